This design comes from an exercise in tuning for small area, a short achievable clock period and few clock cycles per item on the open sky130 flow, not from production work. Function was checked by simulation only, so behaviour that the tests miss may differ from the original. The runs stand in the order in which they began. Some may have run side by side, so a run need not build on the results above it, and the first need not be the original design. Not every run is shown, and edits may drop behaviour that the tests do not exercise. Power and IR drop assume default switching activity.

## flow/run.sh

```bash
#!/bin/bash
# synth_recipe.tcl (not shown) runs the flow's synth.tcl, then flattens the netlist and writes it again
# the make line also repeats each setting of config.mk as NAME=value (left out here)
make -C /OpenROAD-flow-scripts/flow DESIGN_CONFIG=/design/flow/config.mk WORK_HOME=/design/flow/orfs CLKGATE_MAP_FILE= SYNTH_SCRIPT=/design/flow/synth_recipe.tcl finish
```

## flow/config.mk

```make
export PLATFORM = sky130hd
export DESIGN_NAME = cholesky_top
export DESIGN_NICKNAME = cholesky_top
export VERILOG_FILES = /design/flow/design.v
export SDC_FILE = /design/flow/constraint.sdc
export NUM_CORES = 4
export LEC_CHECK = 0
export CAP_MARGIN = 20
export CORE_MARGIN = 2
export CORE_UTILIZATION = 40
export SLEW_MARGIN = 20
```

## flow/constraint.sdc

```tcl
create_clock -name core_clock -period 16.5 [get_ports {clk}]
set_input_delay 3.3000 -clock core_clock [delete_from_list [all_inputs] [get_ports {clk}]]
set_output_delay 3.3000 -clock core_clock [all_outputs]
set_load 0.01 [all_outputs]
```

## flow/design.v

```verilog
package chol_pkg;
    localparam int FIXED_W = 32;
    typedef logic signed [FIXED_W-1:0] fixed_t;
    localparam int FRAC_BITS = 16;
    localparam int WIDE_W    = 64;      
    typedef logic [3:0] idx_t;          
    typedef enum logic [1:0] {
        OP_LOAD = 2'd0,                 
        OP_MSUB = 2'd1,                 
        OP_SQRT = 2'd2,                 
        OP_DIV  = 2'd3                  
    } op_kind_t;
    typedef struct packed {
        op_kind_t kind;
        idx_t     row;
        idx_t     col;
    } chol_op_t;
    typedef struct packed {
        idx_t   row;
        idx_t   col;
        fixed_t value;
    } chol_wr_t;
endpackage
`timescale 1ns/1ps
module matrix_store #(
    parameter int N = 5
) (
    input  logic                             clk,
    input  logic                             rst,
    input  logic                             load,
    input  chol_pkg::fixed_t [N*(N+1)/2-1:0] a_in,
    input  chol_pkg::idx_t                   rd_a_row,
    input  chol_pkg::idx_t                   rd_a_col,
    input  chol_pkg::idx_t                   rd_b_row,
    input  chol_pkg::idx_t                   rd_b_col,
    input  chol_pkg::chol_wr_t               wr,
    input  logic                             wr_valid,
    output chol_pkg::fixed_t                 x,
    output chol_pkg::fixed_t                 y,
    output chol_pkg::fixed_t [N*(N+1)/2-1:0] l_out
);
    localparam int NUM_EL = N * (N + 1) / 2;
    chol_pkg::fixed_t [NUM_EL-1:0] mem;           
    function automatic logic [7:0] slot(input chol_pkg::idx_t r, input chol_pkg::idx_t c);
        slot = {4'd0, r} * ({4'd0, r} + 8'd1) / 8'd2 + {4'd0, c};
    endfunction
    always_ff @(posedge clk) begin
        if (rst) begin
            mem <= '0;
        end else if (load) begin
            mem <= a_in;                                   
        end else if (wr_valid) begin
            mem[slot(wr.row, wr.col)] <= wr.value;         
        end
    end
    assign x = mem[slot(rd_a_row, rd_a_col)];
    assign y = mem[slot(rd_b_row, rd_b_col)];
    assign l_out = mem;
endmodule
`timescale 1ns/1ps
module col_sequencer #(
    parameter int N = 5
) (
    input  logic               clk,
    input  logic               rst,
    input  logic               start,
    input  logic               op_ready,
    output chol_pkg::chol_op_t op,
    output logic               op_valid,
    output chol_pkg::idx_t     rd_a_row,
    output chol_pkg::idx_t     rd_a_col,
    output chol_pkg::idx_t     rd_b_row,
    output chol_pkg::idx_t     rd_b_col,
    output logic               done
);
    localparam chol_pkg::idx_t LAST = chol_pkg::idx_t'(N - 1);
    typedef enum logic [2:0] {
        S_IDLE,
        S_LOAD,                         
        S_MSUB,                         
        S_FIN,                          
        S_DRAIN                         
    } state_t;
    state_t state;
    chol_pkg::idx_t   j;                          
    chol_pkg::idx_t   i;                          
    chol_pkg::idx_t   k;                          
    logic   fire;
    assign op_valid = (state == S_LOAD) || (state == S_MSUB) || (state == S_FIN);
    assign fire     = op_valid && op_ready;
    always_comb begin
        op.row   = i;
        op.col   = j;
        rd_a_row = i;
        rd_a_col = j;
        rd_b_row = j;
        rd_b_col = k;
        case (state)
            S_MSUB: begin
                op.kind  = chol_pkg::OP_MSUB;
                rd_a_col = k;                              
            end
            S_FIN: begin
                op.kind  = (i == j) ? chol_pkg::OP_SQRT : chol_pkg::OP_DIV;
                rd_a_row = j;                              
            end
            default: begin
                op.kind = chol_pkg::OP_LOAD;
            end
        endcase
    end
    always_ff @(posedge clk) begin
        if (rst) begin
            state <= S_IDLE;
            done  <= 1'b0;
            j     <= '0;
            i     <= '0;
            k     <= '0;
        end else begin
            done <= 1'b0;
            case (state)
                S_IDLE: begin
                    if (start) begin
                        j     <= '0;
                        i     <= '0;
                        state <= S_LOAD;
                    end
                end
                S_LOAD: begin
                    if (fire) begin
                        k     <= '0;
                        state <= (j == '0) ? S_FIN : S_MSUB;   
                    end
                end
                S_MSUB: begin
                    if (fire) begin
                        if (k == j - 1'b1) begin
                            state <= S_FIN;
                        end else begin
                            k <= k + 1'b1;
                        end
                    end
                end
                S_FIN: begin
                    if (fire) begin
                        if (i != LAST) begin
                            i     <= i + 1'b1;
                            state <= S_LOAD;
                        end else if (j != LAST) begin
                            j     <= j + 1'b1;
                            i     <= j + 1'b1;             
                            state <= S_LOAD;
                        end else begin
                            state <= S_DRAIN;
                        end
                    end
                end
                S_DRAIN: begin
                    if (op_ready) begin
                        done  <= 1'b1;                     
                        state <= S_IDLE;
                    end
                end
                default: begin
                    state <= S_IDLE;
                end
            endcase
        end
    end
endmodule
`timescale 1ns/1ps
module fixed_sqrt (
    input  logic             clk,
    input  logic             rst,
    input  logic             start,
    input  chol_pkg::fixed_t radicand,
    output chol_pkg::fixed_t root,
    output logic             done
);
    localparam int OP_W  = chol_pkg::FIXED_W + chol_pkg::FRAC_BITS;     
    localparam int STEPS = OP_W / 2;                       
    localparam int CNT_W = $clog2(STEPS);
    logic [OP_W-1:0]    op_q, op_in;
    logic [STEPS-1:0]   root_q, root_in;
    logic [STEPS+2:0]   rem_q, rem_in, cand, trial;
    logic [CNT_W-1:0]   cnt;
    logic               fit;
    always_comb begin
        op_in   = start ? {radicand, {chol_pkg::FRAC_BITS{1'b0}}} : op_q;
        root_in = start ? '0 : root_q;
        rem_in  = start ? '0 : rem_q;
        cand    = {rem_in[STEPS:0], op_in[OP_W-1 -: 2]};   
        trial   = {1'b0, root_in, 2'b01};                  
        fit     = cand >= trial;
    end
    always_ff @(posedge clk) begin
        if (start || cnt != '0) begin
            op_q   <= op_in << 2;
            rem_q  <= fit ? cand - trial : cand;
            root_q <= {root_in[STEPS-2:0], fit};
        end
    end
    always_ff @(posedge clk) begin
        if (rst) begin
            cnt  <= '0;
            done <= 1'b0;
        end else begin
            done <= !start && cnt == CNT_W'(1);            
            if (start) begin
                cnt <= CNT_W'(STEPS - 1);
            end else if (cnt != '0) begin
                cnt <= cnt - 1'b1;
            end
        end
    end
    assign root = {{(chol_pkg::FIXED_W - STEPS){1'b0}}, root_q};
endmodule
`timescale 1ns/1ps
module fixed_div (
    input  logic             clk,
    input  logic             rst,
    input  logic             start,
    input  chol_pkg::fixed_t dividend,
    input  chol_pkg::fixed_t divisor,
    output chol_pkg::fixed_t quotient,
    output logic             done
);
    localparam int EL_W  = chol_pkg::FIXED_W;
    localparam int STEPS = EL_W + chol_pkg::FRAC_BITS;               
    localparam int CNT_W = $clog2(STEPS);
    logic [STEPS-1:0] qd_q, qd_in;      
    logic [EL_W:0]    rem_q, rem_in, cand;
    logic [EL_W-1:0]  dvs_q, dvs_in;
    logic [EL_W-1:0]  mag;
    logic [CNT_W-1:0] cnt;
    logic             neg_q, fit;
    always_comb begin
        mag    = dividend[EL_W-1] ? EL_W'(-dividend) : EL_W'(dividend);
        qd_in  = start ? {mag, {chol_pkg::FRAC_BITS{1'b0}}} : qd_q;
        rem_in = start ? '0 : rem_q;
        dvs_in = start ? divisor : dvs_q;
        cand   = {rem_in[EL_W-1:0], qd_in[STEPS-1]};
        fit    = cand >= {1'b0, dvs_in};
    end
    always_ff @(posedge clk) begin
        if (start || cnt != '0) begin
            qd_q  <= {qd_in[STEPS-2:0], fit};
            rem_q <= fit ? cand - {1'b0, dvs_in} : cand;
        end
        if (start) begin
            dvs_q <= divisor;                              
            neg_q <= dividend[EL_W-1];
        end
    end
    always_ff @(posedge clk) begin
        if (rst) begin
            cnt  <= '0;
            done <= 1'b0;
        end else begin
            done <= !start && cnt == CNT_W'(1);
            if (start) begin
                cnt <= CNT_W'(STEPS - 1);
            end else if (cnt != '0) begin
                cnt <= cnt - 1'b1;
            end
        end
    end
    assign quotient = neg_q ? -qd_q[EL_W-1:0] : qd_q[EL_W-1:0];
endmodule
`timescale 1ns/1ps
module chol_datapath (
    input  logic               clk,
    input  logic               rst,
    input  chol_pkg::chol_op_t op,
    input  logic               op_valid,
    input  chol_pkg::fixed_t   x,
    input  chol_pkg::fixed_t   y,
    input  logic               clear_error,
    output logic               op_ready,
    output chol_pkg::chol_wr_t wr,
    output logic               wr_valid,
    output logic               error
);
    logic signed [chol_pkg::WIDE_W-1:0] acc;
    logic signed [chol_pkg::WIDE_W-1:0] product;
    chol_pkg::fixed_t acc_fixed;
    chol_pkg::fixed_t root;
    chol_pkg::fixed_t quotient;
    chol_pkg::idx_t   dest_row;
    chol_pkg::idx_t   dest_col;
    logic   busy, take;
    logic   sqrt_start, div_start, sqrt_done, div_done;
    logic   acc_nonpos, root_bad;
    assign op_ready   = !busy;
    assign take       = op_valid && op_ready;
    assign sqrt_start = take && op.kind == chol_pkg::OP_SQRT;
    assign div_start  = take && op.kind == chol_pkg::OP_DIV;
    assign product    = x * y;                             
    assign acc_fixed  = acc[31:0];
    assign acc_nonpos = acc[chol_pkg::WIDE_W-1] || acc == '0;
    always_ff @(posedge clk) begin
        if (take && op.kind == chol_pkg::OP_LOAD) begin
            acc <= chol_pkg::WIDE_W'(x);
        end else if (take && op.kind == chol_pkg::OP_MSUB) begin
            acc <= acc - (product >>> chol_pkg::FRAC_BITS);          
        end
    end
    fixed_sqrt u_sqrt (
        .clk      (clk),
        .rst      (rst),
        .start    (sqrt_start),
        .radicand (acc_fixed),
        .root     (root),
        .done     (sqrt_done)
    );
    fixed_div u_div (
        .clk      (clk),
        .rst      (rst),
        .start    (div_start),
        .dividend (acc_fixed),
        .divisor  (x),                                     
        .quotient (quotient),
        .done     (div_done)
    );
    always_ff @(posedge clk) begin
        if (rst) begin
            busy     <= 1'b0;
            wr_valid <= 1'b0;
            error    <= 1'b0;
        end else begin
            wr_valid <= sqrt_done || div_done;
            if (sqrt_start || div_start) begin
                busy <= 1'b1;
            end else if (sqrt_done || div_done) begin
                busy <= 1'b0;
            end
            if (clear_error) begin
                error <= 1'b0;
            end else if (sqrt_start && acc_nonpos) begin
                error <= 1'b1;                             
            end
        end
    end
    always_ff @(posedge clk) begin
        if (sqrt_start || div_start) begin
            dest_row <= op.row;
            dest_col <= op.col;
        end
        if (sqrt_start) begin
            root_bad <= acc_nonpos;
        end
        if (sqrt_done || div_done) begin
            wr.row   <= dest_row;
            wr.col   <= dest_col;
            wr.value <= div_done ? quotient : (root_bad ? '0 : root);
        end
    end
endmodule
`timescale 1ns/1ps
module cholesky_top #(
    parameter int N = 5
) (
    input  logic                             clk,
    input  logic                             rst,
    input  chol_pkg::fixed_t [N*(N+1)/2-1:0] a_in,
    input  logic                             a_valid,
    output logic                             a_ready,
    output chol_pkg::fixed_t [N*(N+1)/2-1:0] l_out,
    output logic                             l_valid,
    output logic                             l_error
);
    chol_pkg::chol_op_t op;
    chol_pkg::chol_wr_t wr;
    chol_pkg::fixed_t   x, y;
    chol_pkg::idx_t     rd_a_row, rd_a_col, rd_b_row, rd_b_col;
    logic     accept, idle, done;
    logic     op_valid, op_ready, wr_valid;
    assign accept  = a_valid && a_ready;
    assign a_ready = idle || done;                         
    assign l_valid = done;
    always_ff @(posedge clk) begin
        if (rst) begin
            idle <= 1'b1;
        end else if (accept) begin
            idle <= 1'b0;
        end else if (done) begin
            idle <= 1'b1;
        end
    end
    matrix_store #(.N(N)) u_store (
        .clk      (clk),
        .rst      (rst),
        .load     (accept),
        .a_in     (a_in),
        .rd_a_row (rd_a_row),
        .rd_a_col (rd_a_col),
        .rd_b_row (rd_b_row),
        .rd_b_col (rd_b_col),
        .wr       (wr),
        .wr_valid (wr_valid),
        .x        (x),
        .y        (y),
        .l_out    (l_out)
    );
    col_sequencer #(.N(N)) u_seq (
        .clk      (clk),
        .rst      (rst),
        .start    (accept),
        .op_ready (op_ready),
        .op       (op),
        .op_valid (op_valid),
        .rd_a_row (rd_a_row),
        .rd_a_col (rd_a_col),
        .rd_b_row (rd_b_row),
        .rd_b_col (rd_b_col),
        .done     (done)
    );
    chol_datapath u_dp (
        .clk         (clk),
        .rst         (rst),
        .op          (op),
        .op_valid    (op_valid),
        .x           (x),
        .y           (y),
        .clear_error (accept),                             
        .op_ready    (op_ready),
        .wr          (wr),
        .wr_valid    (wr_valid),
        .error       (l_error)
    );
endmodule
```

==> results of run 1 <==
[metrics by stage]
step	power (W)	utilization (%)	hold WS, ns	TNS [ns]	instances
2_1_floorplan	0.01553	-	0.4003	0	9295
3_3_place_gp	0.02340	48.25	0.4037	0	13198
3_5_place_dp	0.02356	48.26	0.4147	0	13200
4_1_cts	0.02607	49.78	0.4050	0	13383
5_1_grt	0.02856	49.92	0.4102	-0.1158	13437
6_report	0.02648	49.95	0.4151	0	13466
[area by class of cell]
class / count / area (µm²)
Clock inverter: 33 / 326.6
Fill cell: 20180 / 107500
Clock buffer: 150 / 2924
Timing Repair Buffer: 1689 / 15580
Inverter: 1143 / 4290
Tap cell: 2838 / 3551
Multi-Input combinational cell: 6715 / 61330
Antenna cell: 80 / 200.2
Sequential cell: 818 / 19110
[Yosys cell counts, drive strengths merged (106+ instances only)]
library cell  number  area share [%]
nand2            947             4.1
a21o             107            0.93
o21ai            228             1.3
mux2i            616             7.1
ha               346             5.0
inv             1136             4.9
and2             110            0.80
xnor2            152             1.5
mux4             193             5.0
edfxtp           273             9.5
nor2            1261             5.5
a21oi            283             1.6
fa              1105              26
dfxtp            545              13
xor2             106             1.1
a211oi           528             4.6
clkbuf           561             2.4
[sequential cells by signal, summed over array words and instances (netlist names), 24 cells and up]
register,cells
u_dp.u_sqrt.op_q,30
u_dp.acc,64
u_store.mem,480
u_dp.wr,40
u_dp.u_div.rem_q,32
u_dp.u_sqrt.rem_q,25
u_dp.u_sqrt.root_q,24
u_dp.u_div.qd_q,48
u_dp.u_div.dvs_q,32
[cell families (layout without fill, tap and decap cells)]
logic type	after synthesis	count (layout)	share of synthesized area (%)
other cells	0	80	0
buf+inv	1764	3015	7.687
simple gates	2739	2741	13.33
mux	823	823	12.36
flops	818	818	22.10
compound gates	1440	1440	11.26
fa+ha+maj	1451	1451	30.59
xor+xnor	260	260	2.674
[cells in the final DEF, fill, tap and decap left out, drive strengths merged, types with 35 or more instances in the layout]
cell | Yosys | final
a211oi | 528 | 528
a21boi | 40 | 40
a21o | 107 | 107
a21oi | 283 | 283
and2 | 110 | 110
and3 | 37 | 37
buf | 60 | 725
clkbuf | 561 | 150
clkdlybuf4s50 | 0 | 964
clkinv | 7 | 35
dfxtp | 545 | 545
diode | 0 | 80
edfxtp | 273 | 273
fa | 1105 | 1105
ha | 346 | 346
inv | 1136 | 1140
mux2i | 616 | 616
mux4 | 193 | 193
nand2 | 947 | 947
nand2b | 51 | 51
nand3 | 91 | 91
nand4 | 36 | 36
nor2 | 1261 | 1263
nor2b | 38 | 38
nor3 | 54 | 54
o21ai | 228 | 228
or3 | 39 | 39
xnor2 | 152 | 152
xor2 | 106 | 106
[worst max path at each step]
stage	start	to	slack, ns	depth (start not counted)
floorplan	u_seq.j[0]	u_dp.acc[52]	0.59	60
CTS	u_seq.state[0]	u_dp.acc[60]	0.32	56
finish	u_seq.j[0]	u_dp.acc[51]	0.50	54
global placement	u_seq.state[1]	u_dp.acc[52]	0.45	59
global route	u_seq.state[2]	u_dp.acc[52]	-0.09	64
detailed placement	u_seq.state[0]	u_dp.acc[60]	0.43	56
[timing repair]
item	CTS	global route
setup endpoints to repair	0	24
hold buffers	0	0
setup buffers	0	1
gates resized for setup	0	38
[power breakdown]
part,leakage [nW],switching [W],internal (W),total (W)
clock network,1.60,0.00103,0.00125,0.00227
registers,7.20,0.000548,0.00313,0.00368
logic,37.2,0.0113,0.00925,0.0205
total,46.0,0.0128,0.0136,0.0265
[critical path: cells and delay by family, from the launching register on]
| family | cells | cell delay [ns] |
|---|---|---|
| AOI/OAI and AO/OA | 19 | 5.02 |
| xor gates and xnor gates | 2 | 0.41 |
| adders and majority gates | 16 | 6.94 |
| DFF | 1 | 0.33 |
| and+or+nand+nor | 8 | 1.58 |
| buffers and inverters | 9 | 1.38 |
[per-layer routing]
| metal | track usage, % | share of wire [%] | up-vias |
|---|---|---|---|
| met5 | 2.186 | 0.25 | - |
| met4 | 25.35 | 6.9 | 52 |
| met3 | 22.82 | 16 | 1145 |
| met2 | 57.61 | 39 | 5201 |
| met1 | 53.38 | 38 | 40739 |
| li1 | - | - | 33306 |
==> run notes, run 1 <==
* Outcome: no timing/DRC/antenna violations
* Area grow syn2layout at 24.11%
* Post-synth cell types at 83
* Clock root buffer: clkbuf_16
* TritonCTS clock tree: done
* Share of cells above drive strength 1 at 11.43%
* Reg-to-Reg Start: u_seq.j[0]
* Total grt overflow at 0
* Slew HR at 14.07%
* Max clock buf depth at 3
* Nets at 12402
* Mapped Cells at 9295
* Synthesis-stage register bit count at 818
* First-pass GRT wire length at 647.0 mm
* FF-to-FF setup slack at 0.50 ns
* DRT iter0 DRCs at 9735
* Post-synth ARST share at 0%
* Global placer's final weighted congestion at 1.164
* VDD IR-drop max at 0.4961 mV
* Post-synth EDFFs at 273
* Final period utilization at 96.98%
* Final Hold Viols at 0
* Ports at 966
* Vias per cell at 5.974
* Reg-to-Reg End: u_dp.acc[51]
* DRT Wirelength at 475.2 mm
* Crit-path slowest cell: o21ai_0
* Final critical-path setup slack at 0.4978 ns
* Initial Util at 40.25%
* Layout Skew at 0.05566 ns
* Achievable frequency at 62.49 MHz
* FP Rows at 170
* Largest net degree at the start of global routing at 230
* Hold/Removal Path Class: flip-flop to flip-flop
* Max-slew violations at 0
* Post-layout min period at 16.00 ns
* Input/output buffers at 965
* Worst slack, placed at 0.4270 ns
* Gr usage total at 42.76%
* CP most frequent cell: fa_1
* CTS buffer count at 101
* DR vias at 80443
* RSZ-0062 raised after global routing: yes
* Arr. time, crit path at 16.55 ns
* Drc violations at 0
* PD cells at 246.7 mW/mm²
* Initial antenna violation count at 143
* Core ar. at 0.2148 mm²
* R2R depth at 54
* Hold Path Origin: u_dp.dest_row[0]
* Number of nets with antenna violations after routing at 0
* DR WL/cell at 35.29 µm
* Clock Latency Late Sink at 0.80 ns
* Worst-path clk slew at 0.07 ns
* CP peak stage delay at 1.00 ns
* Max-Cap Viols at 0
* Die area at 0.2199 mm²
* CP max FO at 30
* Syn_area_per_cell at 9.302 µm²
* Clock sinks at 818
* DP Wirelength at 381.5 mm
* Crit. End Element: flip-flop
* Tightest Pin Transition at 1.253 ns
* Post-synthesis sequential area ratio at 22.10%
* Vias in the first global route at 78782
* Die W at 468.9 µm
* Nature of the critical path startpoint: flip-flop
* Final setup viols at 0
* Post-route cell area at 0.1073 mm²
* Die height at 468.9 µm
* Worst hold path depth at 0
* Worst hold endpoint: u_dp.wr[36]
* DP Area at 0.1037 mm²
* Most used DFF post-synth: dfxtp_1
* Worst setup path category: flip-flop to flip-flop
* DR pass1 iterations at 8
* Warnings, synthesis at 6
* Pleak at 46.05 nW
* Worst Path Required at 17.05 ns
* H-tree levels at 3
* Mapped Area at 0.08646 mm²
Testbench counts, summed over its fixed seeds: cycles 83,456, items 128.
==> run 2: changes to the inputs <==
==> flow/design.v (replaced) <==
package chol_pkg;
    localparam int FIXED_W = 32;
    typedef logic signed [FIXED_W-1:0] fixed_t;
    localparam int FRAC_BITS = 16;
    localparam int WIDE_W    = 64;      
    typedef logic [3:0] idx_t;          
    typedef enum logic [1:0] {
        OP_LOAD = 2'd0,                 
        OP_MSUB = 2'd1,                 
        OP_SQRT = 2'd2,                 
        OP_DIV  = 2'd3                  
    } op_kind_t;
    typedef struct packed {
        op_kind_t kind;
        idx_t     row;
        idx_t     col;
    } chol_op_t;
    typedef struct packed {
        idx_t   row;
        idx_t   col;
        fixed_t value;
    } chol_wr_t;
endpackage
module chol_mulb (
    input  logic neg,
    input  logic [31:0] x,
    input  logic [16:0] h,
    output logic [49:0] s,
    output logic [49:0] c
);
    logic [18:0] hx;
    assign hx = {{1{h[16]}}, h, 1'b0};
    logic s1_0, s2_0, ng_0;
    logic [32:0] pv_0;
    assign s1_0 = hx[1] ^ hx[0];
    assign s2_0 = (hx[2] & ~hx[1] & ~hx[0]) | (~hx[2] & hx[1] & hx[0]);
    assign ng_0 = hx[2] ^ neg;
    assign pv_0 = ({33{s1_0}} & {x[31], x} | {33{s2_0}} & {x, 1'b0}) ^ {33{ng_0}};
    logic s1_1, s2_1, ng_1;
    logic [32:0] pv_1;
    assign s1_1 = hx[3] ^ hx[2];
    assign s2_1 = (hx[4] & ~hx[3] & ~hx[2]) | (~hx[4] & hx[3] & hx[2]);
    assign ng_1 = hx[4] ^ neg;
    assign pv_1 = ({33{s1_1}} & {x[31], x} | {33{s2_1}} & {x, 1'b0}) ^ {33{ng_1}};
    logic s1_2, s2_2, ng_2;
    logic [32:0] pv_2;
    assign s1_2 = hx[5] ^ hx[4];
    assign s2_2 = (hx[6] & ~hx[5] & ~hx[4]) | (~hx[6] & hx[5] & hx[4]);
    assign ng_2 = hx[6] ^ neg;
    assign pv_2 = ({33{s1_2}} & {x[31], x} | {33{s2_2}} & {x, 1'b0}) ^ {33{ng_2}};
    logic s1_3, s2_3, ng_3;
    logic [32:0] pv_3;
    assign s1_3 = hx[7] ^ hx[6];
    assign s2_3 = (hx[8] & ~hx[7] & ~hx[6]) | (~hx[8] & hx[7] & hx[6]);
    assign ng_3 = hx[8] ^ neg;
    assign pv_3 = ({33{s1_3}} & {x[31], x} | {33{s2_3}} & {x, 1'b0}) ^ {33{ng_3}};
    logic s1_4, s2_4, ng_4;
    logic [32:0] pv_4;
    assign s1_4 = hx[9] ^ hx[8];
    assign s2_4 = (hx[10] & ~hx[9] & ~hx[8]) | (~hx[10] & hx[9] & hx[8]);
    assign ng_4 = hx[10] ^ neg;
    assign pv_4 = ({33{s1_4}} & {x[31], x} | {33{s2_4}} & {x, 1'b0}) ^ {33{ng_4}};
    logic s1_5, s2_5, ng_5;
    logic [32:0] pv_5;
    assign s1_5 = hx[11] ^ hx[10];
    assign s2_5 = (hx[12] & ~hx[11] & ~hx[10]) | (~hx[12] & hx[11] & hx[10]);
    assign ng_5 = hx[12] ^ neg;
    assign pv_5 = ({33{s1_5}} & {x[31], x} | {33{s2_5}} & {x, 1'b0}) ^ {33{ng_5}};
    logic s1_6, s2_6, ng_6;
    logic [32:0] pv_6;
    assign s1_6 = hx[13] ^ hx[12];
    assign s2_6 = (hx[14] & ~hx[13] & ~hx[12]) | (~hx[14] & hx[13] & hx[12]);
    assign ng_6 = hx[14] ^ neg;
    assign pv_6 = ({33{s1_6}} & {x[31], x} | {33{s2_6}} & {x, 1'b0}) ^ {33{ng_6}};
    logic s1_7, s2_7, ng_7;
    logic [32:0] pv_7;
    assign s1_7 = hx[15] ^ hx[14];
    assign s2_7 = (hx[16] & ~hx[15] & ~hx[14]) | (~hx[16] & hx[15] & hx[14]);
    assign ng_7 = hx[16] ^ neg;
    assign pv_7 = ({33{s1_7}} & {x[31], x} | {33{s2_7}} & {x, 1'b0}) ^ {33{ng_7}};
    logic s1_8, s2_8, ng_8;
    logic [32:0] pv_8;
    assign s1_8 = hx[17] ^ hx[16];
    assign s2_8 = (hx[18] & ~hx[17] & ~hx[16]) | (~hx[18] & hx[17] & hx[16]);
    assign ng_8 = hx[18] ^ neg;
    assign pv_8 = ({33{s1_8}} & {x[31], x} | {33{s2_8}} & {x, 1'b0}) ^ {33{ng_8}};
    logic w1, w2;
    assign w1 = pv_0[16] ^ pv_1[14];
    assign w2 = pv_0[16] & pv_1[14];
    logic w3, w4;
    assign w3 = pv_0[17] ^ pv_1[15];
    assign w4 = pv_0[17] & pv_1[15];
    logic w5, w6;
    assign w5 = pv_0[18] ^ pv_1[16];
    assign w6 = pv_0[18] & pv_1[16];
    logic w7, w8;
    assign w7 = pv_0[19] ^ pv_1[17];
    assign w8 = pv_0[19] & pv_1[17];
    logic w9, w10;
    assign w9 = pv_0[20] ^ pv_1[18];
    assign w10 = pv_0[20] & pv_1[18];
    logic w11, w12;
    assign w11 = pv_0[21] ^ pv_1[19];
    assign w12 = pv_0[21] & pv_1[19];
    logic w13, w14;
    assign w13 = pv_0[22] ^ pv_1[20];
    assign w14 = pv_0[22] & pv_1[20];
    logic w15, w16;
    assign w15 = pv_0[23] ^ pv_1[21];
    assign w16 = pv_0[23] & pv_1[21];
    logic w17, w18;
    assign w17 = pv_0[24] ^ pv_1[22];
    assign w18 = pv_0[24] & pv_1[22];
    logic w19, w20;
    assign w19 = pv_0[25] ^ pv_1[23];
    assign w20 = pv_0[25] & pv_1[23];
    logic w21, w22;
    assign w21 = pv_0[26] ^ pv_1[24];
    assign w22 = pv_0[26] & pv_1[24];
    logic w23, w24;
    assign w23 = pv_0[27] ^ pv_1[25];
    assign w24 = pv_0[27] & pv_1[25];
    logic w25, w26;
    assign w25 = pv_0[28] ^ pv_1[26];
    assign w26 = pv_0[28] & pv_1[26];
    logic w27, w28;
    assign w27 = pv_0[29] ^ pv_1[27];
    assign w28 = pv_0[29] & pv_1[27];
    logic w29, w30;
    assign w29 = pv_0[30] ^ pv_1[28];
    assign w30 = pv_0[30] & pv_1[28];
    logic w31, w32;
    assign w31 = pv_0[31] ^ pv_1[29];
    assign w32 = pv_0[31] & pv_1[29];
    logic w33, w34;
    assign w33 = ~pv_0[32] ^ pv_1[30];
    assign w34 = ~pv_0[32] & pv_1[30];
    logic w35, w36;
    assign w35 = pv_0[10] ^ pv_1[8];
    assign w36 = pv_0[10] & pv_1[8];
    logic w37, w38;
    assign w37 = pv_0[11] ^ pv_1[9];
    assign w38 = pv_0[11] & pv_1[9];
    logic w39, w40;
    assign w39 = pv_0[12] ^ pv_1[10] ^ pv_2[8];
    assign w40 = (pv_0[12] & pv_1[10]) | (pv_0[12] & pv_2[8]) | (pv_1[10] & pv_2[8]);
    logic w41, w42;
    assign w41 = pv_3[6] ^ pv_4[4];
    assign w42 = pv_3[6] & pv_4[4];
    logic w43, w44;
    assign w43 = pv_0[13] ^ pv_1[11] ^ pv_2[9];
    assign w44 = (pv_0[13] & pv_1[11]) | (pv_0[13] & pv_2[9]) | (pv_1[11] & pv_2[9]);
    logic w45, w46;
    assign w45 = pv_3[7] ^ pv_4[5];
    assign w46 = pv_3[7] & pv_4[5];
    logic w47, w48;
    assign w47 = pv_0[14] ^ pv_1[12] ^ pv_2[10];
    assign w48 = (pv_0[14] & pv_1[12]) | (pv_0[14] & pv_2[10]) | (pv_1[12] & pv_2[10]);
    logic w49, w50;
    assign w49 = pv_3[8] ^ pv_4[6] ^ pv_5[4];
    assign w50 = (pv_3[8] & pv_4[6]) | (pv_3[8] & pv_5[4]) | (pv_4[6] & pv_5[4]);
    logic w51, w52;
    assign w51 = pv_6[2] ^ pv_7[0];
    assign w52 = pv_6[2] & pv_7[0];
    logic w53, w54;
    assign w53 = pv_0[15] ^ pv_1[13] ^ pv_2[11];
    assign w54 = (pv_0[15] & pv_1[13]) | (pv_0[15] & pv_2[11]) | (pv_1[13] & pv_2[11]);
    logic w55, w56;
    assign w55 = pv_3[9] ^ pv_4[7] ^ pv_5[5];
    assign w56 = (pv_3[9] & pv_4[7]) | (pv_3[9] & pv_5[5]) | (pv_4[7] & pv_5[5]);
    logic w57, w58;
    assign w57 = pv_6[3] ^ pv_7[1];
    assign w58 = pv_6[3] & pv_7[1];
    logic w59, w60;
    assign w59 = pv_2[12] ^ pv_3[10] ^ pv_4[8];
    assign w60 = (pv_2[12] & pv_3[10]) | (pv_2[12] & pv_4[8]) | (pv_3[10] & pv_4[8]);
    logic w61, w62;
    assign w61 = pv_5[6] ^ pv_6[4] ^ pv_7[2];
    assign w62 = (pv_5[6] & pv_6[4]) | (pv_5[6] & pv_7[2]) | (pv_6[4] & pv_7[2]);
    logic w63, w64;
    assign w63 = pv_8[0] ^ ng_8 ^ w1;
    assign w64 = (pv_8[0] & ng_8) | (pv_8[0] & w1) | (ng_8 & w1);
    logic w65, w66;
    assign w65 = pv_2[13] ^ pv_3[11] ^ pv_4[9];
    assign w66 = (pv_2[13] & pv_3[11]) | (pv_2[13] & pv_4[9]) | (pv_3[11] & pv_4[9]);
    logic w67, w68;
    assign w67 = pv_5[7] ^ pv_6[5] ^ pv_7[3];
    assign w68 = (pv_5[7] & pv_6[5]) | (pv_5[7] & pv_7[3]) | (pv_6[5] & pv_7[3]);
    logic w69, w70;
    assign w69 = pv_8[1] ^ w2 ^ w3;
    assign w70 = (pv_8[1] & w2) | (pv_8[1] & w3) | (w2 & w3);
    logic w71, w72;
    assign w71 = pv_2[14] ^ pv_3[12] ^ pv_4[10];
    assign w72 = (pv_2[14] & pv_3[12]) | (pv_2[14] & pv_4[10]) | (pv_3[12] & pv_4[10]);
    logic w73, w74;
    assign w73 = pv_5[8] ^ pv_6[6] ^ pv_7[4];
    assign w74 = (pv_5[8] & pv_6[6]) | (pv_5[8] & pv_7[4]) | (pv_6[6] & pv_7[4]);
    logic w75, w76;
    assign w75 = pv_8[2] ^ w4 ^ w5;
    assign w76 = (pv_8[2] & w4) | (pv_8[2] & w5) | (w4 & w5);
    logic w77, w78;
    assign w77 = pv_2[15] ^ pv_3[13] ^ pv_4[11];
    assign w78 = (pv_2[15] & pv_3[13]) | (pv_2[15] & pv_4[11]) | (pv_3[13] & pv_4[11]);
    logic w79, w80;
    assign w79 = pv_5[9] ^ pv_6[7] ^ pv_7[5];
    assign w80 = (pv_5[9] & pv_6[7]) | (pv_5[9] & pv_7[5]) | (pv_6[7] & pv_7[5]);
    logic w81, w82;
    assign w81 = pv_8[3] ^ w6 ^ w7;
    assign w82 = (pv_8[3] & w6) | (pv_8[3] & w7) | (w6 & w7);
    logic w83, w84;
    assign w83 = pv_2[16] ^ pv_3[14] ^ pv_4[12];
    assign w84 = (pv_2[16] & pv_3[14]) | (pv_2[16] & pv_4[12]) | (pv_3[14] & pv_4[12]);
    logic w85, w86;
    assign w85 = pv_5[10] ^ pv_6[8] ^ pv_7[6];
    assign w86 = (pv_5[10] & pv_6[8]) | (pv_5[10] & pv_7[6]) | (pv_6[8] & pv_7[6]);
    logic w87, w88;
    assign w87 = pv_8[4] ^ w8 ^ w9;
    assign w88 = (pv_8[4] & w8) | (pv_8[4] & w9) | (w8 & w9);
    logic w89, w90;
    assign w89 = pv_2[17] ^ pv_3[15] ^ pv_4[13];
    assign w90 = (pv_2[17] & pv_3[15]) | (pv_2[17] & pv_4[13]) | (pv_3[15] & pv_4[13]);
    logic w91, w92;
    assign w91 = pv_5[11] ^ pv_6[9] ^ pv_7[7];
    assign w92 = (pv_5[11] & pv_6[9]) | (pv_5[11] & pv_7[7]) | (pv_6[9] & pv_7[7]);
    logic w93, w94;
    assign w93 = pv_8[5] ^ w10 ^ w11;
    assign w94 = (pv_8[5] & w10) | (pv_8[5] & w11) | (w10 & w11);
    logic w95, w96;
    assign w95 = pv_2[18] ^ pv_3[16] ^ pv_4[14];
    assign w96 = (pv_2[18] & pv_3[16]) | (pv_2[18] & pv_4[14]) | (pv_3[16] & pv_4[14]);
    logic w97, w98;
    assign w97 = pv_5[12] ^ pv_6[10] ^ pv_7[8];
    assign w98 = (pv_5[12] & pv_6[10]) | (pv_5[12] & pv_7[8]) | (pv_6[10] & pv_7[8]);
    logic w99, w100;
    assign w99 = pv_8[6] ^ w12 ^ w13;
    assign w100 = (pv_8[6] & w12) | (pv_8[6] & w13) | (w12 & w13);
    logic w101, w102;
    assign w101 = pv_2[19] ^ pv_3[17] ^ pv_4[15];
    assign w102 = (pv_2[19] & pv_3[17]) | (pv_2[19] & pv_4[15]) | (pv_3[17] & pv_4[15]);
    logic w103, w104;
    assign w103 = pv_5[13] ^ pv_6[11] ^ pv_7[9];
    assign w104 = (pv_5[13] & pv_6[11]) | (pv_5[13] & pv_7[9]) | (pv_6[11] & pv_7[9]);
    logic w105, w106;
    assign w105 = pv_8[7] ^ w14 ^ w15;
    assign w106 = (pv_8[7] & w14) | (pv_8[7] & w15) | (w14 & w15);
    logic w107, w108;
    assign w107 = pv_2[20] ^ pv_3[18] ^ pv_4[16];
    assign w108 = (pv_2[20] & pv_3[18]) | (pv_2[20] & pv_4[16]) | (pv_3[18] & pv_4[16]);
    logic w109, w110;
    assign w109 = pv_5[14] ^ pv_6[12] ^ pv_7[10];
    assign w110 = (pv_5[14] & pv_6[12]) | (pv_5[14] & pv_7[10]) | (pv_6[12] & pv_7[10]);
    logic w111, w112;
    assign w111 = pv_8[8] ^ w16 ^ w17;
    assign w112 = (pv_8[8] & w16) | (pv_8[8] & w17) | (w16 & w17);
    logic w113, w114;
    assign w113 = pv_2[21] ^ pv_3[19] ^ pv_4[17];
    assign w114 = (pv_2[21] & pv_3[19]) | (pv_2[21] & pv_4[17]) | (pv_3[19] & pv_4[17]);
    logic w115, w116;
    assign w115 = pv_5[15] ^ pv_6[13] ^ pv_7[11];
    assign w116 = (pv_5[15] & pv_6[13]) | (pv_5[15] & pv_7[11]) | (pv_6[13] & pv_7[11]);
    logic w117, w118;
    assign w117 = pv_8[9] ^ w18 ^ w19;
    assign w118 = (pv_8[9] & w18) | (pv_8[9] & w19) | (w18 & w19);
    logic w119, w120;
    assign w119 = pv_2[22] ^ pv_3[20] ^ pv_4[18];
    assign w120 = (pv_2[22] & pv_3[20]) | (pv_2[22] & pv_4[18]) | (pv_3[20] & pv_4[18]);
    logic w121, w122;
    assign w121 = pv_5[16] ^ pv_6[14] ^ pv_7[12];
    assign w122 = (pv_5[16] & pv_6[14]) | (pv_5[16] & pv_7[12]) | (pv_6[14] & pv_7[12]);
    logic w123, w124;
    assign w123 = pv_8[10] ^ w20 ^ w21;
    assign w124 = (pv_8[10] & w20) | (pv_8[10] & w21) | (w20 & w21);
    logic w125, w126;
    assign w125 = pv_2[23] ^ pv_3[21] ^ pv_4[19];
    assign w126 = (pv_2[23] & pv_3[21]) | (pv_2[23] & pv_4[19]) | (pv_3[21] & pv_4[19]);
    logic w127, w128;
    assign w127 = pv_5[17] ^ pv_6[15] ^ pv_7[13];
    assign w128 = (pv_5[17] & pv_6[15]) | (pv_5[17] & pv_7[13]) | (pv_6[15] & pv_7[13]);
    logic w129, w130;
    assign w129 = pv_8[11] ^ w22 ^ w23;
    assign w130 = (pv_8[11] & w22) | (pv_8[11] & w23) | (w22 & w23);
    logic w131, w132;
    assign w131 = pv_2[24] ^ pv_3[22] ^ pv_4[20];
    assign w132 = (pv_2[24] & pv_3[22]) | (pv_2[24] & pv_4[20]) | (pv_3[22] & pv_4[20]);
    logic w133, w134;
    assign w133 = pv_5[18] ^ pv_6[16] ^ pv_7[14];
    assign w134 = (pv_5[18] & pv_6[16]) | (pv_5[18] & pv_7[14]) | (pv_6[16] & pv_7[14]);
    logic w135, w136;
    assign w135 = pv_8[12] ^ w24 ^ w25;
    assign w136 = (pv_8[12] & w24) | (pv_8[12] & w25) | (w24 & w25);
    logic w137, w138;
    assign w137 = pv_2[25] ^ pv_3[23] ^ pv_4[21];
    assign w138 = (pv_2[25] & pv_3[23]) | (pv_2[25] & pv_4[21]) | (pv_3[23] & pv_4[21]);
    logic w139, w140;
    assign w139 = pv_5[19] ^ pv_6[17] ^ pv_7[15];
    assign w140 = (pv_5[19] & pv_6[17]) | (pv_5[19] & pv_7[15]) | (pv_6[17] & pv_7[15]);
    logic w141, w142;
    assign w141 = pv_8[13] ^ w26 ^ w27;
    assign w142 = (pv_8[13] & w26) | (pv_8[13] & w27) | (w26 & w27);
    logic w143, w144;
    assign w143 = pv_2[26] ^ pv_3[24] ^ pv_4[22];
    assign w144 = (pv_2[26] & pv_3[24]) | (pv_2[26] & pv_4[22]) | (pv_3[24] & pv_4[22]);
    logic w145, w146;
    assign w145 = pv_5[20] ^ pv_6[18] ^ pv_7[16];
    assign w146 = (pv_5[20] & pv_6[18]) | (pv_5[20] & pv_7[16]) | (pv_6[18] & pv_7[16]);
    logic w147, w148;
    assign w147 = pv_8[14] ^ w28 ^ w29;
    assign w148 = (pv_8[14] & w28) | (pv_8[14] & w29) | (w28 & w29);
    logic w149, w150;
    assign w149 = pv_2[27] ^ pv_3[25] ^ pv_4[23];
    assign w150 = (pv_2[27] & pv_3[25]) | (pv_2[27] & pv_4[23]) | (pv_3[25] & pv_4[23]);
    logic w151, w152;
    assign w151 = pv_5[21] ^ pv_6[19] ^ pv_7[17];
    assign w152 = (pv_5[21] & pv_6[19]) | (pv_5[21] & pv_7[17]) | (pv_6[19] & pv_7[17]);
    logic w153, w154;
    assign w153 = pv_8[15] ^ w30 ^ w31;
    assign w154 = (pv_8[15] & w30) | (pv_8[15] & w31) | (w30 & w31);
    logic w155, w156;
    assign w155 = pv_2[28] ^ pv_3[26] ^ pv_4[24];
    assign w156 = (pv_2[28] & pv_3[26]) | (pv_2[28] & pv_4[24]) | (pv_3[26] & pv_4[24]);
    logic w157, w158;
    assign w157 = pv_5[22] ^ pv_6[20] ^ pv_7[18];
    assign w158 = (pv_5[22] & pv_6[20]) | (pv_5[22] & pv_7[18]) | (pv_6[20] & pv_7[18]);
    logic w159, w160;
    assign w159 = pv_8[16] ^ w32 ^ w33;
    assign w160 = (pv_8[16] & w32) | (pv_8[16] & w33) | (w32 & w33);
    logic w161, w162;
    assign w161 = pv_1[31] ^ pv_2[29] ^ pv_3[27];
    assign w162 = (pv_1[31] & pv_2[29]) | (pv_1[31] & pv_3[27]) | (pv_2[29] & pv_3[27]);
    logic w163, w164;
    assign w163 = pv_4[25] ^ pv_5[23] ^ pv_6[21];
    assign w164 = (pv_4[25] & pv_5[23]) | (pv_4[25] & pv_6[21]) | (pv_5[23] & pv_6[21]);
    logic w165, w166;
    assign w165 = pv_7[19] ^ pv_8[17] ^ w34;
    assign w166 = (pv_7[19] & pv_8[17]) | (pv_7[19] & w34) | (pv_8[17] & w34);
    logic w167, w168;
    assign w167 = ~pv_1[32] ^ pv_2[30] ^ pv_3[28];
    assign w168 = (~pv_1[32] & pv_2[30]) | (~pv_1[32] & pv_3[28]) | (pv_2[30] & pv_3[28]);
    logic w169, w170;
    assign w169 = pv_4[26] ^ pv_5[24] ^ pv_6[22];
    assign w170 = (pv_4[26] & pv_5[24]) | (pv_4[26] & pv_6[22]) | (pv_5[24] & pv_6[22]);
    logic w171, w172;
    assign w171 = pv_7[20] ^ pv_8[18];
    assign w172 = pv_7[20] & pv_8[18];
    logic w173, w174;
    assign w173 = pv_2[31] ^ pv_3[29] ^ pv_4[27];
    assign w174 = (pv_2[31] & pv_3[29]) | (pv_2[31] & pv_4[27]) | (pv_3[29] & pv_4[27]);
    logic w175, w176;
    assign w175 = pv_5[25] ^ pv_6[23] ^ pv_7[21];
    assign w176 = (pv_5[25] & pv_6[23]) | (pv_5[25] & pv_7[21]) | (pv_6[23] & pv_7[21]);
    logic w177, w178;
    assign w177 = ~pv_2[32] ^ pv_3[30] ^ pv_4[28];
    assign w178 = (~pv_2[32] & pv_3[30]) | (~pv_2[32] & pv_4[28]) | (pv_3[30] & pv_4[28]);
    logic w179, w180;
    assign w179 = pv_5[26] ^ pv_6[24];
    assign w180 = pv_5[26] & pv_6[24];
    logic w181, w182;
    assign w181 = pv_3[31] ^ pv_4[29] ^ pv_5[27];
    assign w182 = (pv_3[31] & pv_4[29]) | (pv_3[31] & pv_5[27]) | (pv_4[29] & pv_5[27]);
    logic w183, w184;
    assign w183 = ~pv_3[32] ^ pv_4[30];
    assign w184 = ~pv_3[32] & pv_4[30];
    logic w185, w186;
    assign w185 = pv_0[6] ^ pv_1[4];
    assign w186 = pv_0[6] & pv_1[4];
    logic w187, w188;
    assign w187 = pv_0[7] ^ pv_1[5];
    assign w188 = pv_0[7] & pv_1[5];
    logic w189, w190;
    assign w189 = pv_0[8] ^ pv_1[6] ^ pv_2[4];
    assign w190 = (pv_0[8] & pv_1[6]) | (pv_0[8] & pv_2[4]) | (pv_1[6] & pv_2[4]);
    logic w191, w192;
    assign w191 = pv_3[2] ^ pv_4[0];
    assign w192 = pv_3[2] & pv_4[0];
    logic w193, w194;
    assign w193 = pv_0[9] ^ pv_1[7] ^ pv_2[5];
    assign w194 = (pv_0[9] & pv_1[7]) | (pv_0[9] & pv_2[5]) | (pv_1[7] & pv_2[5]);
    logic w195, w196;
    assign w195 = pv_3[3] ^ pv_4[1];
    assign w196 = pv_3[3] & pv_4[1];
    logic w197, w198;
    assign w197 = pv_2[6] ^ pv_3[4] ^ pv_4[2];
    assign w198 = (pv_2[6] & pv_3[4]) | (pv_2[6] & pv_4[2]) | (pv_3[4] & pv_4[2]);
    logic w199, w200;
    assign w199 = pv_5[0] ^ ng_5 ^ w35;
    assign w200 = (pv_5[0] & ng_5) | (pv_5[0] & w35) | (ng_5 & w35);
    logic w201, w202;
    assign w201 = pv_2[7] ^ pv_3[5] ^ pv_4[3];
    assign w202 = (pv_2[7] & pv_3[5]) | (pv_2[7] & pv_4[3]) | (pv_3[5] & pv_4[3]);
    logic w203, w204;
    assign w203 = pv_5[1] ^ w36 ^ w37;
    assign w204 = (pv_5[1] & w36) | (pv_5[1] & w37) | (w36 & w37);
    logic w205, w206;
    assign w205 = pv_5[2] ^ pv_6[0] ^ ng_6;
    assign w206 = (pv_5[2] & pv_6[0]) | (pv_5[2] & ng_6) | (pv_6[0] & ng_6);
    logic w207, w208;
    assign w207 = w38 ^ w39 ^ w41;
    assign w208 = (w38 & w39) | (w38 & w41) | (w39 & w41);
    logic w209, w210;
    assign w209 = pv_5[3] ^ pv_6[1] ^ w40;
    assign w210 = (pv_5[3] & pv_6[1]) | (pv_5[3] & w40) | (pv_6[1] & w40);
    logic w211, w212;
    assign w211 = w42 ^ w43 ^ w45;
    assign w212 = (w42 & w43) | (w42 & w45) | (w43 & w45);
    logic w213, w214;
    assign w213 = ng_7 ^ w44 ^ w46;
    assign w214 = (ng_7 & w44) | (ng_7 & w46) | (w44 & w46);
    logic w215, w216;
    assign w215 = w47 ^ w49 ^ w51;
    assign w216 = (w47 & w49) | (w47 & w51) | (w49 & w51);
    logic w217, w218;
    assign w217 = w48 ^ w50 ^ w52;
    assign w218 = (w48 & w50) | (w48 & w52) | (w50 & w52);
    logic w219, w220;
    assign w219 = w53 ^ w55 ^ w57;
    assign w220 = (w53 & w55) | (w53 & w57) | (w55 & w57);
    logic w221, w222;
    assign w221 = w54 ^ w56 ^ w58;
    assign w222 = (w54 & w56) | (w54 & w58) | (w56 & w58);
    logic w223, w224;
    assign w223 = w59 ^ w61 ^ w63;
    assign w224 = (w59 & w61) | (w59 & w63) | (w61 & w63);
    logic w225, w226;
    assign w225 = w60 ^ w62 ^ w64;
    assign w226 = (w60 & w62) | (w60 & w64) | (w62 & w64);
    logic w227, w228;
    assign w227 = w65 ^ w67 ^ w69;
    assign w228 = (w65 & w67) | (w65 & w69) | (w67 & w69);
    logic w229, w230;
    assign w229 = w66 ^ w68 ^ w70;
    assign w230 = (w66 & w68) | (w66 & w70) | (w68 & w70);
    logic w231, w232;
    assign w231 = w71 ^ w73 ^ w75;
    assign w232 = (w71 & w73) | (w71 & w75) | (w73 & w75);
    logic w233, w234;
    assign w233 = w72 ^ w74 ^ w76;
    assign w234 = (w72 & w74) | (w72 & w76) | (w74 & w76);
    logic w235, w236;
    assign w235 = w77 ^ w79 ^ w81;
    assign w236 = (w77 & w79) | (w77 & w81) | (w79 & w81);
    logic w237, w238;
    assign w237 = w78 ^ w80 ^ w82;
    assign w238 = (w78 & w80) | (w78 & w82) | (w80 & w82);
    logic w239, w240;
    assign w239 = w83 ^ w85 ^ w87;
    assign w240 = (w83 & w85) | (w83 & w87) | (w85 & w87);
    logic w241, w242;
    assign w241 = w84 ^ w86 ^ w88;
    assign w242 = (w84 & w86) | (w84 & w88) | (w86 & w88);
    logic w243, w244;
    assign w243 = w89 ^ w91 ^ w93;
    assign w244 = (w89 & w91) | (w89 & w93) | (w91 & w93);
    logic w245, w246;
    assign w245 = w90 ^ w92 ^ w94;
    assign w246 = (w90 & w92) | (w90 & w94) | (w92 & w94);
    logic w247, w248;
    assign w247 = w95 ^ w97 ^ w99;
    assign w248 = (w95 & w97) | (w95 & w99) | (w97 & w99);
    logic w249, w250;
    assign w249 = w96 ^ w98 ^ w100;
    assign w250 = (w96 & w98) | (w96 & w100) | (w98 & w100);
    logic w251, w252;
    assign w251 = w101 ^ w103 ^ w105;
    assign w252 = (w101 & w103) | (w101 & w105) | (w103 & w105);
    logic w253, w254;
    assign w253 = w102 ^ w104 ^ w106;
    assign w254 = (w102 & w104) | (w102 & w106) | (w104 & w106);
    logic w255, w256;
    assign w255 = w107 ^ w109 ^ w111;
    assign w256 = (w107 & w109) | (w107 & w111) | (w109 & w111);
    logic w257, w258;
    assign w257 = w108 ^ w110 ^ w112;
    assign w258 = (w108 & w110) | (w108 & w112) | (w110 & w112);
    logic w259, w260;
    assign w259 = w113 ^ w115 ^ w117;
    assign w260 = (w113 & w115) | (w113 & w117) | (w115 & w117);
    logic w261, w262;
    assign w261 = w114 ^ w116 ^ w118;
    assign w262 = (w114 & w116) | (w114 & w118) | (w116 & w118);
    logic w263, w264;
    assign w263 = w119 ^ w121 ^ w123;
    assign w264 = (w119 & w121) | (w119 & w123) | (w121 & w123);
    logic w265, w266;
    assign w265 = w120 ^ w122 ^ w124;
    assign w266 = (w120 & w122) | (w120 & w124) | (w122 & w124);
    logic w267, w268;
    assign w267 = w125 ^ w127 ^ w129;
    assign w268 = (w125 & w127) | (w125 & w129) | (w127 & w129);
    logic w269, w270;
    assign w269 = w126 ^ w128 ^ w130;
    assign w270 = (w126 & w128) | (w126 & w130) | (w128 & w130);
    logic w271, w272;
    assign w271 = w131 ^ w133 ^ w135;
    assign w272 = (w131 & w133) | (w131 & w135) | (w133 & w135);
    logic w273, w274;
    assign w273 = w132 ^ w134 ^ w136;
    assign w274 = (w132 & w134) | (w132 & w136) | (w134 & w136);
    logic w275, w276;
    assign w275 = w137 ^ w139 ^ w141;
    assign w276 = (w137 & w139) | (w137 & w141) | (w139 & w141);
    logic w277, w278;
    assign w277 = w138 ^ w140 ^ w142;
    assign w278 = (w138 & w140) | (w138 & w142) | (w140 & w142);
    logic w279, w280;
    assign w279 = w143 ^ w145 ^ w147;
    assign w280 = (w143 & w145) | (w143 & w147) | (w145 & w147);
    logic w281, w282;
    assign w281 = w144 ^ w146 ^ w148;
    assign w282 = (w144 & w146) | (w144 & w148) | (w146 & w148);
    logic w283, w284;
    assign w283 = w149 ^ w151 ^ w153;
    assign w284 = (w149 & w151) | (w149 & w153) | (w151 & w153);
    logic w285, w286;
    assign w285 = w150 ^ w152 ^ w154;
    assign w286 = (w150 & w152) | (w150 & w154) | (w152 & w154);
    logic w287, w288;
    assign w287 = w155 ^ w157 ^ w159;
    assign w288 = (w155 & w157) | (w155 & w159) | (w157 & w159);
    logic w289, w290;
    assign w289 = w156 ^ w158 ^ w160;
    assign w290 = (w156 & w158) | (w156 & w160) | (w158 & w160);
    logic w291, w292;
    assign w291 = w161 ^ w163 ^ w165;
    assign w292 = (w161 & w163) | (w161 & w165) | (w163 & w165);
    logic w293, w294;
    assign w293 = w162 ^ w164 ^ w166;
    assign w294 = (w162 & w164) | (w162 & w166) | (w164 & w166);
    logic w295, w296;
    assign w295 = w167 ^ w169 ^ w171;
    assign w296 = (w167 & w169) | (w167 & w171) | (w169 & w171);
    logic w297, w298;
    assign w297 = pv_8[19] ^ w168 ^ w170;
    assign w298 = (pv_8[19] & w168) | (pv_8[19] & w170) | (w168 & w170);
    logic w299, w300;
    assign w299 = w172 ^ w173 ^ w175;
    assign w300 = (w172 & w173) | (w172 & w175) | (w173 & w175);
    logic w301, w302;
    assign w301 = pv_7[22] ^ pv_8[20] ^ w174;
    assign w302 = (pv_7[22] & pv_8[20]) | (pv_7[22] & w174) | (pv_8[20] & w174);
    logic w303, w304;
    assign w303 = w176 ^ w177 ^ w179;
    assign w304 = (w176 & w177) | (w176 & w179) | (w177 & w179);
    logic w305, w306;
    assign w305 = pv_6[25] ^ pv_7[23] ^ pv_8[21];
    assign w306 = (pv_6[25] & pv_7[23]) | (pv_6[25] & pv_8[21]) | (pv_7[23] & pv_8[21]);
    logic w307, w308;
    assign w307 = w178 ^ w180 ^ w181;
    assign w308 = (w178 & w180) | (w178 & w181) | (w180 & w181);
    logic w309, w310;
    assign w309 = pv_5[28] ^ pv_6[26] ^ pv_7[24];
    assign w310 = (pv_5[28] & pv_6[26]) | (pv_5[28] & pv_7[24]) | (pv_6[26] & pv_7[24]);
    logic w311, w312;
    assign w311 = pv_8[22] ^ w182 ^ w183;
    assign w312 = (pv_8[22] & w182) | (pv_8[22] & w183) | (w182 & w183);
    logic w313, w314;
    assign w313 = pv_4[31] ^ pv_5[29] ^ pv_6[27];
    assign w314 = (pv_4[31] & pv_5[29]) | (pv_4[31] & pv_6[27]) | (pv_5[29] & pv_6[27]);
    logic w315, w316;
    assign w315 = pv_7[25] ^ pv_8[23] ^ w184;
    assign w316 = (pv_7[25] & pv_8[23]) | (pv_7[25] & w184) | (pv_8[23] & w184);
    logic w317, w318;
    assign w317 = ~pv_4[32] ^ pv_5[30] ^ pv_6[28];
    assign w318 = (~pv_4[32] & pv_5[30]) | (~pv_4[32] & pv_6[28]) | (pv_5[30] & pv_6[28]);
    logic w319, w320;
    assign w319 = pv_7[26] ^ pv_8[24];
    assign w320 = pv_7[26] & pv_8[24];
    logic w321, w322;
    assign w321 = pv_5[31] ^ pv_6[29] ^ pv_7[27];
    assign w322 = (pv_5[31] & pv_6[29]) | (pv_5[31] & pv_7[27]) | (pv_6[29] & pv_7[27]);
    logic w323, w324;
    assign w323 = ~pv_5[32] ^ pv_6[30];
    assign w324 = ~pv_5[32] & pv_6[30];
    logic w325, w326;
    assign w325 = pv_0[4] ^ pv_1[2];
    assign w326 = pv_0[4] & pv_1[2];
    logic w327, w328;
    assign w327 = pv_0[5] ^ pv_1[3];
    assign w328 = pv_0[5] & pv_1[3];
    logic w329, w330;
    assign w329 = pv_2[2] ^ pv_3[0] ^ ng_3;
    assign w330 = (pv_2[2] & pv_3[0]) | (pv_2[2] & ng_3) | (pv_3[0] & ng_3);
    logic w331, w332;
    assign w331 = pv_2[3] ^ pv_3[1] ^ w186;
    assign w332 = (pv_2[3] & pv_3[1]) | (pv_2[3] & w186) | (pv_3[1] & w186);
    logic w333, w334;
    assign w333 = ng_4 ^ w188 ^ w189;
    assign w334 = (ng_4 & w188) | (ng_4 & w189) | (w188 & w189);
    logic w335, w336;
    assign w335 = w190 ^ w192 ^ w193;
    assign w336 = (w190 & w192) | (w190 & w193) | (w192 & w193);
    logic w337, w338;
    assign w337 = w194 ^ w196 ^ w197;
    assign w338 = (w194 & w196) | (w194 & w197) | (w196 & w197);
    logic w339, w340;
    assign w339 = w198 ^ w200 ^ w201;
    assign w340 = (w198 & w200) | (w198 & w201) | (w200 & w201);
    logic w341, w342;
    assign w341 = w202 ^ w204 ^ w205;
    assign w342 = (w202 & w204) | (w202 & w205) | (w204 & w205);
    logic w343, w344;
    assign w343 = w206 ^ w208 ^ w209;
    assign w344 = (w206 & w208) | (w206 & w209) | (w208 & w209);
    logic w345, w346;
    assign w345 = w210 ^ w212 ^ w213;
    assign w346 = (w210 & w212) | (w210 & w213) | (w212 & w213);
    logic w347, w348;
    assign w347 = w214 ^ w216 ^ w217;
    assign w348 = (w214 & w216) | (w214 & w217) | (w216 & w217);
    logic w349, w350;
    assign w349 = w218 ^ w220 ^ w221;
    assign w350 = (w218 & w220) | (w218 & w221) | (w220 & w221);
    logic w351, w352;
    assign w351 = w222 ^ w224 ^ w225;
    assign w352 = (w222 & w224) | (w222 & w225) | (w224 & w225);
    logic w353, w354;
    assign w353 = w226 ^ w228 ^ w229;
    assign w354 = (w226 & w228) | (w226 & w229) | (w228 & w229);
    logic w355, w356;
    assign w355 = w230 ^ w232 ^ w233;
    assign w356 = (w230 & w232) | (w230 & w233) | (w232 & w233);
    logic w357, w358;
    assign w357 = w234 ^ w236 ^ w237;
    assign w358 = (w234 & w236) | (w234 & w237) | (w236 & w237);
    logic w359, w360;
    assign w359 = w238 ^ w240 ^ w241;
    assign w360 = (w238 & w240) | (w238 & w241) | (w240 & w241);
    logic w361, w362;
    assign w361 = w242 ^ w244 ^ w245;
    assign w362 = (w242 & w244) | (w242 & w245) | (w244 & w245);
    logic w363, w364;
    assign w363 = w246 ^ w248 ^ w249;
    assign w364 = (w246 & w248) | (w246 & w249) | (w248 & w249);
    logic w365, w366;
    assign w365 = w250 ^ w252 ^ w253;
    assign w366 = (w250 & w252) | (w250 & w253) | (w252 & w253);
    logic w367, w368;
    assign w367 = w254 ^ w256 ^ w257;
    assign w368 = (w254 & w256) | (w254 & w257) | (w256 & w257);
    logic w369, w370;
    assign w369 = w258 ^ w260 ^ w261;
    assign w370 = (w258 & w260) | (w258 & w261) | (w260 & w261);
    logic w371, w372;
    assign w371 = w262 ^ w264 ^ w265;
    assign w372 = (w262 & w264) | (w262 & w265) | (w264 & w265);
    logic w373, w374;
    assign w373 = w266 ^ w268 ^ w269;
    assign w374 = (w266 & w268) | (w266 & w269) | (w268 & w269);
    logic w375, w376;
    assign w375 = w270 ^ w272 ^ w273;
    assign w376 = (w270 & w272) | (w270 & w273) | (w272 & w273);
    logic w377, w378;
    assign w377 = w274 ^ w276 ^ w277;
    assign w378 = (w274 & w276) | (w274 & w277) | (w276 & w277);
    logic w379, w380;
    assign w379 = w278 ^ w280 ^ w281;
    assign w380 = (w278 & w280) | (w278 & w281) | (w280 & w281);
    logic w381, w382;
    assign w381 = w282 ^ w284 ^ w285;
    assign w382 = (w282 & w284) | (w282 & w285) | (w284 & w285);
    logic w383, w384;
    assign w383 = w286 ^ w288 ^ w289;
    assign w384 = (w286 & w288) | (w286 & w289) | (w288 & w289);
    logic w385, w386;
    assign w385 = w290 ^ w292 ^ w293;
    assign w386 = (w290 & w292) | (w290 & w293) | (w292 & w293);
    logic w387, w388;
    assign w387 = w294 ^ w296 ^ w297;
    assign w388 = (w294 & w296) | (w294 & w297) | (w296 & w297);
    logic w389, w390;
    assign w389 = w298 ^ w300 ^ w301;
    assign w390 = (w298 & w300) | (w298 & w301) | (w300 & w301);
    logic w391, w392;
    assign w391 = w302 ^ w304 ^ w305;
    assign w392 = (w302 & w304) | (w302 & w305) | (w304 & w305);
    logic w393, w394;
    assign w393 = w306 ^ w308 ^ w309;
    assign w394 = (w306 & w308) | (w306 & w309) | (w308 & w309);
    logic w395, w396;
    assign w395 = w310 ^ w312 ^ w313;
    assign w396 = (w310 & w312) | (w310 & w313) | (w312 & w313);
    logic w397, w398;
    assign w397 = w314 ^ w316 ^ w317;
    assign w398 = (w314 & w316) | (w314 & w317) | (w316 & w317);
    logic w399, w400;
    assign w399 = pv_8[25] ^ w318 ^ w320;
    assign w400 = (pv_8[25] & w318) | (pv_8[25] & w320) | (w318 & w320);
    logic w401, w402;
    assign w401 = pv_7[28] ^ pv_8[26] ^ w322;
    assign w402 = (pv_7[28] & pv_8[26]) | (pv_7[28] & w322) | (pv_8[26] & w322);
    logic w403, w404;
    assign w403 = pv_6[31] ^ pv_7[29] ^ pv_8[27];
    assign w404 = (pv_6[31] & pv_7[29]) | (pv_6[31] & pv_8[27]) | (pv_7[29] & pv_8[27]);
    logic w405, w406;
    assign w405 = ~pv_6[32] ^ pv_7[30];
    assign w406 = ~pv_6[32] & pv_7[30];
    logic w407, w408;
    assign w407 = pv_0[2] ^ pv_1[0];
    assign w408 = pv_0[2] & pv_1[0];
    logic w409, w410;
    assign w409 = pv_0[3] ^ pv_1[1];
    assign w410 = pv_0[3] & pv_1[1];
    logic w411, w412;
    assign w411 = pv_2[0] ^ ng_2 ^ w325;
    assign w412 = (pv_2[0] & ng_2) | (pv_2[0] & w325) | (ng_2 & w325);
    logic w413, w414;
    assign w413 = pv_2[1] ^ w326 ^ w327;
    assign w414 = (pv_2[1] & w326) | (pv_2[1] & w327) | (w326 & w327);
    logic w415, w416;
    assign w415 = w185 ^ w328 ^ w329;
    assign w416 = (w185 & w328) | (w185 & w329) | (w328 & w329);
    logic w417, w418;
    assign w417 = w187 ^ w330 ^ w331;
    assign w418 = (w187 & w330) | (w187 & w331) | (w330 & w331);
    logic w419, w420;
    assign w419 = w191 ^ w332 ^ w333;
    assign w420 = (w191 & w332) | (w191 & w333) | (w332 & w333);
    logic w421, w422;
    assign w421 = w195 ^ w334 ^ w335;
    assign w422 = (w195 & w334) | (w195 & w335) | (w334 & w335);
    logic w423, w424;
    assign w423 = w199 ^ w336 ^ w337;
    assign w424 = (w199 & w336) | (w199 & w337) | (w336 & w337);
    logic w425, w426;
    assign w425 = w203 ^ w338 ^ w339;
    assign w426 = (w203 & w338) | (w203 & w339) | (w338 & w339);
    logic w427, w428;
    assign w427 = w207 ^ w340 ^ w341;
    assign w428 = (w207 & w340) | (w207 & w341) | (w340 & w341);
    logic w429, w430;
    assign w429 = w211 ^ w342 ^ w343;
    assign w430 = (w211 & w342) | (w211 & w343) | (w342 & w343);
    logic w431, w432;
    assign w431 = w215 ^ w344 ^ w345;
    assign w432 = (w215 & w344) | (w215 & w345) | (w344 & w345);
    logic w433, w434;
    assign w433 = w219 ^ w346 ^ w347;
    assign w434 = (w219 & w346) | (w219 & w347) | (w346 & w347);
    logic w435, w436;
    assign w435 = w223 ^ w348 ^ w349;
    assign w436 = (w223 & w348) | (w223 & w349) | (w348 & w349);
    logic w437, w438;
    assign w437 = w227 ^ w350 ^ w351;
    assign w438 = (w227 & w350) | (w227 & w351) | (w350 & w351);
    logic w439, w440;
    assign w439 = w231 ^ w352 ^ w353;
    assign w440 = (w231 & w352) | (w231 & w353) | (w352 & w353);
    logic w441, w442;
    assign w441 = w235 ^ w354 ^ w355;
    assign w442 = (w235 & w354) | (w235 & w355) | (w354 & w355);
    logic w443, w444;
    assign w443 = w239 ^ w356 ^ w357;
    assign w444 = (w239 & w356) | (w239 & w357) | (w356 & w357);
    logic w445, w446;
    assign w445 = w243 ^ w358 ^ w359;
    assign w446 = (w243 & w358) | (w243 & w359) | (w358 & w359);
    logic w447, w448;
    assign w447 = w247 ^ w360 ^ w361;
    assign w448 = (w247 & w360) | (w247 & w361) | (w360 & w361);
    logic w449, w450;
    assign w449 = w251 ^ w362 ^ w363;
    assign w450 = (w251 & w362) | (w251 & w363) | (w362 & w363);
    logic w451, w452;
    assign w451 = w255 ^ w364 ^ w365;
    assign w452 = (w255 & w364) | (w255 & w365) | (w364 & w365);
    logic w453, w454;
    assign w453 = w259 ^ w366 ^ w367;
    assign w454 = (w259 & w366) | (w259 & w367) | (w366 & w367);
    logic w455, w456;
    assign w455 = w263 ^ w368 ^ w369;
    assign w456 = (w263 & w368) | (w263 & w369) | (w368 & w369);
    logic w457, w458;
    assign w457 = w267 ^ w370 ^ w371;
    assign w458 = (w267 & w370) | (w267 & w371) | (w370 & w371);
    logic w459, w460;
    assign w459 = w271 ^ w372 ^ w373;
    assign w460 = (w271 & w372) | (w271 & w373) | (w372 & w373);
    logic w461, w462;
    assign w461 = w275 ^ w374 ^ w375;
    assign w462 = (w275 & w374) | (w275 & w375) | (w374 & w375);
    logic w463, w464;
    assign w463 = w279 ^ w376 ^ w377;
    assign w464 = (w279 & w376) | (w279 & w377) | (w376 & w377);
    logic w465, w466;
    assign w465 = w283 ^ w378 ^ w379;
    assign w466 = (w283 & w378) | (w283 & w379) | (w378 & w379);
    logic w467, w468;
    assign w467 = w287 ^ w380 ^ w381;
    assign w468 = (w287 & w380) | (w287 & w381) | (w380 & w381);
    logic w469, w470;
    assign w469 = w291 ^ w382 ^ w383;
    assign w470 = (w291 & w382) | (w291 & w383) | (w382 & w383);
    logic w471, w472;
    assign w471 = w295 ^ w384 ^ w385;
    assign w472 = (w295 & w384) | (w295 & w385) | (w384 & w385);
    logic w473, w474;
    assign w473 = w299 ^ w386 ^ w387;
    assign w474 = (w299 & w386) | (w299 & w387) | (w386 & w387);
    logic w475, w476;
    assign w475 = w303 ^ w388 ^ w389;
    assign w476 = (w303 & w388) | (w303 & w389) | (w388 & w389);
    logic w477, w478;
    assign w477 = w307 ^ w390 ^ w391;
    assign w478 = (w307 & w390) | (w307 & w391) | (w390 & w391);
    logic w479, w480;
    assign w479 = w311 ^ w392 ^ w393;
    assign w480 = (w311 & w392) | (w311 & w393) | (w392 & w393);
    logic w481, w482;
    assign w481 = w315 ^ w394 ^ w395;
    assign w482 = (w315 & w394) | (w315 & w395) | (w394 & w395);
    logic w483, w484;
    assign w483 = w319 ^ w396 ^ w397;
    assign w484 = (w319 & w396) | (w319 & w397) | (w396 & w397);
    logic w485, w486;
    assign w485 = w321 ^ w398 ^ w399;
    assign w486 = (w321 & w398) | (w321 & w399) | (w398 & w399);
    logic w487, w488;
    assign w487 = w323 ^ w400 ^ w401;
    assign w488 = (w323 & w400) | (w323 & w401) | (w400 & w401);
    logic w489, w490;
    assign w489 = w324 ^ w402 ^ w403;
    assign w490 = (w324 & w402) | (w324 & w403) | (w402 & w403);
    logic w491, w492;
    assign w491 = pv_8[28] ^ w404 ^ w405;
    assign w492 = (pv_8[28] & w404) | (pv_8[28] & w405) | (w404 & w405);
    logic w493, w494;
    assign w493 = pv_7[31] ^ pv_8[29] ^ w406;
    assign w494 = (pv_7[31] & pv_8[29]) | (pv_7[31] & w406) | (pv_8[29] & w406);
    logic w495, w496;
    assign w495 = ~pv_7[32] ^ pv_8[30];
    assign w496 = ~pv_7[32] & pv_8[30];
    assign s = {1'b0, ~pv_8[32], pv_8[31], w494, w492, w490, w488, w486, w484, w482, w480, w478, w476, w474, w472, w470, w468, w466, w464, w462, w460, w458, w456, w454, w452, w450, w448, w446, w444, w442, w440, w438, w436, w434, w432, w430, w428, w426, w424, w422, w420, w418, w416, w414, w412, w410, w408, ng_1, pv_0[1], pv_0[0]};
    assign c = {1'b0, 1'b0, w496, w495, w493, w491, w489, w487, w485, w483, w481, w479, w477, w475, w473, w471, w469, w467, w465, w463, w461, w459, w457, w455, w453, w451, w449, w447, w445, w443, w441, w439, w437, w435, w433, w431, w429, w427, w425, w423, w421, w419, w417, w415, w413, w411, w409, w407, 1'b0, ng_0};
endmodule
`timescale 1ns/1ps
module cholesky_top #(
    parameter int N = 5
) (
    input  logic                             clk,
    input  logic                             rst,
    input  chol_pkg::fixed_t [N*(N+1)/2-1:0] a_in,
    input  logic                             a_valid,
    output logic                             a_ready,
    output chol_pkg::fixed_t [N*(N+1)/2-1:0] l_out,
    output logic                             l_valid,
    output logic                             l_error
);
    localparam int NE = 15;
    function automatic logic [3:0] slot(input logic [2:0] r, input logic [2:0] c);
        logic [3:0] base;
        case (r)
            3'd0:    base = 4'd0;
            3'd1:    base = 4'd1;
            3'd2:    base = 4'd3;
            3'd3:    base = 4'd6;
            default: base = 4'd10;
        endcase
        slot = base + {1'b0, c};
    endfunction
    function automatic logic [5:0] blen32(input logic [31:0] v);
        blen32 = '0;
        for (int b = 0; b < 32; b++) begin
            if (v[b]) blen32 = 6'(b + 1);
        end
    endfunction
    function automatic logic [4:0] blen24(input logic [23:0] v);
        blen24 = '0;
        for (int b = 0; b < 24; b++) begin
            if (v[b]) blen24 = 5'(b + 1);
        end
    endfunction
    logic accept, idle, done;
    assign accept  = a_valid && a_ready;
    assign a_ready = idle || done;
    assign l_valid = done;
    logic [31:0] m [NE];
    logic [NE-1:0] wdone;
    logic        wb_en;
    logic [3:0]  wb_slot;
    logic [31:0] wb_val;
    always_ff @(posedge clk) begin
        for (int s = 0; s < NE; s++) begin
            if (accept) begin
                m[s] <= a_in[s];
            end else if (wb_en && wb_slot == 4'(s)) begin
                m[s] <= wb_val;
            end
        end
    end
    always_ff @(posedge clk) begin
        if (rst || accept) begin
            wdone <= '0;
        end else if (wb_en) begin
            wdone[wb_slot] <= 1'b1;
        end
    end
    generate
        for (genvar s = 0; s < NE; s++) begin : g_out
            assign l_out[s] = m[s];
        end
    endgenerate
    localparam logic [65:0] MUL_BIAS = 66'h1555500000000;
    typedef enum logic [1:0] {M_IDLE, M_INIT, M_RUN, M_HOLD} mstate_t;
    mstate_t     mst;
    logic [2:0]  mi, mj, mk;
    logic [2:0]  ni, nj;                            
    logic [65:0] tq;
    logic        hi_p, s2_v, s2_h;                  
    logic [49:0] ps, pc, psq, pcq;
    logic [65:0] ta, l1s, l1c, l2s, l2c, tsum;
    logic [31:0] xport, yport;
    logic        issue, to_prep;
    logic        prep_v, prep_take;
    assign ni = (mi != 3'd4) ? mi + 1'b1 : mj + 1'b1;
    assign nj = (mi != 3'd4) ? mj : mj + 1'b1;
    assign xport = (mst == M_HOLD) ? m[slot(ni, nj)] : m[slot(mi, (mst == M_INIT) ? mj : mk)];
    assign yport = m[slot(mj, mk)];
    assign issue = (mst == M_RUN) && (mk != mj) && !hi_p && wdone[slot(mi, mk)];
    assign to_prep = (mst == M_HOLD) && (!prep_v || prep_take);
    chol_mulb u_mul (
        .neg (1'b1),
        .x   (xport),
        .h   (hi_p ? {yport[31], yport[31:16]} : {1'b0, yport[15:0]}),
        .s   (ps),
        .c   (pc)
    );
    assign ta  = s2_h ? {{16{tq[65]}}, tq[65:16]} : {tq[49:0], 16'hFFFF};
    assign l1s = ta ^ {16'd0, psq} ^ {16'd0, pcq};
    assign l1c = {((ta[64:0] & {15'd0, psq}) | (ta[64:0] & {15'd0, pcq}) | ({15'd0, psq} & {15'd0, pcq})), 1'b0};
    assign l2s = l1s ^ l1c ^ (-MUL_BIAS);
    assign l2c = {((l1s[64:0] & l1c[64:0]) | (l1s[64:0] & (-MUL_BIAS[64:0])) | (l1c[64:0] & (-MUL_BIAS[64:0]))), 1'b0};
    assign tsum = l2s + l2c;
    always_ff @(posedge clk) begin
        psq <= ps;
        pcq <= pc;
    end
    always_ff @(posedge clk) begin
        if ((mst == M_INIT) || to_prep) begin
            tq <= 66'(signed'(xport));
        end else if (s2_v) begin
            tq <= tsum;
        end
    end
    always_ff @(posedge clk) begin
        if (rst) begin
            mst  <= M_IDLE;
            hi_p <= 1'b0;
            s2_v <= 1'b0;
            s2_h <= 1'b0;
            mi   <= '0;
            mj   <= '0;
            mk   <= '0;
        end else begin
            s2_v <= issue || hi_p;
            s2_h <= hi_p;
            hi_p <= issue;
            case (mst)
                M_IDLE: begin
                    if (accept) begin
                        mi  <= '0;
                        mj  <= '0;
                        mst <= M_INIT;
                    end
                end
                M_INIT: begin
                    mst <= M_HOLD;                         
                end
                M_RUN: begin
                    if (hi_p) mk <= mk + 1'b1;
                    if (mk == mj && !hi_p) mst <= M_HOLD;
                end
                M_HOLD: begin
                    if (to_prep) begin
                        mi <= ni;
                        mj <= nj;
                        mk <= '0;
                        if (mi == 3'd4 && mj == 3'd4) begin
                            mst <= M_IDLE;
                        end else if (nj == '0) begin
                            mst <= M_HOLD;
                        end else begin
                            mst <= M_RUN;
                        end
                    end
                end
                default: mst <= M_IDLE;
            endcase
        end
    end
    logic        p_sqrt, p_nonpos, p_neg, p_last;
    logic [3:0]  p_slot;
    logic [31:0] p_vn;
    logic [5:0]  p_blen;
    logic [31:0] a_low, a_mag, a_v;
    logic [5:0]  a_blen;
    logic        a_sqrt;
    assign a_low  = tq[31:0];
    assign a_mag  = a_low[31] ? 32'(-a_low) : a_low;
    assign a_sqrt = (mi == mj);
    assign a_v    = a_sqrt ? a_low : a_mag;
    assign a_blen = blen32(a_v);
    always_ff @(posedge clk) begin
        if (rst) begin
            prep_v <= 1'b0;
        end else if (to_prep) begin
            prep_v <= 1'b1;
        end else if (prep_take) begin
            prep_v <= 1'b0;
        end
    end
    always_ff @(posedge clk) begin
        if (to_prep) begin
            p_sqrt   <= a_sqrt;
            p_nonpos <= tq[65] || tq == '0;
            p_neg    <= a_low[31];
            p_vn     <= a_v << (6'd32 - a_blen);
            p_blen   <= a_blen;
            p_slot   <= slot(mi, mj);
            p_last   <= (mi == 3'd4) && (mj == 3'd4);
        end
    end
    typedef enum logic {B_IDLE, B_STEP} bstate_t;
    bstate_t     bst;
    logic [4:0]  bcnt;
    logic        b_sqrt, b_neg, b_bad, b_dz, b_last;
    logic [3:0]  b_slot;
    logic [28:0] rr;                    
    logic [28:0] t3;                    
    logic [47:0] qd;                    
    logic [23:0] root;
    logic [23:0] dv;                    
    logic [25:0] dv3;                   
    logic [4:0]  dlen;
    logic [4:0]  dlen_eff;
    logic [23:0] root_res;
    logic signed [7:0] st_m;
    logic [5:0]  st_mr, st_lz;
    logic [1:0]  st_r;
    logic [4:0]  st_n;
    logic [71:0] st_w;
    logic [47:0] st_x;
    logic        st_dz, st_zero;
    logic        w_v, w_sqrt, w_neg, w_bad, w_dz, w_last;
    logic [3:0]  w_slot;
    logic [31:0] w_q;
    logic        b_fin;
    assign b_fin     = (bst == B_STEP) && (bcnt == '0);
    assign root_res  = w_bad ? '0 : w_q[23:0];
    assign dlen_eff  = (w_v && w_sqrt) ? blen24(root_res) : dlen;
    assign prep_take = prep_v && (bst == B_IDLE || (b_fin && !(b_sqrt && !p_sqrt)));
    always_comb begin
        st_dz   = (dlen_eff == '0);
        st_m    = 8'(p_blen) + 8'sd17 - 8'(dlen_eff);
        st_zero = (st_m <= 0);
        st_mr   = 6'((st_m + 3) & ~8'sd3);
        st_r    = 2'(st_mr - 6'(st_m));
        st_w    = {p_vn, 40'd0} >> (7'd1 + 7'(st_r));
        st_lz   = 6'd32 - p_blen;
        st_x    = {p_vn, 16'd0} >> st_lz[2:0];
        if (p_sqrt) begin
            st_n = 5'((24 - (st_lz - {3'd0, st_lz[2:0]}) / 2) / 4);
            if (p_nonpos || p_blen == '0) st_n = 5'd1;
        end else begin
            st_n = 5'(st_mr / 4);
            if (st_dz || st_zero) st_n = 5'd1;
        end
    end
    logic [28:0] rs_n;
    logic [47:0] qs_n;
    logic [23:0] root_n;
    logic [28:0] t3_n;
    always_comb begin
        logic [28:0] cand, t1, t2, t3v;
        logic [29:0] e1, e2, e3;
        logic [28:0] u [4];
        logic [1:0]  q;
        rs_n   = rr;
        qs_n   = qd;
        root_n = root;
        t3v    = t3;
        for (int t = 0; t < 2; t++) begin
            cand = {rs_n[24:0], qs_n[47:44]};
            t1   = {2'b00, root_n, 3'b001};
            t2   = {1'b0, root_n, 4'b0100};
            e1   = {1'b0, cand} - {1'b0, t1};
            e2   = {1'b0, cand} - {1'b0, t2};
            e3   = {1'b0, cand} - {1'b0, t3v};
            for (int v = 0; v < 4; v++) u[v] = 29'({t3v, 2'b00} + 31'(24 * v) - 31'd27);
            if (!e3[29]) begin
                q = 2'd3;
                rs_n = e3[28:0];
            end else if (!e2[29]) begin
                q = 2'd2;
                rs_n = e2[28:0];
            end else if (!e1[29]) begin
                q = 2'd1;
                rs_n = e1[28:0];
            end else begin
                q = 2'd0;
                rs_n = cand;
            end
            t3v    = u[q];
            qs_n   = {qs_n[43:0], 4'b0000};
            root_n = {root_n[21:0], q};
        end
        t3_n = t3v;
    end
    logic [28:0] rd_n;
    logic [47:0] qdd_n;
    always_comb begin
        logic [25:0] cand;
        logic [26:0] e1, e2, e3;
        rd_n  = rr;
        qdd_n = qd;
        for (int t = 0; t < 2; t++) begin
            cand  = {rd_n[23:0], qdd_n[47:46]};
            e1    = {1'b0, cand} - {3'b000, dv};
            e2    = {1'b0, cand} - {2'b00, dv, 1'b0};
            e3    = {1'b0, cand} - {1'b0, dv3};
            qdd_n = {qdd_n[45:0], 2'b00};
            if (!e3[26]) begin
                rd_n  = {5'd0, e3[23:0]};
                qdd_n[1:0] = 2'd3;
            end else if (!e2[26]) begin
                rd_n  = {5'd0, e2[23:0]};
                qdd_n[1:0] = 2'd2;
            end else if (!e1[26]) begin
                rd_n  = {5'd0, e1[23:0]};
                qdd_n[1:0] = 2'd1;
            end else begin
                rd_n  = {5'd0, cand[23:0]};
            end
        end
    end
    always_ff @(posedge clk) begin
        if (prep_take) begin
            b_sqrt <= p_sqrt;
            b_neg  <= p_neg;
            b_bad  <= p_nonpos;
            b_dz   <= st_dz;
            b_slot <= p_slot;
            b_last <= p_last;
            root   <= '0;
            t3     <= 29'd9;
            if (p_sqrt) begin
                rr <= '0;
                qd <= st_x;
            end else if (st_zero) begin
                rr <= '0;
                qd <= '0;
            end else begin
                rr <= {5'd0, st_w[71:48]};
                qd <= st_w[47:0];
            end
            bcnt   <= st_n - 1'b1;
        end else begin
            rr   <= b_sqrt ? rs_n : rd_n;
            qd   <= b_sqrt ? qs_n : qdd_n;
            root <= root_n;
            t3   <= t3_n;
            bcnt <= bcnt - 1'b1;
        end
        if (wb_en && w_sqrt) begin
            dlen <= blen24(root_res);
            dv   <= root_res << (5'd24 - blen24(root_res));
            dv3  <= (26'(root_res) * 26'd3) << (5'd24 - blen24(root_res));
        end
    end
    always_ff @(posedge clk) begin
        if (rst) begin
            bst <= B_IDLE;
            w_v <= 1'b0;
        end else begin
            if (prep_take) begin
                bst <= B_STEP;
            end else if (b_fin) begin
                bst <= B_IDLE;
            end
            w_v <= b_fin;
        end
    end
    always_ff @(posedge clk) begin
        if (b_fin) begin
            w_sqrt <= b_sqrt;
            w_neg  <= b_neg;
            w_bad  <= b_bad;
            w_dz   <= b_dz;
            w_last <= b_last;
            w_slot <= b_slot;
            w_q    <= b_sqrt ? {8'd0, root_n} : qdd_n[31:0];
        end
    end
    logic [31:0] qf;
    assign qf      = w_dz ? '1 : w_q;
    assign wb_en   = w_v;
    assign wb_slot = w_slot;
    assign wb_val  = w_sqrt ? {8'd0, root_res} : (w_neg ? 32'(-qf) : qf);
    always_ff @(posedge clk) begin
        if (rst) begin
            idle    <= 1'b1;
            done    <= 1'b0;
            l_error <= 1'b0;
        end else begin
            done <= wb_en && w_last;
            if (accept) begin
                idle <= 1'b0;
            end else if (done) begin
                idle <= 1'b1;
            end
            if (accept) begin
                l_error <= 1'b0;
            end else if (wb_en && w_sqrt && w_bad) begin
                l_error <= 1'b1;
            end
        end
    end
endmodule
--- a/flow/config.mk
+++ b/flow/config.mk
@@ -5,6 +5,7 @@
 export SDC_FILE = /design/flow/constraint.sdc
 export NUM_CORES = 4
 export LEC_CHECK = 0
+export ABC_AREA = 1
 export CAP_MARGIN = 20
 export CORE_MARGIN = 2
 export CORE_UTILIZATION = 40
==> run 2 against run 1 <==
Against the previous run: routed wire length grew 26%; core utilization fell by 1.6 points; synthesized cell count grew 28%; count of clock-buffer cells in the layout up 1; sequential share of layout area up 6.7 points; non-clock buffer count fell by 458; sequential cell count rose by 138; area after synthesis up 2.6%; final cell count rose by 17%; register-to-register slack improved by 5.8 ns; global-route usage increased by 8.6 points; critical path depth fell by 24; largest cell class unchanged.
==> run notes, run 2 <==
* Drc violations at 0 (unchanged)
* Core ar. at 0.2199 mm² (+2.4%)
* Syn_area_per_cell at 7.439 µm² (-20%)
* Final Hold Viols at 0 (unchanged)
* DR vias at 103044 (+28%)
* Die area at 0.2255 mm² (+2.6%)
* Total grt overflow at 0 (unchanged)
* Warnings, synthesis at 3 (-3)
* Final core occ at 48.37% (-1.6 points)
* Die W at 474.9 µm (+1.3%)
* Yosys top cell by area: edfxtp_1
* Post-layout min period at 10.20 ns (-5.805 ns)
* DRT iter0 DRCs at 16326 (+68%)
* FF-to-FF setup slack at 6.30 ns (+5.81 ns)
* Clock root buffer: clkbuf_16
* Arr. time, crit path at 10.91 ns (-5.64 ns)
* Post-synth ARST share at 0% (unchanged)
* Die height at 474.9 µm (+1.3%)
* Slew HR at 12.94% (-1.1 points)
* Post-synth EDFFs at 691 (+150%)
* CP max FO at 32 (+6.7%)
* Max clock buf depth at 3 (unchanged)
* Top Registers: m: 480 flops, tq: 66 flops, psq: 49 flops
* Most used standard cell by instance count after synthesis: nand2_1
* Worst setup path category: flip-flop to flip-flop
* Clock Latency Late Sink at 0.83 ns (+0.03 ns)
* Crit-path slowest cell: clkinv_1
* Max-Cap Viols at 0 (unchanged)
* TritonCTS clock tree: done
* Final setup viols at 0 (unchanged)
* Layout Skew at 0.05866 ns (+0.003000 ns)
* Nature of the critical path startpoint: flip-flop
* Area share of the largest cell type after synthesis at 23.40% (-2.2 points)
* Global placer's final weighted congestion at 1.163 (about the same)
* Achievable frequency at 98.07 MHz (+57%)
* Ports at 966 (unchanged)
* Initial Util at 40.32% (+0.079 points)
* Multi-input gate area at 0.05487 mm² (-11%)
* CTS buffer count at 112 (+11%)
* Worst Path Required at 17.21 ns (+0.16 ns)
* Hold/Removal Path Class: flip-flop to flip-flop
* Register area at 0.02606 mm² (+36%)
* Area grow syn2layout at 19.95%
* CP most frequent cell: fa_1
* DR pass1 iterations at 12 (+4)
* Share of cells above drive strength 1 at 6.344% (-5.1 points)
* DR WL/cell at 37.85 µm (+7.3%)
* Largest net degree at the start of global routing at 101 (-56%)
* # fillers at 21414 (+6.1%)
* Hold_buf cts at 0 (unchanged)
* Synthesis-stage register bit count at 956 (+17%)
* Max FFs per register at 480 (unchanged)
* Gr usage total at 51.32% (+8.6 points)
* Cell family with most CP delay: simple AND/OR/NAND/NOR gates
* FP Rows at 172 (+1.2%)
* Number of nets with antenna violations after routing at 0 (unchanged)
* Top cells by count, synth: nand2_1 (2733), inv_1 (1497), a21oi_1 (731), o21ai_0 (716), edfxtp_1 (691)
* Mapped Cells at 11922 (+28%)
* Tightest Pin Transition at 1.292 ns (+0.03911 ns)
* Vias in the first global route at 95731 (+22%)
* Outcome: no timing/DRC/antenna violations
* Max-slew violations at 0 (unchanged)
* PostCTS Resize Cnt at 0 (unchanged)
* Final TNS setup at 0 ns (unchanged)
* Clock sinks at 956 (+17%)
* Post-synthesis sequential area ratio at 29.38% (+7.3 points)
* Most used DFF post-synth: edfxtp_1
* DRT Wirelength at 598.9 mm (+26%)
* Commonest non-fill, non-tap cell in the layout: nand2_1
* Final period utilization at 61.80% (-35 points)
* Post-synth cell types at 92 (+11%)
* CP peak stage delay at 0.92 ns (-0.08 ns)
* Mapped Area at 0.08869 mm² (+2.6%)
* Vias per cell at 6.513 (+9.0%)
* Most frequent cells in the layout: nand2_1 (2722), inv_1 (1496), clkdlybuf4s50_1 (965), a21oi_1 (731), o21ai_0 (699)
* CP bufs+invs at 8 (-1)
* Setup repair bufs after CTS at 0 (unchanged)
* Nets at 13981 (+13%)
* Initial antenna violation count at 104 (-27%)
* Top post-synthesis cells by area: edfxtp_1 (23%), nand2_1 (12%), ha_1 (7.7%), inv_1 (6.3%), dfxtp_1 (6.0%)
* Input/output buffers at 965 (unchanged)
* H-tree levels at 3 (unchanged)
* Hold Slack at 0.4184 ns (+0.003235 ns)
* Worst-path clk slew at 0.07 ns (about the same)
* Largest reg by FF count: m
* RSZ-0062 raised after global routing: no
* DP Wirelength at 468.3 mm (+23%)
* First-pass GRT wire length at 794.7 mm (+23%)
* Crit. End Element: flip-flop
## run 2: final timing paths
check            start         to  cells past startpoint
min          p_slot[3]  b_slot[3]                      0
min reg2reg  p_slot[3]  b_slot[3]                      0
max              mj[1]    pcq[31]                     30
max reg2reg      mj[1]    pcq[31]                     30
## run 2: metrics by stage
stage                     setup slack (ns)  std cells  area, µm²
after floorplan                      9.667      11922      88690
after global placement               6.018      15525     102300
after detailed placement             6.738      15528     102300
after CTS                            6.719      15741     106100
after global routing                 6.215      15755     106200
final                                6.303      15821     106400
## run 2: cell type report
| type | instances | area share, % |
|---|---|---|
| multi-input cells | 8762 | 51.58 |
| flip-flops and latches | 956 | 24.49 |
| repair buffers | 1231 | 10.99 |
| inverters | 1622 | 5.741 |
| well taps | 2958 | 3.479 |
| clock buffers | 151 | 2.960 |
| clock inverters | 62 | 0.5728 |
| diodes | 79 | 0.1858 |
## run 2: layer usage
| metal | part of all wire, % | global-route usage [%] |
|---|---|---|
| met3 | 14 | 21.11 |
| met5 | 0.14 | 1.990 |
| met4 | 12 | 48.17 |
| met1 | 34 | 58.57 |
| met2 | 40 | 71.98 |
## run 2: kinds of logic after synthesis
kind of cell | after synthesis | share of synthesized area (%)
DFF | 956 | 29.38
muxes | 19 | 0.2144
other | 1 | 0.004228
buffers and inverters | 2204 | 9.602
and+or+nand+nor | 4351 | 20.49
xor gates and xnor gates | 675 | 6.704
adders and majority gates | 813 | 13.71
AOI/OAI and AO/OA | 2903 | 19.89
Testbench counts for the RTL of run 2, summed over its fixed seeds: cycles 11,737, items 128.
Power of run 2 is left out: the tool's default activity adds up to more than one toggle a clock period on the data nets, which glitch-free logic cannot reach.
==> run 3: changes to the inputs <==
--- a/flow/design.v
+++ b/flow/design.v
@@ -21,6 +21,108 @@
         fixed_t value;
     } chol_wr_t;
 endpackage
+`timescale 1ns/1ps
+module chol_sqrt_step (
+    input  logic [28:0] rr,             
+    input  logic [47:0] qd,             
+    input  logic [23:0] root,
+    input  logic [25:0] p3,             
+    output logic [28:0] rs_n,
+    output logic [47:0] qs_n,
+    output logic [23:0] root_n,
+    output logic [25:0] p3_n
+);
+    always_comb begin
+        logic [28:0] cand, t1, t2, t3v;
+        logic [29:0] e1, e2, e3;
+        logic [25:0] p3v, pm, pp;
+        logic [1:0]  q, q1;
+        logic signed [6:0] c;
+        logic [25:0] p3c [4];
+        pm     = p3 - 1'b1;
+        pp     = p3 + 1'b1;
+        rs_n   = rr;
+        qs_n   = qd;
+        root_n = root;
+        p3v    = p3;
+        q1     = '0;
+        for (int t = 0; t < 2; t++) begin
+            cand = {rs_n[24:0], qs_n[47:44]};
+            t1   = {2'b00, root_n, 3'b001};
+            t2   = {1'b0, root_n, 4'b0100};
+            t3v  = {p3v, 3'b001};
+            e1   = {1'b0, cand} - {1'b0, t1};
+            e2   = {1'b0, cand} - {1'b0, t2};
+            e3   = {1'b0, cand} - {1'b0, t3v};
+            if (!e3[29]) begin
+                q = 2'd3;
+                rs_n = e3[28:0];
+            end else if (!e2[29]) begin
+                q = 2'd2;
+                rs_n = e2[28:0];
+            end else if (!e1[29]) begin
+                q = 2'd1;
+                rs_n = e1[28:0];
+            end else begin
+                q = 2'd0;
+                rs_n = cand;
+            end
+            if (t == 0) begin
+                q1 = q;
+                case (q)
+                    2'd0:    p3v = {pm[23:0], 2'b01};
+                    2'd1:    p3v = {p3[23:0], 2'b00};
+                    2'd2:    p3v = {p3[23:0], 2'b11};
+                    default: p3v = {pp[23:0], 2'b10};
+                endcase
+            end
+            qs_n   = {qs_n[43:0], 4'b0000};
+            root_n = {root_n[21:0], q};
+        end
+        for (int v = 0; v < 4; v++) begin
+            c = 7'(12 * q1 + 3 * v - 15);
+            if (c >= 16)     p3c[v] = {pp[21:0], c[3:0]};
+            else if (c >= 0) p3c[v] = {p3[21:0], c[3:0]};
+            else             p3c[v] = {pm[21:0], c[3:0]};
+        end
+        p3_n = p3c[q];
+    end
+endmodule
+`timescale 1ns/1ps
+module chol_div_step (
+    input  logic [28:0] rr,             
+    input  logic [47:0] qd,             
+    input  logic [23:0] dv,
+    input  logic [25:0] dv3,            
+    output logic [28:0] rd_n,
+    output logic [47:0] qdd_n
+);
+    always_comb begin
+        logic [25:0] cand;
+        logic [26:0] e1, e2, e3;
+        rd_n  = rr;
+        qdd_n = qd;
+        for (int t = 0; t < 2; t++) begin
+            cand  = {rd_n[23:0], qdd_n[47:46]};
+            e1    = {1'b0, cand} - {3'b000, dv};
+            e2    = {1'b0, cand} - {2'b00, dv, 1'b0};
+            e3    = {1'b0, cand} - {1'b0, dv3};
+            qdd_n = {qdd_n[45:0], 2'b00};
+            if (!e3[26]) begin
+                rd_n  = {5'd0, e3[23:0]};
+                qdd_n[1:0] = 2'd3;
+            end else if (!e2[26]) begin
+                rd_n  = {5'd0, e2[23:0]};
+                qdd_n[1:0] = 2'd2;
+            end else if (!e1[26]) begin
+                rd_n  = {5'd0, e1[23:0]};
+                qdd_n[1:0] = 2'd1;
+            end else begin
+                rd_n  = {5'd0, cand[23:0]};
+            end
+        end
+    end
+endmodule
 module chol_mulb (
     input  logic neg,
     input  logic [31:0] x,
@@ -856,6 +958,9 @@
         endcase
         slot = base + {1'b0, c};
     endfunction
+    function automatic logic [14:0] onehot(input logic [3:0] sl);
+        onehot = 15'd1 << sl;
+    endfunction
     function automatic logic [5:0] blen32(input logic [31:0] v);
         blen32 = '0;
         for (int b = 0; b < 32; b++) begin
@@ -899,23 +1004,38 @@
         end
     endgenerate
     localparam logic [65:0] MUL_BIAS = 66'h1555500000000;
-    typedef enum logic [1:0] {M_IDLE, M_INIT, M_RUN, M_HOLD} mstate_t;
+    typedef enum logic [1:0] {M_IDLE, M_RUN, M_HOLD} mstate_t;
     mstate_t     mst;
     logic [2:0]  mi, mj, mk;
     logic [2:0]  ni, nj;                            
+    logic [NE-1:0] xs, ys;                          
     logic [65:0] tq;
     logic        hi_p, s2_v, s2_h;                  
     logic [49:0] ps, pc, psq, pcq;
     logic [65:0] ta, l1s, l1c, l2s, l2c, tsum;
     logic [31:0] xport, yport;
-    logic        issue, to_prep;
-    logic        prep_v, prep_take;
+    logic        issue;
+    logic        ad_v, ad_take, ad_free, ad_nonpos, ad_sqrt, ad_last;
+    logic [31:0] ad_low;
+    logic [3:0]  ad_slot;
+    logic [2:0]  ad_col;
+    logic        drain, to_ad;
+    logic [65:0] ad_src;
     assign ni = (mi != 3'd4) ? mi + 1'b1 : mj + 1'b1;
     assign nj = (mi != 3'd4) ? mj : mj + 1'b1;
-    assign xport = (mst == M_HOLD) ? m[slot(ni, nj)] : m[slot(mi, (mst == M_INIT) ? mj : mk)];
-    assign yport = m[slot(mj, mk)];
-    assign issue = (mst == M_RUN) && (mk != mj) && !hi_p && wdone[slot(mi, mk)];
-    assign to_prep = (mst == M_HOLD) && (!prep_v || prep_take);
+    always_comb begin
+        xport = '0;
+        yport = '0;
+        for (int s = 0; s < NE; s++) begin
+            xport = xport | ({32{xs[s]}} & m[s]);
+            yport = yport | ({32{ys[s]}} & m[s]);
+        end
+    end
+    assign issue = (mst == M_RUN) && (mk != mj) && !hi_p && |(wdone & xs);
+    assign drain   = (mst == M_RUN) && (mk == mj) && !hi_p;
+    assign ad_free = !ad_v || ad_take;
+    assign to_ad   = ((mst == M_HOLD) || drain) && ad_free;
+    assign ad_src  = drain ? tsum : tq;
     chol_mulb u_mul (
         .neg (1'b1),
         .x   (xport),
@@ -934,7 +1054,9 @@
         pcq <= pc;
     end
     always_ff @(posedge clk) begin
-        if ((mst == M_INIT) || to_prep) begin
+        if (accept) begin
+            tq <= 66'(signed'(a_in[0]));                   
+        end else if (to_ad) begin
             tq <= 66'(signed'(xport));
         end else if (s2_v) begin
             tq <= tsum;
@@ -942,6 +1064,25 @@
     end
     always_ff @(posedge clk) begin
         if (rst) begin
+            ad_v <= 1'b0;
+        end else if (to_ad) begin
+            ad_v <= 1'b1;
+        end else if (ad_take) begin
+            ad_v <= 1'b0;
+        end
+    end
+    always_ff @(posedge clk) begin
+        if (to_ad) begin
+            ad_low    <= ad_src[31:0];
+            ad_nonpos <= ad_src[65] || ad_src == '0;
+            ad_sqrt   <= (mi == mj);
+            ad_slot   <= slot(mi, mj);
+            ad_col    <= mj;
+            ad_last   <= (mi == 3'd4) && (mj == 3'd4);
+        end
+    end
+    always_ff @(posedge clk) begin
+        if (rst) begin
             mst  <= M_IDLE;
             hi_p <= 1'b0;
             s2_v <= 1'b0;
@@ -958,26 +1099,45 @@
                     if (accept) begin
                         mi  <= '0;
                         mj  <= '0;
-                        mst <= M_INIT;
+                        xs  <= onehot(slot(3'd1, 3'd0));           
+                        mst <= M_HOLD;
                     end
                 end
-                M_INIT: begin
-                    mst <= M_HOLD;                         
-                end
                 M_RUN: begin
-                    if (hi_p) mk <= mk + 1'b1;
-                    if (mk == mj && !hi_p) mst <= M_HOLD;
+                    if (hi_p) begin
+                        mk <= mk + 1'b1;
+                        xs <= (mk + 1'b1 == mj) ? onehot(slot(ni, nj)) : {xs[NE-2:0], 1'b0};
+                        ys <= {ys[NE-2:0], 1'b0};
+                    end
+                    if (drain) begin
+                        if (ad_free) begin
+                            mi <= ni;
+                            mj <= nj;
+                            mk <= '0;
+                            if (mi == 3'd4 && mj == 3'd4) begin
+                                mst <= M_IDLE;
+                            end else begin
+                                xs  <= onehot(slot(ni, 3'd0));     
+                                ys  <= onehot(slot(nj, 3'd0));
+                            end
+                        end else begin
+                            mst <= M_HOLD;
+                        end
+                    end
                 end
                 M_HOLD: begin
-                    if (to_prep) begin
+                    if (ad_free) begin
                         mi <= ni;
                         mj <= nj;
                         mk <= '0;
                         if (mi == 3'd4 && mj == 3'd4) begin
                             mst <= M_IDLE;
                         end else if (nj == '0) begin
+                            xs  <= onehot((ni != 3'd4) ? slot(ni + 1'b1, 3'd0) : slot(3'd1, 3'd1));
                             mst <= M_HOLD;
                         end else begin
+                            xs  <= onehot(slot(ni, 3'd0));
+                            ys  <= onehot(slot(nj, 3'd0));
                             mst <= M_RUN;
                         end
                     end
@@ -986,221 +1146,238 @@
             endcase
         end
     end
-    logic        p_sqrt, p_nonpos, p_neg, p_last;
-    logic [3:0]  p_slot;
-    logic [31:0] p_vn;
-    logic [5:0]  p_blen;
-    logic [31:0] a_low, a_mag, a_v;
+    logic [31:0] a_low, a_mag, a_v, a_vn;
     logic [5:0]  a_blen;
     logic        a_sqrt;
-    assign a_low  = tq[31:0];
+    assign a_low  = ad_low;
     assign a_mag  = a_low[31] ? 32'(-a_low) : a_low;
-    assign a_sqrt = (mi == mj);
+    assign a_sqrt = ad_sqrt;
     assign a_v    = a_sqrt ? a_low : a_mag;
     assign a_blen = blen32(a_v);
+    assign a_vn   = a_v << (6'd32 - a_blen);
+    logic        ps_v, ps_take, ps_nonpos, ps_last;
+    logic [3:0]  ps_slot;
+    logic [2:0]  ps_col;
+    logic [31:0] ps_vn;
+    logic [5:0]  ps_blen;
+    logic        pd_v, pd_take, pd_neg;
+    logic [3:0]  pd_slot;
+    logic [2:0]  pd_col;
+    logic [31:0] pd_vn;
+    logic [5:0]  pd_blen;
+    assign ad_take = ad_v && (a_sqrt ? (!ps_v || ps_take) : (!pd_v || pd_take));
     always_ff @(posedge clk) begin
         if (rst) begin
-            prep_v <= 1'b0;
-        end else if (to_prep) begin
-            prep_v <= 1'b1;
-        end else if (prep_take) begin
-            prep_v <= 1'b0;
+            ps_v <= 1'b0;
+            pd_v <= 1'b0;
+        end else begin
+            if (ad_take && a_sqrt) begin
+                ps_v <= 1'b1;
+            end else if (ps_take) begin
+                ps_v <= 1'b0;
+            end
+            if (ad_take && !a_sqrt) begin
+                pd_v <= 1'b1;
+            end else if (pd_take) begin
+                pd_v <= 1'b0;
+            end
+        end
+    end
+    always_ff @(posedge clk) begin
+        if (ad_take && a_sqrt) begin
+            ps_nonpos <= ad_nonpos;
+            ps_vn     <= a_vn;
+            ps_blen   <= a_blen;
+            ps_slot   <= ad_slot;
+            ps_col    <= ad_col;
+            ps_last   <= ad_last;
+        end
+        if (ad_take && !a_sqrt) begin
+            pd_neg    <= a_low[31];
+            pd_vn     <= a_vn;
+            pd_blen   <= a_blen;
+            pd_slot   <= ad_slot;
+            pd_col    <= ad_col;
+        end
+    end
+    logic        s_busy, s_done, s_wb;
+    logic [2:0]  scnt;
+    logic        s_bad, s_last;
+    logic [3:0]  s_slot;
+    logic [2:0]  s_col;
+    logic [28:0] srr;                   
+    logic [47:0] sqd;                   
+    logic [23:0] sroot;
+    logic [25:0] sp3;                   
+    logic [28:0] rs_n;
+    logic [47:0] qs_n;
+    logic [23:0] root_n;
+    logic [25:0] p3_n;
+    logic [5:0]  ss_lz;
+    logic [47:0] ss_x;
+    logic [2:0]  ss_n;
+    logic [23:0] root_res;
+    chol_sqrt_step u_sqrt_step (
+        .rr     (srr),
+        .qd     (sqd),
+        .root   (sroot),
+        .p3     (sp3),
+        .rs_n   (rs_n),
+        .qs_n   (qs_n),
+        .root_n (root_n),
+        .p3_n   (p3_n)
+    );
+    assign ss_lz   = 6'd32 - ps_blen;
+    assign ss_x    = {ps_vn, 16'd0} >> ss_lz[2:0];
+    assign ps_take = ps_v && !s_busy && !s_done;
+    assign root_res = s_bad ? '0 : sroot;
+    always_comb begin
+        ss_n = 3'((24 - (ss_lz - {3'd0, ss_lz[2:0]}) / 2) / 4);
+        if (ps_nonpos || ps_blen == '0) ss_n = 3'd1;
+    end
+    always_ff @(posedge clk) begin
+        if (ps_take) begin
+            srr    <= '0;
+            sqd    <= ss_x;
+            sroot  <= '0;
+            sp3    <= 26'd1;
+            scnt   <= ss_n - 1'b1;
+            s_bad  <= ps_nonpos;
+            s_slot <= ps_slot;
+            s_col  <= ps_col;
+            s_last <= ps_last;
+        end else if (s_busy) begin
+            srr    <= rs_n;
+            sqd    <= qs_n;
+            sroot  <= root_n;
+            sp3    <= p3_n;
+            scnt   <= scnt - 1'b1;
         end
     end
     always_ff @(posedge clk) begin
-        if (to_prep) begin
-            p_sqrt   <= a_sqrt;
-            p_nonpos <= tq[65] || tq == '0;
-            p_neg    <= a_low[31];
-            p_vn     <= a_v << (6'd32 - a_blen);
-            p_blen   <= a_blen;
-            p_slot   <= slot(mi, mj);
-            p_last   <= (mi == 3'd4) && (mj == 3'd4);
+        if (rst) begin
+            s_busy <= 1'b0;
+            s_done <= 1'b0;
+        end else begin
+            if (ps_take) begin
+                s_busy <= 1'b1;
+            end else if (s_busy && scnt == '0) begin
+                s_busy <= 1'b0;
+                s_done <= 1'b1;
+            end
+            if (s_wb) s_done <= 1'b0;
         end
     end
-    typedef enum logic {B_IDLE, B_STEP} bstate_t;
-    bstate_t     bst;
-    logic [4:0]  bcnt;
-    logic        b_sqrt, b_neg, b_bad, b_dz, b_last;
-    logic [3:0]  b_slot;
-    logic [28:0] rr;                    
-    logic [28:0] t3;                    
-    logic [47:0] qd;                    
-    logic [23:0] root;
+    logic        d_busy, d_fin;
+    logic [3:0]  dcnt;
+    logic        d_neg, d_dz;
+    logic [3:0]  d_slot;
+    logic [23:0] drr;                   
+    logic [47:0] dqd;                   
+    logic [28:0] rd_n;
+    logic [47:0] qdd_n;
     logic [23:0] dv;                    
     logic [25:0] dv3;                   
     logic [4:0]  dlen;
+    logic [2:0]  piv_col;               
+    logic        piv_ok;
+    logic        d_old, piv_here;
     logic [4:0]  dlen_eff;
-    logic [23:0] root_res;
     logic signed [7:0] st_m;
-    logic [5:0]  st_mr, st_lz;
+    logic [5:0]  st_mr;
     logic [1:0]  st_r;
-    logic [4:0]  st_n;
+    logic [3:0]  st_n;
     logic [71:0] st_w;
-    logic [47:0] st_x;
     logic        st_dz, st_zero;
-    logic        w_v, w_sqrt, w_neg, w_bad, w_dz, w_last;
+    chol_div_step u_div_step (
+        .rr    ({5'd0, drr}),
+        .qd    (dqd),
+        .dv    (dv),
+        .dv3   (dv3),
+        .rd_n  (rd_n),
+        .qdd_n (qdd_n)
+    );
+    logic        w_v, w_neg, w_dz;
     logic [3:0]  w_slot;
     logic [31:0] w_q;
-    logic        b_fin;
-    assign b_fin     = (bst == B_STEP) && (bcnt == '0);
-    assign root_res  = w_bad ? '0 : w_q[23:0];
-    assign dlen_eff  = (w_v && w_sqrt) ? blen24(root_res) : dlen;
-    assign prep_take = prep_v && (bst == B_IDLE || (b_fin && !(b_sqrt && !p_sqrt)));
+    assign d_fin    = d_busy && (dcnt == '0);
+    assign d_old    = d_busy || (pd_v && pd_col != s_col);
+    assign s_wb     = s_done && !w_v && !d_old;
+    assign dlen_eff = s_wb ? blen24(root_res) : dlen;
+    assign piv_here = (piv_ok && piv_col == pd_col) || (s_wb && s_col == pd_col);
+    assign pd_take  = pd_v && piv_here && (!d_busy || d_fin);
     always_comb begin
         st_dz   = (dlen_eff == '0);
-        st_m    = 8'(p_blen) + 8'sd17 - 8'(dlen_eff);
+        st_m    = 8'(pd_blen) + 8'sd17 - 8'(dlen_eff);
         st_zero = (st_m <= 0);
         st_mr   = 6'((st_m + 3) & ~8'sd3);
         st_r    = 2'(st_mr - 6'(st_m));
-        st_w    = {p_vn, 40'd0} >> (7'd1 + 7'(st_r));
-        st_lz   = 6'd32 - p_blen;
-        st_x    = {p_vn, 16'd0} >> st_lz[2:0];
-        if (p_sqrt) begin
-            st_n = 5'((24 - (st_lz - {3'd0, st_lz[2:0]}) / 2) / 4);
-            if (p_nonpos || p_blen == '0) st_n = 5'd1;
-        end else begin
-            st_n = 5'(st_mr / 4);
-            if (st_dz || st_zero) st_n = 5'd1;
-        end
-    end
-    logic [28:0] rs_n;
-    logic [47:0] qs_n;
-    logic [23:0] root_n;
-    logic [28:0] t3_n;
-    always_comb begin
-        logic [28:0] cand, t1, t2, t3v;
-        logic [29:0] e1, e2, e3;
-        logic [28:0] u [4];
-        logic [1:0]  q;
-        rs_n   = rr;
-        qs_n   = qd;
-        root_n = root;
-        t3v    = t3;
-        for (int t = 0; t < 2; t++) begin
-            cand = {rs_n[24:0], qs_n[47:44]};
-            t1   = {2'b00, root_n, 3'b001};
-            t2   = {1'b0, root_n, 4'b0100};
-            e1   = {1'b0, cand} - {1'b0, t1};
-            e2   = {1'b0, cand} - {1'b0, t2};
-            e3   = {1'b0, cand} - {1'b0, t3v};
-            for (int v = 0; v < 4; v++) u[v] = 29'({t3v, 2'b00} + 31'(24 * v) - 31'd27);
-            if (!e3[29]) begin
-                q = 2'd3;
-                rs_n = e3[28:0];
-            end else if (!e2[29]) begin
-                q = 2'd2;
-                rs_n = e2[28:0];
-            end else if (!e1[29]) begin
-                q = 2'd1;
-                rs_n = e1[28:0];
-            end else begin
-                q = 2'd0;
-                rs_n = cand;
-            end
-            t3v    = u[q];
-            qs_n   = {qs_n[43:0], 4'b0000};
-            root_n = {root_n[21:0], q};
-        end
-        t3_n = t3v;
-    end
-    logic [28:0] rd_n;
-    logic [47:0] qdd_n;
-    always_comb begin
-        logic [25:0] cand;
-        logic [26:0] e1, e2, e3;
-        rd_n  = rr;
-        qdd_n = qd;
-        for (int t = 0; t < 2; t++) begin
-            cand  = {rd_n[23:0], qdd_n[47:46]};
-            e1    = {1'b0, cand} - {3'b000, dv};
-            e2    = {1'b0, cand} - {2'b00, dv, 1'b0};
-            e3    = {1'b0, cand} - {1'b0, dv3};
-            qdd_n = {qdd_n[45:0], 2'b00};
-            if (!e3[26]) begin
-                rd_n  = {5'd0, e3[23:0]};
-                qdd_n[1:0] = 2'd3;
-            end else if (!e2[26]) begin
-                rd_n  = {5'd0, e2[23:0]};
-                qdd_n[1:0] = 2'd2;
-            end else if (!e1[26]) begin
-                rd_n  = {5'd0, e1[23:0]};
-                qdd_n[1:0] = 2'd1;
-            end else begin
-                rd_n  = {5'd0, cand[23:0]};
-            end
-        end
+        st_w    = {pd_vn, 40'd0} >> (7'd1 + 7'(st_r));
+        st_n    = 4'(st_mr / 4);
+        if (st_dz || st_zero) st_n = 4'd1;
     end
     always_ff @(posedge clk) begin
-        if (prep_take) begin
-            b_sqrt <= p_sqrt;
-            b_neg  <= p_neg;
-            b_bad  <= p_nonpos;
-            b_dz   <= st_dz;
-            b_slot <= p_slot;
-            b_last <= p_last;
-            root   <= '0;
-            t3     <= 29'd9;
-            if (p_sqrt) begin
-                rr <= '0;
-                qd <= st_x;
-            end else if (st_zero) begin
-                rr <= '0;
-                qd <= '0;
+        if (pd_take) begin
+            if (st_zero) begin
+                drr <= '0;
+                dqd <= '0;
             end else begin
-                rr <= {5'd0, st_w[71:48]};
-                qd <= st_w[47:0];
+                drr <= st_w[71:48];
+                dqd <= st_w[47:0];
             end
-            bcnt   <= st_n - 1'b1;
+            dcnt   <= st_n - 1'b1;
+            d_neg  <= pd_neg;
+            d_dz   <= st_dz;
+            d_slot <= pd_slot;
         end else begin
-            rr   <= b_sqrt ? rs_n : rd_n;
-            qd   <= b_sqrt ? qs_n : qdd_n;
-            root <= root_n;
-            t3   <= t3_n;
-            bcnt <= bcnt - 1'b1;
-        end
-        if (wb_en && w_sqrt) begin
-            dlen <= blen24(root_res);
-            dv   <= root_res << (5'd24 - blen24(root_res));
-            dv3  <= (26'(root_res) * 26'd3) << (5'd24 - blen24(root_res));
+            drr  <= rd_n[23:0];
+            dqd  <= qdd_n;
+            dcnt <= dcnt - 1'b1;
+        end
+        if (d_fin) begin
+            w_neg  <= d_neg;
+            w_dz   <= d_dz;
+            w_slot <= d_slot;
+            w_q    <= qdd_n[31:0];
+        end
+        if (s_wb) begin
+            dlen    <= blen24(root_res);
+            dv      <= root_res << (5'd24 - blen24(root_res));
+            dv3     <= (26'(root_res) * 26'd3) << (5'd24 - blen24(root_res));
+            piv_col <= s_col;
         end
     end
     always_ff @(posedge clk) begin
         if (rst) begin
-            bst <= B_IDLE;
-            w_v <= 1'b0;
+            d_busy <= 1'b0;
+            w_v    <= 1'b0;
+            piv_ok <= 1'b0;
         end else begin
-            if (prep_take) begin
-                bst <= B_STEP;
-            end else if (b_fin) begin
-                bst <= B_IDLE;
+            if (pd_take) begin
+                d_busy <= 1'b1;
+            end else if (d_fin) begin
+                d_busy <= 1'b0;
+            end
+            w_v <= d_fin;
+            if (accept) begin
+                piv_ok <= 1'b0;
+            end else if (s_wb) begin
+                piv_ok <= 1'b1;
             end
-            w_v <= b_fin;
-        end
-    end
-    always_ff @(posedge clk) begin
-        if (b_fin) begin
-            w_sqrt <= b_sqrt;
-            w_neg  <= b_neg;
-            w_bad  <= b_bad;
-            w_dz   <= b_dz;
-            w_last <= b_last;
-            w_slot <= b_slot;
-            w_q    <= b_sqrt ? {8'd0, root_n} : qdd_n[31:0];
         end
     end
     logic [31:0] qf;
     assign qf      = w_dz ? '1 : w_q;
-    assign wb_en   = w_v;
-    assign wb_slot = w_slot;
-    assign wb_val  = w_sqrt ? {8'd0, root_res} : (w_neg ? 32'(-qf) : qf);
+    assign wb_en   = w_v || s_wb;
+    assign wb_slot = w_v ? w_slot : s_slot;
+    assign wb_val  = w_v ? (w_neg ? 32'(-qf) : qf) : {8'd0, root_res};
     always_ff @(posedge clk) begin
         if (rst) begin
             idle    <= 1'b1;
             done    <= 1'b0;
             l_error <= 1'b0;
         end else begin
-            done <= wb_en && w_last;
+            done <= s_wb && s_last;
             if (accept) begin
                 idle <= 1'b0;
             end else if (done) begin
@@ -1208,7 +1385,7 @@
             end
             if (accept) begin
                 l_error <= 1'b0;
-            end else if (wb_en && w_sqrt && w_bad) begin
+            end else if (s_wb && s_bad) begin
                 l_error <= 1'b1;
             end
         end
--- a/flow/config.mk
+++ b/flow/config.mk
@@ -10,3 +10,4 @@
 export CORE_MARGIN = 2
 export CORE_UTILIZATION = 40
 export SLEW_MARGIN = 20
+export SYNTH_HIERARCHICAL = 1
==> run 3 against run 2 <==
Against the previous run: largest cell class unchanged; synthesized cell count up 13%; core utilization is 1.5 points lower; non-clock buffer count is 57 lower; fmax grew 23%; still clean; sequential cell count up 207.
==> run notes, run 3 <==
* Outcome: no timing/DRC/antenna violations
* DP Area at 0.1121 mm² (+9.6%)
* CP peak stage delay at 1.08 ns (+0.16 ns)
* Mapped Cells at 13502 (+13%)
* Arr. time, crit path at 9.00 ns (-1.91 ns)
* Die height at 505.3 µm (+6.4%)
* Input/output buffers at 965 (unchanged)
* Ports at 966 (unchanged)
* Mapped Area at 0.1005 mm² (+13%)
* DRT Wirelength at 629.6 mm (+5.1%)
* Final TNS setup at 0 ns (unchanged)
* DP Wirelength at 491.5 mm (+4.9%)
* Tightest Pin Transition at 1.362 ns (+0.06983 ns)
* DR vias at 107036 (+3.9%)
* Achievable frequency at 121.0 MHz (+23%)
* Worst Path Required at 17.24 ns (+0.03 ns)
* Placed cells at 17202 (+11%)
* First-pass GRT wire length at 841.8 mm (+5.9%)
* Max clock buf depth at 3 (unchanged)
* Largest net degree at the start of global routing at 199 (+97%)
* Post-route cell area at 0.1175 mm² (+10%)
* FP Rows at 184 (+7.0%)
* Hold_buf cts at 0 (unchanged)
* DRT iter0 DRCs at 15702 (-3.8%)
* Hold/Removal Path Class: flip-flop to flip-flop
* Slew HR at 9.194% (-3.7 points)
* # fillers at 25567 (+19%)
* Number of nets with antenna violations after routing at 0 (unchanged)
* Initial antenna violation count at 124 (+19%)
* Final core occ at 46.86% (-1.5 points)
* Largest reg by FF count: m
* Multi-input gate area at 0.05850 mm² (+6.6%)
* Die area at 0.2553 mm² (+13%)
* Nature of the critical path startpoint: flip-flop
* DR pass1 iterations at 14 (+2)
* Worst-path clk slew at 0.08 ns (about the same)
* CTS buffer count at 144 (+29%)
* Initial Util at 40.09% (-0.24 points)
* Share of cells above drive strength 1 at 5.458% (-0.89 points)
* Fin cells at 17560 (+11%)
* Post-layout min period at 8.261 ns (-1.936 ns)
* Clock sinks at 1163 (+22%)
* Syn_area_per_cell at 7.444 µm² (about the same)
* Max-slew violations at 0 (unchanged)
* Final period utilization at 50.07% (-12 points)
* CP bufs+invs at 2 (-6)
* Nets at 15280 (+9.3%)
* Cell Chain, Critical Path: nand2_1, nand3_1, a21oi_1, nand2_1, a221oi_1, nand4_1, a221oi_1, nand3_1, a211oi_1, a41oi_1, inv_1, nand2_1, nand2_1, nand2_2, o22ai_1, xor2_1, fa_1, fa_1, fa_1, inv_1, fa_1
* Final Hold Viols at 0 (unchanged)
* RSZ-0062 raised after global routing: no
* Worst setup path category: flip-flop to flip-flop
* Layout Skew at 0.09367 ns (+0.03501 ns)
* Setup repair bufs after CTS at 0 (unchanged)
* Max-Cap Viols at 0 (unchanged)
* TritonCTS clock tree: done
* Vias in the first global route at 98954 (+3.4%)
* PostCTS Resize Cnt at 0 (unchanged)
* FF-to-FF setup slack at 8.24 ns (+1.94 ns)
* Cell family with most CP delay: compound AO/OA/AOI/OAI gates
* H-tree levels at 4 (+1)
* Die W at 505.3 µm (+6.4%)
* Global placer's final weighted congestion at 1.154 (-0.77%)
* Area grow syn2layout at 16.89%
* Gr usage total at 47.82% (-3.5 points)
* Total grt overflow at 0 (unchanged)
* Top Registers: m: 480 flops, tq: 66 flops
* Most frequent cells in the layout: nand2_1 (4032), inv_1 (1591), clkdlybuf4s50_1 (959), edfxtp_1 (867), nand3_1 (685)
* Crit. End Element: flip-flop
* Drc violations at 0 (unchanged)
* Max FFs per register at 480 (unchanged)
* DR WL/cell at 35.85 µm (-5.3%)
* Warnings, synthesis at 11 (+8)
* Core ar. at 0.2507 mm² (+14%)
* Crit-path slowest cell: a221oi_1
* Vias per cell at 6.095 (-6.4%)
* CP max FO at 31 (-3.1%)
* Clock root buffer: clkbuf_16
* Clock Latency Late Sink at 0.92 ns (+0.09 ns)
* Commonest non-fill, non-tap cell in the layout: nand2_1
* Register area at 0.03196 mm² (+23%)
* Final setup viols at 0 (unchanged)
[run 3: routing by layer]
layer / GRT usage [%] / routed length (µm) / up-vias
met5: 1.764 / 922 / -
met4: 49.23 / 81620 / 56
met3: 20.20 / 81790 / 2560
met2: 68.12 / 255000 / 7908
met1: 51.74 / 210200 / 50700
li1: - / - / 45812
[run 3: metrics by stage]
step                hold WS, ns  worst slack [ns]
floorplan                0.4003             10.59
global placement         0.3956             8.890
detailed placement       0.4011             8.787
CTS                      0.4118             8.759
global route             0.4207             8.037
finish                   0.4042             8.239
[run 3: worst paths after layout]
check / from / end / depth (start not counted)
setup / recovery: ys[1] / pcq[20] / 21
hold / removal: d_slot[0] / w_slot[0] / 0
setup reg to reg: ys[1] / pcq[20] / 21
hold reg to reg: d_slot[0] / w_slot[0] / 0
[run 3: final cells by class]
class / count / share of cell area (%)
diodes: 87 / 0.1853
well taps: 3348 / 3.566
flip-flops and latches: 1163 / 27.21
clock inverters: 83 / 1.027
clock buffers: 183 / 3.287
repair buffers: 1174 / 9.559
multi-input cells: 9853 / 49.80
inverters: 1669 / 5.371
Testbench counts for the RTL of run 3, summed over its fixed seeds: cycles 10,597, items 128.
Power of run 3 is left out for the same reason.
==> run 4: changes to the inputs <==
--- a/flow/config.mk
+++ b/flow/config.mk
@@ -8,6 +8,6 @@
 export ABC_AREA = 1
 export CAP_MARGIN = 20
 export CORE_MARGIN = 2
-export CORE_UTILIZATION = 40
+export CORE_UTILIZATION = 33
 export SLEW_MARGIN = 20
 export SYNTH_HIERARCHICAL = 1
==> run 4 against run 3 <==
Against the previous run: non-clock buffer count rose by 5; sequential cell count did not move; critical path depth rose by 11; worst hold slack got worse by 0.011 ns; register-to-register slack got worse by 0.06 ns; global-route usage fell by 8.8 points; routed wire length fell by 1.1%; area after synthesis did not move; fmax fell by 0.75%; die area rose by 21%; first-iteration DRC count fell by 5.0%; final cell count rose by 3.6%; critical path type unchanged; largest cell class unchanged.
==> run notes, run 4 <==
* CP most frequent cell: nand2_1
* Outcome: no timing/DRC/antenna violations
* Input/output buffers at 965 (unchanged)
* Layout Skew at 0.09838 ns (+0.004716 ns)
* Total grt overflow at 0 (unchanged)
* Area grow syn2layout at 17.65%
* Gr usage total at 39.01% (-8.8 points)
* Max-Cap Viols at 0 (unchanged)
* DP Area at 0.1130 mm² (+0.79%)
* # fillers at 31708 (+24%)
* DR pass1 iterations at 7 (-7)
* Mapped Cells at 13502 (unchanged)
* Initial antenna violation count at 95 (-23%)
* Vias in the first global route at 96814 (-2.2%)
* CTS buffer count at 153 (+6.3%)
* DR WL/cell at 34.23 µm (-4.5%)
* Reg-to-Reg Start: sp3[0]
* Mapped Area at 0.1005 mm² (unchanged)
* Most frequent cells in the layout: nand2_1 (4030), inv_1 (1592), clkdlybuf4s50_1 (962), edfxtp_1 (867), nand3_1 (685)
* First-pass GRT wire length at 830.2 mm (-1.4%)
* Drc violations at 0 (unchanged)
* Vias per cell at 5.793 (-5.0%)
* Final period utilization at 50.45% (+0.38 points)
* Share of cells above drive strength 1 at 5.520% (+0.061 points)
* Crit. End Element: flip-flop
* Setup repair bufs after CTS at 0 (unchanged)
* Largest reg by FF count: m
* DRT iter0 DRCs at 14920 (-5.0%)
* Final Hold Viols at 0 (unchanged)
* Post-route cell area at 0.1182 mm² (+0.65%)
* Reg-to-Reg End: srr[22]
* Hold_buf cts at 0 (unchanged)
* Max clock buf depth at 4 (+1)
* H-tree levels at 4 (unchanged)
* Commonest non-fill, non-tap cell in the layout: nand2_1
* Syn_area_per_cell at 7.444 µm² (unchanged)
* Number of nets with antenna violations after routing at 0 (unchanged)
* Hold/Removal Path Class: flip-flop to flip-flop
* DP Wirelength at 490.8 mm (-0.14%)
* CP max FO at 26 (-16%)
* Worst slack, placed at 8.626 ns (-0.1617 ns)
* Slew HR at 10.46% (+1.3 points)
* Post-layout min period at 8.324 ns (+0.06252 ns)
* Largest net degree at the start of global routing at 169 (-15%)
* Fin cells at 18196 (+3.6%)
* Max-slew violations at 0 (unchanged)
* DR vias at 105414 (-1.5%)
* Global placer's final weighted congestion at 1.108 (-4.0%)
* Die W at 555.9 µm (+10%)
* CP startpoint: sp3[0]
* TritonCTS clock tree: done
* Die height at 555.9 µm (+10%)
* Worst Setup EP: srr[22]
* Tightest Pin Transition at 1.343 ns (-0.01893 ns)
* Crit-path slowest cell: nor2_2
* Warnings, synthesis at 11 (unchanged)
* Clock Latency Late Sink at 0.90 ns (-0.02 ns)
* FF-to-FF setup slack at 8.18 ns (-0.06 ns)
* Achievable frequency at 120.1 MHz (-0.75%)
* Placed cells at 17838 (+3.7%)
* PostCTS Resize Cnt at 0 (unchanged)
* Final TNS setup at 0 ns (unchanged)
* RSZ-0062 raised after global routing: no
* Top Registers: m: 480 flops, tq: 66 flops
* DRT Wirelength at 622.8 mm (-1.1%)
* Final setup viols at 0 (unchanged)
* Worst setup path category: flip-flop to flip-flop
* Core ar. at 0.3030 mm² (+21%)
* Final critical-path setup slack at 8.176 ns (-0.06252 ns)
* Max FFs per register at 480 (unchanged)
* FP Rows at 202 (+9.8%)
* Worst-path clk slew at 0.06 ns (-0.02 ns)
* Clock sinks at 1163 (unchanged)
* CP peak stage delay at 0.83 ns (-0.25 ns)
* Nature of the critical path startpoint: flip-flop
* Die area at 0.3090 mm² (+21%)
* Initial Util at 33.17% (-6.9 points)
* Ports at 966 (unchanged)
* R2R depth at 32 (+52%)
* Arr. time, crit path at 9.08 ns (+0.08 ns)
* Nets at 15294 (+0.092%)
* Worst Path Required at 17.25 ns (about the same)
* Clock root buffer: clkbuf_16
-- run 4: layer usage --
layer  wire, µm  global-route usage (%)
met5        553                  0.1094
met2     258900                   57.13
met1     216500                   43.15
met4      73820                   38.40
met3      73020                   14.16
-- run 4: worst max-delay path: cells and delay by family, from the launching register on --
kind	cells	cell delay, ns
AND/OR/NAND/NOR	20	3.94
buffers and inverters	6	1.41
adder cells (fa/ha/maj)	2	0.87
AO/OA/AOI/OAI	4	1.29
flip-flops	1	0.66
-- run 4: worst min-delay path by stage --
stage,from,endpoint,slack [ns],cells after the start
5_1_grt,dqd[42],dqd[46],0.41,1
2_1_floorplan,pd_neg,d_neg,0.40,0
6_report,dqd[20],dqd[24],0.39,2
3_3_place_gp,dqd[28],dqd[32],0.40,2
4_1_cts,dqd[42],dqd[46],0.40,1
3_5_place_dp,dqd[28],dqd[32],0.40,2
-- run 4: cell type report --
type	count	area [µm²]	share of cell area, %
diodes	87	217.7	0.1841
clock buffers	195	4078	3.449
clock inverters	72	844.6	0.7143
inverters	1669	6310	5.336
multi-input cells	9853	58580	49.54
flip-flops and latches	1163	31960	27.03
well taps	3978	4977	4.209
repair buffers	1179	11270	9.530
-- run 4: metrics by stage --
stage / util (%) / hold slack (ns)
2_1_floorplan: - / 0.4003
6_report: 39.02 / 0.3928
3_3_place_gp: 37.29 / 0.3987
3_5_place_dp: 37.30 / 0.4043
4_1_cts: 38.92 / 0.3958
5_1_grt: 38.97 / 0.4074
Power of run 4 is left out for the same reason.

static timing again, ports no longer ideal:
No port has a modelled driver above. Below, the same layouts with a new extraction and two added sets of constraints.
Step 1: set_driving_cell puts a clkbuf_16 on clk and a buf_2 on each other input, an assumption about the parent block.
Step 2 times the ports against the registers' clock, not the clock port: input delays grow and output delays shrink by t, the midpoint of the rising clock arrivals with the driver on.
Slacks: ideal ports / drivers / drivers and shift; pairs: ideal ports / drivers.
run | t (ns) | setup WS [ns] | hold WS [ns]
run 1 | 0.879 | 0.498 / 0.498 / 0.498 | 0.415 / 0.415 / 0.415
run 2 | 0.911 | 6.303 / 6.303 / 6.303 | 0.418 / 0.418 / 0.418
run 3 | 0.987 | 8.239 / 8.239 / 8.239 | 0.404 / 0.404 / 0.404
run 4 | 0.952 | 8.176 / 8.176 / 8.176 | 0.393 / 0.393 / 0.393
After both steps setup and hold are still met in every run listed.
